What follows belongs to an exercise in optimizing a design on an open flow for small area; a production flow would make more cautious choices.
RTL that was checked went through simulation tests only; none was proved equivalent to the original.
The runs stand in the order in which they began. Some may have run side by side, so a run need not build on the results above it, and the first need not be the original design.
Not every run is shown, and edits may drop behaviour that the tests do not exercise.
Only the layout flow was run in runs 3 to 6; the RTL was not checked for function there.

$ cat flow/design.v
package bmd_reg_pkg;
    typedef enum logic [7-1:0] {
        REG_DCSR         = 0,    
        REG_DDMACR       = 1,    
        REG_WDMA_ADDR    = 2,    
        REG_WDMA_LEN     = 3,
        REG_WDMA_COUNT   = 4,
        REG_WDMA_PATTERN = 5,
        REG_RDMA_ADDR    = 6,    
        REG_RDMA_LEN     = 7,
        REG_RDMA_COUNT   = 8
    } reg_addr_e;
    typedef logic [$clog2(32)-1:0] bit_pos_t;
    localparam bit_pos_t DCSR_INIT_RST = 0;      
    localparam bit_pos_t DCSR_VER_LSB  = 24;     
    localparam bit_pos_t DCSR_VER_MSB  = 31;
    localparam bit_pos_t DDMACR_MWR_START = 0;   
    localparam bit_pos_t DDMACR_MWR_DONE  = 8;   
    localparam bit_pos_t DDMACR_MRD_START = 16;  
    localparam bit_pos_t DDMACR_MRD_DONE  = 24;  
endpackage
package bmd_access_pkg;
    typedef logic [32-1:0] data_word_t;     
    typedef logic [4-1:0]   byte_en_t;       
    typedef logic [7-1:0] reg_addr_t;      
    localparam int BYTE_W = 8;
    typedef enum logic [1:0] {
        WR_IDLE,     
        WR_FETCH,    
        WR_MERGE     
    } wr_state_e;
endpackage
`timescale 1ns/100ps
module bmd_ctrl_regs (
    input  logic                      clk,
    input  logic                      rst_n,
    input  logic                      commit_en_i,
    input  bmd_access_pkg::reg_addr_t commit_addr_i,
    input  bmd_access_pkg::data_word_t commit_data_i,
    input  bmd_access_pkg::reg_addr_t fetch_addr_i,      
    output bmd_access_pkg::data_word_t fetch_data_o,
    input  bmd_access_pkg::reg_addr_t rd_addr_i,         
    output bmd_access_pkg::data_word_t rd_raw_o,
    input  logic                      mwr_done_i,
    input  logic                      mrd_done_i,
    output logic                      init_rst_o,
    output logic                      mwr_start_o,
    output bmd_access_pkg::data_word_t mwr_addr_o,
    output bmd_access_pkg::data_word_t mwr_len_o,
    output bmd_access_pkg::data_word_t mwr_count_o,
    output bmd_access_pkg::data_word_t mwr_data_o,
    output logic                      mrd_start_o,
    output bmd_access_pkg::data_word_t mrd_addr_o,
    output bmd_access_pkg::data_word_t mrd_len_o,
    output bmd_access_pkg::data_word_t mrd_count_o
);
    logic       init_rst_q;
    logic       init_rst_d;
    logic       mwr_start_q;
    logic       mwr_done_q;
    logic       mrd_start_q;
    logic       mrd_done_q;
    bmd_access_pkg::data_word_t wdma_addr_q;
    bmd_access_pkg::data_word_t wdma_len_q;
    bmd_access_pkg::data_word_t wdma_count_q;
    bmd_access_pkg::data_word_t wdma_pattern_q;
    bmd_access_pkg::data_word_t rdma_addr_q;
    bmd_access_pkg::data_word_t rdma_len_q;
    bmd_access_pkg::data_word_t rdma_count_q;
    logic       wr_hit;
    bmd_access_pkg::reg_addr_t commit_reg;
    assign wr_hit     = commit_en_i && (commit_addr_i < 9);  
    assign commit_reg = commit_addr_i;
    assign init_rst_d = (wr_hit && commit_reg == bmd_reg_pkg::REG_DCSR) ?
                        commit_data_i[bmd_reg_pkg::DCSR_INIT_RST] : init_rst_q;
    always_ff @(posedge clk) begin
        if (!rst_n) begin
            init_rst_q  <= 1'b0;
            mwr_start_q <= 1'b0;
            mwr_done_q  <= 1'b0;
            mrd_start_q <= 1'b0;
            mrd_done_q  <= 1'b0;
        end else begin
            init_rst_q <= init_rst_d;
            if (init_rst_d) begin                        
                mwr_start_q <= 1'b0;
                mwr_done_q  <= 1'b0;
                mrd_start_q <= 1'b0;
                mrd_done_q  <= 1'b0;
            end else begin
                if (wr_hit && commit_reg == bmd_reg_pkg::REG_DDMACR) begin
                    mwr_start_q <= commit_data_i[bmd_reg_pkg::DDMACR_MWR_START];
                    mrd_start_q <= commit_data_i[bmd_reg_pkg::DDMACR_MRD_START];
                end
                if (mwr_done_i) begin
                    mwr_done_q <= 1'b1;                  
                end
                if (mrd_done_i) begin
                    mrd_done_q <= 1'b1;
                end
            end
        end
    end
    always_ff @(posedge clk) begin
        if (!rst_n) begin
            wdma_addr_q    <= '0;
            wdma_len_q     <= '0;
            wdma_count_q   <= '0;
            wdma_pattern_q <= '0;
            rdma_addr_q    <= '0;
            rdma_len_q     <= '0;
            rdma_count_q   <= '0;
        end else if (wr_hit) begin
            case (commit_reg)
                bmd_reg_pkg::REG_WDMA_ADDR:    wdma_addr_q    <= commit_data_i;
                bmd_reg_pkg::REG_WDMA_LEN:     wdma_len_q     <= commit_data_i;
                bmd_reg_pkg::REG_WDMA_COUNT:   wdma_count_q   <= commit_data_i;
                bmd_reg_pkg::REG_WDMA_PATTERN: wdma_pattern_q <= commit_data_i;
                bmd_reg_pkg::REG_RDMA_ADDR:    rdma_addr_q    <= commit_data_i;
                bmd_reg_pkg::REG_RDMA_LEN:     rdma_len_q     <= commit_data_i;
                bmd_reg_pkg::REG_RDMA_COUNT:   rdma_count_q   <= commit_data_i;
                default: ;                               
            endcase
        end
    end
    function automatic bmd_access_pkg::data_word_t read_word(input bmd_access_pkg::reg_addr_t addr);
        bmd_access_pkg::data_word_t word;
        word = '0;
        case (addr)
            bmd_reg_pkg::REG_DCSR: begin
                word[bmd_reg_pkg::DCSR_VER_MSB:bmd_reg_pkg::DCSR_VER_LSB] = 8'h02;
                word[bmd_reg_pkg::DCSR_INIT_RST]             = init_rst_q;
            end
            bmd_reg_pkg::REG_DDMACR: begin
                word[bmd_reg_pkg::DDMACR_MWR_START] = mwr_start_q;
                word[bmd_reg_pkg::DDMACR_MWR_DONE]  = mwr_done_q;
                word[bmd_reg_pkg::DDMACR_MRD_START] = mrd_start_q;
                word[bmd_reg_pkg::DDMACR_MRD_DONE]  = mrd_done_q;
            end
            bmd_reg_pkg::REG_WDMA_ADDR:    word = wdma_addr_q;
            bmd_reg_pkg::REG_WDMA_LEN:     word = wdma_len_q;
            bmd_reg_pkg::REG_WDMA_COUNT:   word = wdma_count_q;
            bmd_reg_pkg::REG_WDMA_PATTERN: word = wdma_pattern_q;
            bmd_reg_pkg::REG_RDMA_ADDR:    word = rdma_addr_q;
            bmd_reg_pkg::REG_RDMA_LEN:     word = rdma_len_q;
            bmd_reg_pkg::REG_RDMA_COUNT:   word = rdma_count_q;
            default:          word = '0;                 
        endcase
        read_word = word;
    endfunction
    always_comb begin
        fetch_data_o = read_word(fetch_addr_i);
        rd_raw_o     = read_word(rd_addr_i);
    end
    assign init_rst_o  = init_rst_q;
    assign mwr_start_o = mwr_start_q;
    assign mwr_addr_o  = wdma_addr_q;
    assign mwr_len_o   = wdma_len_q;
    assign mwr_count_o = wdma_count_q;
    assign mwr_data_o  = wdma_pattern_q;
    assign mrd_start_o = mrd_start_q;
    assign mrd_addr_o  = rdma_addr_q;
    assign mrd_len_o   = rdma_len_q;
    assign mrd_count_o = rdma_count_q;
endmodule
`timescale 1ns/100ps
module bmd_host_port (
    input  logic                       clk,
    input  logic                       rst_n,
    input  logic                       wr_valid_i,
    input  bmd_access_pkg::reg_addr_t  wr_addr_i,
    input  bmd_access_pkg::byte_en_t   wr_be_i,
    input  bmd_access_pkg::data_word_t wr_data_i,
    output logic                       wr_credit_o,
    input  bmd_access_pkg::byte_en_t   rd_be_i,
    input  bmd_access_pkg::data_word_t rd_raw_i,       
    output bmd_access_pkg::data_word_t rd_data_o,
    output bmd_access_pkg::reg_addr_t  fetch_addr_o,
    input  bmd_access_pkg::data_word_t fetch_data_i,
    output logic                       commit_en_o,
    output bmd_access_pkg::reg_addr_t  commit_addr_o,
    output bmd_access_pkg::data_word_t commit_data_o
);
    localparam int DEPTH = 2;
    localparam int PTR_W = (DEPTH > 1) ? $clog2(DEPTH) : 1;
    localparam int CNT_W = $clog2(DEPTH + 1);
    bmd_access_pkg::reg_addr_t  q_addr [DEPTH];
    bmd_access_pkg::byte_en_t   q_be   [DEPTH];
    bmd_access_pkg::data_word_t q_data [DEPTH];
    logic [PTR_W-1:0] wr_ptr;
    logic [PTR_W-1:0] rd_ptr;
    logic [CNT_W-1:0] q_count;
    logic             q_push;
    logic             q_pop;
    bmd_access_pkg::wr_state_e  state_q;
    bmd_access_pkg::wr_state_e  state_d;
    bmd_access_pkg::data_word_t fetched_q;
    bmd_access_pkg::data_word_t merged;
    logic       commit_en_q;
    bmd_access_pkg::reg_addr_t  commit_addr_q;
    bmd_access_pkg::data_word_t commit_data_q;
    assign q_push = wr_valid_i;                  
    assign q_pop  = (state_q == bmd_access_pkg::WR_MERGE);       
    always_ff @(posedge clk) begin
        if (q_push) begin
            q_addr[wr_ptr] <= wr_addr_i;
            q_be[wr_ptr]   <= wr_be_i;
            q_data[wr_ptr] <= wr_data_i;
        end
    end
    always_ff @(posedge clk) begin
        if (!rst_n) begin
            wr_ptr  <= '0;
            rd_ptr  <= '0;
            q_count <= '0;
        end else begin
            if (q_push) begin
                wr_ptr <= (wr_ptr == PTR_W'(DEPTH - 1)) ? '0 : wr_ptr + 1'b1;
            end
            if (q_pop) begin
                rd_ptr <= (rd_ptr == PTR_W'(DEPTH - 1)) ? '0 : rd_ptr + 1'b1;
            end
            case ({q_push, q_pop})
                2'b10:   q_count <= q_count + 1'b1;
                2'b01:   q_count <= q_count - 1'b1;
                default: q_count <= q_count;
            endcase
        end
    end
    always_comb begin
        state_d = state_q;
        case (state_q)
            bmd_access_pkg::WR_IDLE:  state_d = (q_count != '0 || wr_valid_i) ? bmd_access_pkg::WR_FETCH : bmd_access_pkg::WR_IDLE;
            bmd_access_pkg::WR_FETCH: state_d = bmd_access_pkg::WR_MERGE;
            bmd_access_pkg::WR_MERGE: state_d = bmd_access_pkg::WR_IDLE;         
            default:  state_d = bmd_access_pkg::WR_IDLE;
        endcase
    end
    always_ff @(posedge clk) begin
        if (!rst_n) begin
            state_q     <= bmd_access_pkg::WR_IDLE;
            commit_en_q <= 1'b0;
        end else begin
            state_q     <= state_d;
            commit_en_q <= (state_q == bmd_access_pkg::WR_MERGE);
        end
    end
    assign fetch_addr_o = q_addr[rd_ptr];
    always_ff @(posedge clk) begin
        if (state_q == bmd_access_pkg::WR_FETCH) begin
            fetched_q <= fetch_data_i;           
        end
        if (state_q == bmd_access_pkg::WR_MERGE) begin
            commit_addr_q <= q_addr[rd_ptr];
            commit_data_q <= merged;
        end
    end
    always_comb begin
        for (int k = 0; k < 4; k++) begin
            merged[bmd_access_pkg::BYTE_W*k +: bmd_access_pkg::BYTE_W] = q_be[rd_ptr][k] ?
                q_data[rd_ptr][32-bmd_access_pkg::BYTE_W-bmd_access_pkg::BYTE_W*k +: bmd_access_pkg::BYTE_W] :
                fetched_q[bmd_access_pkg::BYTE_W*k +: bmd_access_pkg::BYTE_W];
        end
    end
    assign commit_en_o   = commit_en_q;
    assign commit_addr_o = commit_addr_q;
    assign commit_data_o = commit_data_q;
    assign wr_credit_o   = commit_en_q;          
    always_comb begin
        for (int k = 0; k < 4; k++) begin
            rd_data_o[32-bmd_access_pkg::BYTE_W-bmd_access_pkg::BYTE_W*k +: bmd_access_pkg::BYTE_W] =
                rd_be_i[k] ? rd_raw_i[bmd_access_pkg::BYTE_W*k +: bmd_access_pkg::BYTE_W] : '0;   
        end
    end
endmodule
`timescale 1ns/100ps
module bmd_mem_access (
    input  logic                       clk,
    input  logic                       rst_n,
    input  logic                       wr_valid_i,
    input  bmd_access_pkg::reg_addr_t  wr_addr_i,
    input  bmd_access_pkg::byte_en_t   wr_be_i,
    input  bmd_access_pkg::data_word_t wr_data_i,
    output logic                       wr_credit_o,
    input  bmd_access_pkg::reg_addr_t  rd_addr_i,
    input  bmd_access_pkg::byte_en_t   rd_be_i,
    output bmd_access_pkg::data_word_t rd_data_o,
    input  logic                       mwr_done_i,
    input  logic                       mrd_done_i,
    output logic                       init_rst_o,
    output logic                       mwr_start_o,
    output bmd_access_pkg::data_word_t mwr_addr_o,
    output bmd_access_pkg::data_word_t mwr_len_o,
    output bmd_access_pkg::data_word_t mwr_count_o,
    output bmd_access_pkg::data_word_t mwr_data_o,
    output logic                       mrd_start_o,
    output bmd_access_pkg::data_word_t mrd_addr_o,
    output bmd_access_pkg::data_word_t mrd_len_o,
    output bmd_access_pkg::data_word_t mrd_count_o
);
    bmd_access_pkg::reg_addr_t  fetch_addr;
    bmd_access_pkg::data_word_t fetch_data;
    logic       commit_en;
    bmd_access_pkg::reg_addr_t  commit_addr;
    bmd_access_pkg::data_word_t commit_data;
    bmd_access_pkg::data_word_t rd_raw;              
    bmd_host_port u_host_port (
        .clk           (clk),
        .rst_n         (rst_n),
        .wr_valid_i    (wr_valid_i),
        .wr_addr_i     (wr_addr_i),
        .wr_be_i       (wr_be_i),
        .wr_data_i     (wr_data_i),
        .wr_credit_o   (wr_credit_o),
        .rd_be_i       (rd_be_i),
        .rd_raw_i      (rd_raw),
        .rd_data_o     (rd_data_o),
        .fetch_addr_o  (fetch_addr),
        .fetch_data_i  (fetch_data),
        .commit_en_o   (commit_en),
        .commit_addr_o (commit_addr),
        .commit_data_o (commit_data)
    );
    bmd_ctrl_regs u_ctrl_regs (
        .clk           (clk),
        .rst_n         (rst_n),
        .commit_en_i   (commit_en),
        .commit_addr_i (commit_addr),
        .commit_data_i (commit_data),
        .fetch_addr_i  (fetch_addr),
        .fetch_data_o  (fetch_data),
        .rd_addr_i     (rd_addr_i),      
        .rd_raw_o      (rd_raw),
        .mwr_done_i    (mwr_done_i),
        .mrd_done_i    (mrd_done_i),
        .init_rst_o    (init_rst_o),
        .mwr_start_o   (mwr_start_o),
        .mwr_addr_o    (mwr_addr_o),
        .mwr_len_o     (mwr_len_o),
        .mwr_count_o   (mwr_count_o),
        .mwr_data_o    (mwr_data_o),
        .mrd_start_o   (mrd_start_o),
        .mrd_addr_o    (mrd_addr_o),
        .mrd_len_o     (mrd_len_o),
        .mrd_count_o   (mrd_count_o)
    );
endmodule
$ cat flow/run.sh
#!/bin/bash
# synth_recipe.tcl (not shown) runs the flow's synth.tcl, then flattens the netlist and writes it again
# the make line also repeats each setting of config.mk as NAME=value (left out here)
make -C /OpenROAD-flow-scripts/flow DESIGN_CONFIG=/design/flow/config.mk WORK_HOME=/design/flow/orfs CLKGATE_MAP_FILE= SYNTH_SCRIPT=/design/flow/synth_recipe.tcl finish
$ cat flow/config.mk
export PLATFORM = sky130hd
export DESIGN_NAME = bmd_mem_access
export DESIGN_NICKNAME = bmd_mem_access
export VERILOG_FILES = /design/flow/design.v
export SDC_FILE = /design/flow/constraint.sdc
export NUM_CORES = 4
export LEC_CHECK = 0
export CAP_MARGIN = 20
export CORE_MARGIN = 2
export CORE_UTILIZATION = 40
export SLEW_MARGIN = 20
$ cat flow/constraint.sdc
create_clock -name core_clock -period 7.0 [get_ports {clk}]
set_input_delay 1.4000 -clock core_clock [delete_from_list [all_inputs] [get_ports {clk}]]
set_output_delay 1.4000 -clock core_clock [all_outputs]
set_load 0.01 [all_outputs]
==> summary.txt, run 1 <==
Route
  • DR iter-0 viols: 1889
  • Drt wl/cell: 27.2 um
  • Vias: 16100
  • DR pass1 iterations: 7
  • DRC viols: 0
  • Post-route antenna net violation count: 0
  • Vias/cell: 5.99
  • Final wirelength: 73000 um

Synth
  • Post-Syn Instances: 1788
  • Ys flop type: dfxtp_1
  • Post-synth ARST share: 0
  • Synth Warn #: 2
  • Seq cells post-synth: 394
  • Post-synthesis instance area: 17700 um2
  • Syn avg cell area: 9.89 um2
  • Register area share after synthesis: 0.535
  • Post-synth EDFFs: 157
  • Library cells used by synthesis: 56
  • Post-Syn Nets: 1848

STA
  • Post-route minimum period: 6.20 ns
  • Worst Tran Pin Value: 1.19 ns
  • Final hold viol count: 0
  • Final-report max-slew violation count: 0
  • RSZ-0062 raised after global routing: no
  • Final worst path period share: 0.886
  • Final Skew: 0.0138 ns
  • Max-slew headroom: 0.203
  • Highest Clock Rate: 161 MHz
  • TNS Setup: 0 ns
  • Count of final setup violators: 0

Global routing
  • First-pass GRT wire length: 105000 um
  • Gr usage total: 0.307
  • Number of global-route vias before repair: 15500
  • Largest net degree at the start of global routing: 100
  • GRT Residual Overflow: 0
  • Initial antenna violation count: 0

Clock tree
  • Clk latency of the worst-skew pair: 0.57 ns
  • CTS tree: done
  • Hold buffers post-CTS: 0
  • Clock Path Buffers: 3
  • Cts bufs inserted: 43
  • Root Buffer: clkbuf_16
  • Post-CTS sizing: 0
  • Sink Count: 394
  • Clk slew on worst S/H paths: 0.06 ns
  • H-tree depth: 2
  • Setup Buffers After CTS: 0

Floorplan
  • Die W: 214 um
  • Placement Rows: 77
  • DIE HEIGHT: 214 um
  • Core area: 43900 um2
  • I/O Pins: 319
  • Total Die Area: 45900 um2
  • Starting Density: 0.403

Critical path
  • Setup crit start kind: primary input
  • Worst Setup SP: rd_addr_i[3]
  • Critical path data arrival time: 4.80 ns
  • Crit path kind: in -> out
  • CP required: 5.60 ns
  • CP Capture Type: primary output
  • Critical Path Fanout Max: 14

Status
  • Outcome: timing/DRC/antenna clean

Layout
  • Layout cell share with drive strength beyond 1: 0.0737
  • Footprint of the multi-input gates: 7750 um2
  • Final Net Count: 2115
  • Fillcell total: 3935
  • Most frequent cells in the layout: 465 x nand2_1, 315 x clkdlybuf4s50_1, 236 x dfxtp_1
  • FF+latch area: 9460 um2
  • Area growth, synth to finish: 28.9%
  • Commonest non-fill, non-tap cell in the layout: nand2_1
  • Ant. Diodes: 0

Placed design
  • Port bufs: 318
  • Post-detail-place hpwl: 46200 um
  • Routability cong.: 0.836

Worst hold path
  • Min-Delay Path Class: reg -> reg
  • Hold path start: u_ctrl_regs.wdma_len_q[24]

Run
  • Max_cap viols: 0
==> through the flow <==
step / worst slack (ns) / hold WS [ns] / cell area [um2] / util / cells
after global placement: 0.953 / 0.477 / 21500 / 0.489 / 2602
after global routing: 0.743 / 0.531 / 22800 / 0.519 / 2681
after CTS: 0.866 / 0.503 / 22800 / 0.519 / 2681
final: 0.799 / 0.504 / 22800 / 0.519 / 2681
after floorplan: 2.42 / 0.430 / 17700 / - / 1788
after detailed placement: 0.870 / 0.494 / 21500 / 0.489 / 2602
==> worst paths after layout <==
path,to,slack [ns],cells after the start
max reg2reg,u_host_port.fetched_q[20],3.37,6
min reg2reg,u_ctrl_regs.wdma_len_q[24],0.50,2
min,u_ctrl_regs.wdma_len_q[24],0.50,2
max,rd_data_o[1],0.80,8
==> worst max-delay path, stage by stage <==
cell	delay, ns
clkdlybuf4s50_1	0.55
or4_1	0.79
nor2_1	0.24
and2_2	0.40
buf_4	0.38
a2bb2oi_1	0.12
a21oi_1	0.28
clkdlybuf4s50_1	0.61
==> area by class of cell <==
cell class,count,share of cell area
inverters,4,0.000658
well taps,592,0.0325
clock buffers,71,0.0558
multi-input cells,1249,0.340
flip-flops and latches,394,0.415
clock inverters,8,0.00269
repair buffers,363,0.154
==> cells in the mapped netlist, types with 3 or more instances <==
library cell,count,share of area
buf_4,3,0.0013
a32oi_1,4,0.0020
a21boi_0,194,0.082
nor2_1,24,0.0051
inv_1,4,0.00085
mux4_2,9,0.011
a221oi_1,30,0.015
or3b_2,4,0.0020
a31oi_1,17,0.0060
a222oi_1,14,0.0079
nand3_1,27,0.0076
mux2_2,13,0.0083
o22ai_1,11,0.0039
nor2b_1,73,0.026
buf_2,22,0.0062
nor3_1,4,0.0011
buf_1,18,0.0038
a22o_1,17,0.0084
mux2i_1,77,0.044
and3_1,3,0.0011
nand4_1,13,0.0046
edfxtp_1,157,0.27
nand3b_1,5,0.0021
a21oi_1,52,0.015
nand2b_1,6,0.0021
clkbuf_1,97,0.021
and2_1,9,0.0032
dfxtp_1,237,0.27
a22oi_1,101,0.043
a211oi_1,32,0.014
nor4b_1,4,0.0020
o21ai_0,8,0.0023
nand2_1,467,0.099
or3_1,4,0.0014
==> registers in the layout (all words and copies together), names as in the netlist, 2 cells and up, named ones only <==
| name | cells |
|---|---|
| u_ctrl_regs.rdma_len_q | 32 |
| u_host_port.commit_addr_q | 7 |
| u_host_port.q_count | 2 |
| u_ctrl_regs.wdma_count_q | 32 |
| u_ctrl_regs.rdma_addr_q | 32 |
| u_host_port.state_q | 2 |
| u_ctrl_regs.wdma_addr_q | 32 |
| u_host_port.fetched_q | 32 |
| u_ctrl_regs.rdma_count_q | 32 |
| u_host_port.q_data | 64 |
| u_host_port.q_addr | 14 |
| u_ctrl_regs.wdma_len_q | 32 |
| u_ctrl_regs.wdma_pattern_q | 32 |
| u_host_port.commit_data_q | 32 |
| u_host_port.q_be | 8 |
==> per-layer routing <==
metal / wire length, um / vias up / part of all wire / global-route usage
met5: 0 / - / 0 / 0
met4: 2790 / 0 / 0.038 / 0.128
met3: 6590 / 175 / 0.090 / 0.0593
met2: 33300 / 985 / 0.46 / 0.487
met1: 30400 / 7915 / 0.42 / 0.413
li1: - / 6995 / - / -
==> cell families (layout without fill, tap and decap cells) <==
logic type      after synthesis  after routing  synth area share
mux                          99             99            0.0633
flops                       394            394             0.535
xor+xnor                      3              3           0.00149
simple gates                656            656             0.163
compound gates              490            490             0.203
fa+ha+maj                     1              1          0.000707
buf+inv                     145            446            0.0334
Power of run 1 is not shown: the default activity estimate is doubtful for this run.
==> inputs of run 2 (changes only) <==
==> flow/design.v (replaced) <==
package bmd_reg_pkg;
    typedef enum logic [7-1:0] {
        REG_DCSR         = 0,    
        REG_DDMACR       = 1,    
        REG_WDMA_ADDR    = 2,    
        REG_WDMA_LEN     = 3,
        REG_WDMA_COUNT   = 4,
        REG_WDMA_PATTERN = 5,
        REG_RDMA_ADDR    = 6,    
        REG_RDMA_LEN     = 7,
        REG_RDMA_COUNT   = 8
    } reg_addr_e;
    typedef logic [$clog2(32)-1:0] bit_pos_t;
    localparam bit_pos_t DCSR_INIT_RST = 0;      
    localparam bit_pos_t DCSR_VER_LSB  = 24;     
    localparam bit_pos_t DCSR_VER_MSB  = 31;
    localparam bit_pos_t DDMACR_MWR_START = 0;   
    localparam bit_pos_t DDMACR_MWR_DONE  = 8;   
    localparam bit_pos_t DDMACR_MRD_START = 16;  
    localparam bit_pos_t DDMACR_MRD_DONE  = 24;  
endpackage
package bmd_access_pkg;
    typedef logic [32-1:0] data_word_t;     
    typedef logic [4-1:0]   byte_en_t;       
    typedef logic [7-1:0] reg_addr_t;      
    localparam int BYTE_W = 8;
    typedef enum logic [1:0] {
        WR_IDLE,     
        WR_FETCH,    
        WR_MERGE     
    } wr_state_e;
endpackage
`timescale 1ns/100ps
module bmd_mem_access (
    input  logic        clk,
    input  logic        rst_n,
    input  logic        wr_valid_i,
    input  logic [6:0]  wr_addr_i,
    input  logic [3:0]  wr_be_i,
    input  logic [31:0] wr_data_i,
    output logic        wr_credit_o,
    input  logic [6:0]  rd_addr_i,
    input  logic [3:0]  rd_be_i,
    output logic [31:0] rd_data_o,
    input  logic        mwr_done_i,
    input  logic        mrd_done_i,
    output logic        init_rst_o,
    output logic        mwr_start_o,
    output logic [31:0] mwr_addr_o,
    output logic [31:0] mwr_len_o,
    output logic [31:0] mwr_count_o,
    output logic [31:0] mwr_data_o,
    output logic        mrd_start_o,
    output logic [31:0] mrd_addr_o,
    output logic [31:0] mrd_len_o,
    output logic [31:0] mrd_count_o
);
    localparam logic [1:0] PH_IDLE   = 2'd0;
    localparam logic [1:0] PH_FETCH  = 2'd1;
    localparam logic [1:0] PH_MERGE  = 2'd2;
    localparam logic [1:0] PH_COMMIT = 2'd3;
    logic [1:0] ph_q;
    logic       two_q;       
    always_ff @(posedge clk) begin
        if (!rst_n) begin
            ph_q  <= PH_IDLE;
            two_q <= 1'b0;
        end else begin
            case (ph_q)
                PH_IDLE:  ph_q <= wr_valid_i ? PH_FETCH : PH_IDLE;
                PH_FETCH: ph_q <= PH_MERGE;
                PH_MERGE: ph_q <= PH_COMMIT;
                default:  ph_q <= (two_q || wr_valid_i) ? PH_FETCH : PH_IDLE;
            endcase
            two_q <= (ph_q == PH_FETCH || ph_q == PH_MERGE) && (two_q || wr_valid_i);
        end
    end
    logic commit;
    assign commit      = (ph_q == PH_COMMIT);
    assign wr_credit_o = commit;
    logic       addr_hi;
    logic [3:0] in_code;
    logic [31:0] in_data;    
    assign addr_hi = |wr_addr_i[6:4];
    assign in_code = {wr_addr_i[3] | addr_hi, wr_addr_i[2:1], wr_addr_i[0] | addr_hi};
    assign in_data = {wr_data_i[7:0], wr_data_i[15:8], wr_data_i[23:16], wr_data_i[31:24]};
    logic [3:0]  a_code, b_code;
    logic [3:0]  a_be,   b_be;
    logic [31:0] a_data, b_data;
    always_ff @(posedge clk) begin
        if (ph_q == PH_IDLE || ph_q == PH_COMMIT) begin
            a_code <= two_q ? b_code : in_code;
            a_be   <= two_q ? b_be   : wr_be_i;
            a_data <= two_q ? b_data : in_data;
        end
        if (!two_q) begin
            b_code <= in_code;
            b_be   <= wr_be_i;
            b_data <= in_data;
        end
    end
    logic hit_dcsr, hit_ddmacr;
    assign hit_dcsr   = commit && (a_code == 4'd0);
    assign hit_ddmacr = commit && (a_code == 4'd1);
    logic init_rst_q, init_rst_d;
    logic mwr_start_q, mwr_done_q, mrd_start_q, mrd_done_q;
    assign init_rst_d = (hit_dcsr && a_be[0]) ? a_data[0] : init_rst_q;
    always_ff @(posedge clk) begin
        if (!rst_n) begin
            init_rst_q  <= 1'b0;
            mwr_start_q <= 1'b0;
            mwr_done_q  <= 1'b0;
            mrd_start_q <= 1'b0;
            mrd_done_q  <= 1'b0;
        end else begin
            init_rst_q <= init_rst_d;
            if (init_rst_d) begin
                mwr_start_q <= 1'b0;
                mwr_done_q  <= 1'b0;
                mrd_start_q <= 1'b0;
                mrd_done_q  <= 1'b0;
            end else begin
                if (hit_ddmacr && a_be[0]) mwr_start_q <= a_data[0];
                if (hit_ddmacr && a_be[2]) mrd_start_q <= a_data[16];
                if (mwr_done_i) mwr_done_q <= 1'b1;
                if (mrd_done_i) mrd_done_q <= 1'b1;
            end
        end
    end
    logic [31:0] desc_q [2:8];
    logic [31:0] wdata;
    assign wdata = a_data & {32{rst_n}};
    for (genvar r = 2; r <= 8; r++) begin : g_desc
        for (genvar k = 0; k < 4; k++) begin : g_byte
            logic en;
            assign en = !rst_n || (commit && a_code == 4'(r) && a_be[k]);
            always_ff @(posedge clk) begin
                if (en) desc_q[r][8*k +: 8] <= wdata[8*k +: 8];
            end
        end
    end
    logic [31:0] rd_raw;
    always_comb begin
        case (rd_addr_i)
            7'd0:    rd_raw = {8'h02, 23'd0, init_rst_q};
            7'd1:    rd_raw = {7'd0, mrd_done_q, 7'd0, mrd_start_q, 7'd0, mwr_done_q, 7'd0, mwr_start_q};
            7'd2:    rd_raw = desc_q[2];
            7'd3:    rd_raw = desc_q[3];
            7'd4:    rd_raw = desc_q[4];
            7'd5:    rd_raw = desc_q[5];
            7'd6:    rd_raw = desc_q[6];
            7'd7:    rd_raw = desc_q[7];
            7'd8:    rd_raw = desc_q[8];
            default: rd_raw = '0;
        endcase
    end
    always_comb begin
        for (int k = 0; k < 4; k++) begin
            rd_data_o[24-8*k +: 8] = rd_be_i[k] ? rd_raw[8*k +: 8] : 8'd0;
        end
    end
    assign init_rst_o  = init_rst_q;
    assign mwr_start_o = mwr_start_q;
    assign mrd_start_o = mrd_start_q;
    assign mwr_addr_o  = desc_q[2];
    assign mwr_len_o   = desc_q[3];
    assign mwr_count_o = desc_q[4];
    assign mwr_data_o  = desc_q[5];
    assign mrd_addr_o  = desc_q[6];
    assign mrd_len_o   = desc_q[7];
    assign mrd_count_o = desc_q[8];
endmodule
==> summary.txt, run 2 <==
Critical path
  • Crit path kind: in -> out
  • CP required: 5.60 ns
  • Setup crit start kind: primary input
  • Crit path max-delay cell type: and2_1
  • Worst path max stage delay: 0.74 ns
  • Critical path data arrival time: 4.60 ns
  • Critical Path Fanout Max: 15
  • Cell Chain, Critical Path: clkdlybuf4s50_1 > nor4_2 > buf_4 > and2_1 > a22oi_1 > a31oi_1 > clkdlybuf4s50_1
  • Most used cell, CP: clkdlybuf4s50_1
  • R2R Setup Slk: 4.23 ns
  • CP Capture Type: primary output

Clock tree
  • Hold buffers post-CTS: 0
  • Setup Buffers After CTS: 0
  • Root Buffer: clkbuf_16
  • CTS tree: done
  • Post-CTS sizing: 0
  • Clock Path Buffers: 3
  • Clk latency of the worst-skew pair: 0.55 ns
  • Cts bufs inserted: 31
  • Clk slew on worst S/H paths: 0.06 ns
  • Sink Count: 312
  • H-tree depth: 1

Synth
  • Library cells used by synthesis: 54
  • Synth Warn #: 2
  • Top cell type's share of synthesized area: 0.654
  • Register area share after synthesis: 0.733
  • Post-synth ARST share: 0
  • Post-Syn Instances: 769
  • Seq cells post-synth: 312
  • Top post-synthesis cells by area: edfxtp_1 65%, dfxtp_1 7.9%, mux2_2 4.9%
  • Synth area leader: edfxtp_1
  • Ys flop type: edfxtp_1
  • Top post-synthesis cells by count: 264 x edfxtp_1, 53 x mux2_2, 48 x dfxtp_1
  • Most frequent cell after synthesis: edfxtp_1
  • Syn avg cell area: 15.8 um2
  • Post-synth EDFFs: 264
  • Post-synthesis instance area: 12100 um2
  • Post-Syn Nets: 831

STA
  • RSZ-0062 raised after global routing: no
  • Count of final setup violators: 0
  • Final worst path period share: 0.858
  • Worst Tran Pin Value: 1.18 ns
  • Post-route minimum period: 6.00 ns
  • Final Skew: 0.00768 ns
  • Highest Clock Rate: 167 MHz
  • Final hold viol count: 0
  • Final-report max-slew violation count: 0
  • TNS Setup: 0 ns
  • Max-slew headroom: 0.210

Floorplan
  • I/O Pins: 319
  • Total Die Area: 31700 um2
  • Core area: 29700 um2
  • DIE HEIGHT: 178 um
  • Placement Rows: 63
  • Die W: 178 um
  • Starting Density: 0.408

Layout
  • Area growth, synth to finish: 38.9%
  • Most frequent cells in the layout: 314 x clkdlybuf4s50_1, 264 x edfxtp_1, 53 x mux2_2
  • FF+latch area: 8890 um2
  • Biggest regs: desc_q (224), a_data (32), b_data (32)
  • Top reg by flops: desc_q
  • Non-filler cells, final: 1515
  • Fillcell total: 2444
  • Commonest non-fill, non-tap cell in the layout: clkdlybuf4s50_1
  • Layout cell share with drive strength beyond 1: 0.133
  • Max FFs per register: 224
  • Footprint of the multi-input gates: 2980 um2
  • Final Net Count: 1161

Route
  • Vias/cell: 5.58
  • DR iter-0 viols: 737
  • Post-route antenna net violation count: 0
  • Vias: 8450
  • Final wirelength: 41800 um
  • DR pass1 iterations: 5
  • Drt wl/cell: 27.6 um
  • DRC viols: 0

Global routing
  • First-pass GRT wire length: 58000 um
  • Largest net degree at the start of global routing: 65
  • Initial antenna violation count: 3
  • GRT Residual Overflow: 0
  • Number of global-route vias before repair: 8513
  • Gr usage total: 0.259

Run
  • Max_cap viols: 0

Placed design
  • Port bufs: 318
  • Routability cong.: 0.842
  • Post-detail-place hpwl: 29100 um
  • Placed instance count: 1455

Status
  • Outcome: timing/DRC/antenna clean

Worst hold path
  • Min-Delay Path Class: reg -> reg
run 2: kinds of logic after synthesis:
| group | Yosys count | synth area share |
|---|---|---|
| flip-flops | 312 | 0.733 |
| AO/OA/AOI/OAI | 179 | 0.109 |
| AND/OR/NAND/NOR | 141 | 0.0642 |
| multiplexers | 75 | 0.0674 |
| buffers and inverters | 59 | 0.0232 |
| adder cells (fa/ha/maj) | 3 | 0.00310 |
run 2: routing by layer:
layer	share of wire	GRT usage	vias to the layer above
met1	0.38	0.320	4195
met5	0.00065	0	-
met4	0.033	0.0895	4
met3	0.11	0.0750	87
li1	-	-	3683
met2	0.48	0.434	481
run 2: final timing paths:
kind,from,to,cells after the start
worst max-delay path,rd_addr_i[3],rd_data_o[6],7
worst min-delay path,b_code[3],b_code[3],2
worst max register to register,ph_q[1],desc_q[6][14],4
worst min register to register,b_code[3],b_code[3],2
run 2: stage by stage:
step | area, um2 | worst slack, ns | utilization | hold slack, ns
after global placement | 15800 | 1.16 | 0.530 | 0.451
after CTS | 16800 | 1.09 | 0.566 | 0.469
final | 16800 | 0.996 | 0.567 | 0.463
after floorplan | 12100 | 2.88 | - | 0.430
after detailed placement | 15800 | 1.11 | 0.530 | 0.459
after global routing | 16800 | 0.931 | 0.567 | 0.483
run 2: final cells by class:
class                           instances  share of cell area
Clock buffer                           34              0.0473
Antenna cell                            2            0.000297
Sequential cell                       312               0.528
Inverter                               11             0.00253
Clock inverter                         23              0.0158
Tap cell                              390              0.0290
Timing Repair Buffer                  345               0.200
Multi-Input combinational cell        398               0.177
run 2: critical path: cells and delay by family:
kind,cells,cell delay [ns]
buf+inv,3,1.46
simple gates,2,1.19
compound gates,2,0.54
Power of run 2 is not shown: the default activity estimate is doubtful for this run.
==> inputs of run 3 (changes only) <==
--- a/flow/design.v
+++ b/flow/design.v
@@ -88,15 +88,15 @@
     logic [3:0]  a_be,   b_be;
     logic [31:0] a_data, b_data;
     always_ff @(posedge clk) begin
-        if (ph_q == PH_IDLE || ph_q == PH_COMMIT) begin
-            a_code <= two_q ? b_code : in_code;
-            a_be   <= two_q ? b_be   : wr_be_i;
-            a_data <= two_q ? b_data : in_data;
-        end
-        if (!two_q) begin
+        if (wr_valid_i) begin
             b_code <= in_code;
             b_be   <= wr_be_i;
             b_data <= in_data;
+        end
+        if (ph_q == PH_FETCH) begin
+            a_code <= b_code;
+            a_be   <= b_be;
+            a_data <= b_data;
         end
     end
     logic hit_dcsr, hit_ddmacr;
==> flow/flow/run.sh (new file) <==
#!/bin/bash
# Standard layout with the smallest buffer on the ports and no CTS dummy loads
set -euo pipefail
export BUFFER_PORTS_ARGS="-buffer_cell sky130_fd_sc_hd__buf_1"
export CTS_ARGS="-sink_clustering_enable -repair_clock_nets -dont_use_dummy_load"
bash standard.sh > standard.log 2>&1
==> flow/standard.sh (new file) <==
#!/bin/bash
# synth_recipe.tcl (not shown) runs the flow's synth.tcl, then flattens the netlist and writes it again
# the make line also repeats each setting of config.mk as NAME=value (left out here)
make -C /OpenROAD-flow-scripts/flow DESIGN_CONFIG=/design/flow/config.mk WORK_HOME=/design/flow/orfs CLKGATE_MAP_FILE= SYNTH_SCRIPT=/design/flow/synth_recipe.tcl "${@:-finish}"
removed: flow/run.sh
==> summary.txt, run 3 <==
Status
  • Outcome: timing/DRC/antenna clean

STA
  • Highest Clock Rate: 188 MHz
  • Final-report max-slew violation count: 0
  • Max-slew headroom: 0.267
  • RSZ-0062 raised after global routing: no
  • Final worst slack: 1.67 ns
  • Final worst path period share: 0.761
  • TNS Setup: 0 ns
  • Worst Tran Pin Value: 1.10 ns
  • Count of final setup violators: 0
  • Post-route minimum period: 5.33 ns
  • Final hold viol count: 0
  • Final Skew: 0.0168 ns

Synth
  • Syn avg cell area: 17.6 um2
  • Top cell type's share of synthesized area: 0.765
  • Top post-synthesis cells by count: 304 x edfxtp_1, 50 x nand2_1, 34 x a21oi_1, 34 x and2_1, 29 x a22o_1
  • Synth Warn #: 2
  • Post-Syn Instances: 680
  • Synth area leader: edfxtp_1
  • Seq cells post-synth: 312
  • Post-synth ARST share: 0
  • Top post-synthesis cells by area: edfxtp_1 76%, mux4_2 4.5%, a22o_1 2.1%
  • Ys flop type: edfxtp_1
  • Register area share after synthesis: 0.778
  • Library cells used by synthesis: 47
  • Post-Syn Nets: 743
  • Post-synthesis instance area: 11900 um2
  • Post-synth EDFFs: 304
  • Most frequent cell after synthesis: edfxtp_1

Route
  • DR pass1 iterations: 5
  • DRC viols: 0
  • Vias: 7541
  • Final wirelength: 34800 um
  • DR iter-0 viols: 663
  • Drt wl/cell: 24.7 um
  • Post-route antenna net violation count: 0
  • Vias/cell: 5.35

Placed design
  • Port bufs: 318
  • Worst slack at placement: 1.74 ns
  • Post-detail-place hpwl: 24900 um
  • Routability cong.: 0.856

Layout
  • Final Net Count: 1081
  • Commonest non-fill, non-tap cell in the layout: buf_1
  • FF+latch area: 9290 um2
  • Footprint of the multi-input gates: 2460 um2
  • Most frequent cells in the layout: 314 x buf_1, 304 x edfxtp_1, 50 x nand2_1
  • Max FFs per register: 224
  • Biggest regs: desc_q (224), a_data (32), b_data (32)
  • Fillcell total: 2580
  • Top reg by flops: desc_q
  • Layout cell share with drive strength beyond 1: 0.100
  • Area growth, synth to finish: 21.0%

Floorplan
  • Starting Density: 0.405
  • Total Die Area: 31200 um2
  • Die W: 177 um
  • DIE HEIGHT: 177 um
  • I/O Pins: 319
  • Core area: 29500 um2
  • Placement Rows: 63

Global routing
  • Initial antenna violation count: 2
  • Largest net degree at the start of global routing: 65
  • First-pass GRT wire length: 48100 um
  • Gr usage total: 0.213
  • Number of global-route vias before repair: 7228
  • GRT Residual Overflow: 0

Clock tree
  • H-tree depth: 1
  • Clock Path Buffers: 3
  • CTS tree: done
  • Hold buffers post-CTS: 0
  • Clk slew on worst S/H paths: 0.06 ns
  • Cts bufs inserted: 31
  • Setup Buffers After CTS: 0
  • Post-CTS sizing: 0
  • Clk latency of the worst-skew pair: 0.54 ns
  • Root Buffer: clkbuf_16
  • Sink Count: 312

Critical path
  • Critical Path Fanout Max: 16
  • Crit path kind: in -> out
  • CP required: 5.60 ns
  • Setup crit start kind: primary input
  • CP Capture Type: primary output
  • Critical path data arrival time: 3.93 ns

Run
  • Max_cap viols: 0

Worst hold path
  • Min-Delay Path Class: reg -> reg
==> run 3: routing by layer <==
layer | track usage | up-vias | wire length, um
met5 | 0 | - | 0
met4 | 0.0782 | 0 | 1170
met3 | 0.0382 | 59 | 2640
met2 | 0.359 | 366 | 17400
met1 | 0.278 | 3773 | 13600
li1 | - | 3343 | -
==> run 3: final timing paths <==
kind,from,endpoint,slack [ns],cells past startpoint
max,rd_addr_i[3],rd_data_o[31],1.67,7
min,b_data[21],a_data[21],0.40,0
max reg2reg,ph_q[0],desc_q[6][3],4.35,4
min reg2reg,b_data[21],a_data[21],0.40,0
==> run 3: worst max-delay path: stages <==
cell and delay [ns]:
buf_1 0.32, nor4_2 0.49, and2_1 0.92, buf_4 0.32, a22oi_1 0.08, a21oi_1 0.20
buf_1 0.18
==> run 3: cell families (layout without fill, tap and decap cells) <==
group / Yosys count / after routing / share of synthesized area
flops: 312 / 312 / 0.778
simple gates: 144 / 144 / 0.0658
compound gates: 128 / 128 / 0.0718
buf+inv: 48 / 384 / 0.0175
mux: 44 / 44 / 0.0628
fa+ha+maj: 4 / 4 / 0.00419
other cells: 0 / 4 / 0
==> run 3: layout make-up <==
class | count | area share
Clock buffer | 31 | 0.0537
Tap cell | 390 | 0.0338
Inverter | 10 | 0.00260
Timing Repair Buffer | 343 | 0.0964
Antenna cell | 4 | 0.000693
Multi-Input combinational cell | 320 | 0.170
Sequential cell | 312 | 0.643
==> run 3: stage by stage <==
step | util | cells | instance area, um2 | hold WS (ns)
2_1_floorplan | - | 680 | 11900 | 0.400
3_3_place_gp | 0.463 | 1373 | 13600 | 0.401
3_5_place_dp | 0.463 | 1375 | 13700 | 0.405
4_1_cts | 0.490 | 1406 | 14400 | 0.405
5_1_grt | 0.490 | 1406 | 14400 | 0.419
6_report | 0.490 | 1410 | 14500 | 0.403
Power of run 3 is not shown: the default activity estimate is doubtful for this run.
==> inputs of run 4 (changes only) <==
==> flow/flow/run.sh (replaced) <==
#!/bin/bash
# Standard layout with the smallest buffer on the ports
set -euo pipefail
export BUFFER_PORTS_ARGS="-buffer_cell sky130_fd_sc_hd__buf_1"
bash standard.sh > standard.log 2>&1
==> summary.txt, run 4 <==
Clock tree
  • Clk slew on worst S/H paths: 0.06 ns
  • CTS tree: done
  • Hold buffers post-CTS: 0
  • Setup Buffers After CTS: 0
  • Post-CTS sizing: 0
  • Clock Path Buffers: 3
  • H-tree depth: 1
  • Clk latency of the worst-skew pair: 0.55 ns
  • Root Buffer: clkbuf_16
  • Cts bufs inserted: 31
  • Sink Count: 312

Synth
  • Synth Warn #: 2
  • Library cells used by synthesis: 47
  • Top post-synthesis cells by count: 304 x edfxtp_1, 50 x nand2_1, 34 x a21oi_1, 34 x and2_1, 29 x a22o_1
  • Top post-synthesis cells by area: edfxtp_1 76%, mux4_2 4.5%, a22o_1 2.1%
  • Post-Syn Nets: 743
  • Post-synth EDFFs: 304
  • Ys flop type: edfxtp_1
  • Seq cells post-synth: 312
  • Synth area leader: edfxtp_1
  • Post-Syn Instances: 680
  • Main combinational cell family by area after synthesis: compound AO/OA/AOI/OAI gates
  • Register area share after synthesis: 0.778
  • Simple-gate portion of the synthesized area: 0.0658
  • Syn avg cell area: 17.6 um2
  • Synthesized-area fraction occupied by adder cells: 0.00419
  • Top cell type's share of synthesized area: 0.765
  • Post-synthesis instance area: 11900 um2
  • Post-synthesis mux area share: 0.0628
  • Xor-xnor portion of the synthesized cell area: 0
  • Post-synth ARST share: 0
  • Most frequent cell after synthesis: edfxtp_1
  • Complex-gate fraction of the synthesized area: 0.0718

Route
  • Post-route antenna net violation count: 0
  • Final wirelength: 34900 um
  • DR pass1 iterations: 5
  • Vias/cell: 5.28
  • DR iter-0 viols: 643
  • Drt wl/cell: 24.4 um
  • DRC viols: 0
  • Vias: 7557

Layout
  • Layout cell share with drive strength beyond 1: 0.115
  • Area growth, synth to finish: 22.7%
  • Max FFs per register: 224
  • Top reg by flops: desc_q
  • Fillcell total: 2586
  • Commonest non-fill, non-tap cell in the layout: buf_1
  • Biggest regs: desc_q (224), a_data (32), b_data (32)
  • Non-filler cells, final: 1432
  • Final Net Count: 1081
  • Most frequent cells in the layout: 314 x buf_1, 304 x edfxtp_1, 50 x nand2_1

Critical path
  • CP bufs+invs: 3
  • CP Capture Type: primary output
  • Critical path data arrival time: 3.94 ns
  • R2r startpoint: ph_q[0]
  • Cell Chain, Critical Path: clkbuf_2 > buf_4 > or3_1 > a21oi_2 > nand2_1 > a31oi_1 > buf_1
  • Critical Path Fanout Max: 38
  • Worst Setup SP: rd_addr_i[1]
  • Setup crit start kind: primary input
  • Worst path max stage delay: 0.48 ns
  • Crit path kind: in -> out
  • Top delay family on crit path: simple AND/OR/NAND/NOR gates
  • CP required: 5.60 ns
  • Crit path max-delay cell type: or3_1

Global routing
  • Initial antenna violation count: 2
  • Largest net degree at the start of global routing: 65
  • GRT Residual Overflow: 0
  • Number of global-route vias before repair: 7287
  • First-pass GRT wire length: 48300 um
  • Gr usage total: 0.214

Placed design
  • Port bufs: 318
  • Placed instance count: 1375
  • Routability cong.: 0.856
  • Post-detail-place hpwl: 24900 um

STA
  • Final hold viol count: 0
  • Post-route minimum period: 5.34 ns
  • TNS Setup: 0 ns
  • Count of final setup violators: 0
  • Final-report max-slew violation count: 0
  • Highest Clock Rate: 187 MHz
  • Final worst path period share: 0.762
  • Final Skew: 0.0128 ns
  • RSZ-0062 raised after global routing: no
  • Worst Tran Pin Value: 1.13 ns
  • Max-slew headroom: 0.245

Floorplan
  • Total Die Area: 31200 um2
  • Die W: 177 um
  • Starting Density: 0.405
  • Placement Rows: 63
  • Core area: 29500 um2
  • DIE HEIGHT: 177 um
  • I/O Pins: 319

Worst hold path
  • Hold path start: b_data[5]
  • Min-Delay Path Class: reg -> reg

Run
  • Max_cap viols: 0

Status
  • Outcome: timing/DRC/antenna clean
-- run 4: worst paths after layout --
kind	endpoint	slack [ns]	depth (start not counted)
worst min-delay path	a_data[5]	0.41	0
worst max register to register	desc_q[6][3]	4.34	4
worst max-delay path	rd_data_o[0]	1.66	7
worst min register to register	a_data[5]	0.41	0
-- run 4: cells by family after synthesis --
| family | count (synthesis) |
|---|---|
| compound gates | 128 |
| fa+ha+maj | 4 |
| buf+inv | 48 |
| flops | 312 |
| mux | 44 |
| simple gates | 144 |
-- run 4: metal layers --
layer	up-vias	global-route usage	part of all wire
li1	3368	-	-
met1	3786	0.279	0.40
met5	-	0	0
met4	0	0.0871	0.037
met3	70	0.0367	0.067
met2	333	0.358	0.50
-- run 4: final cells by class --
cell class / count / area, um2 / share of cell area
Clock inverter: 20 / 189 / 0.0129
Inverter: 10 / 37.5 / 0.00256
Sequential cell: 312 / 9290 / 0.634
Tap cell: 390 / 488 / 0.0333
Clock buffer: 34 / 787 / 0.0537
Multi-Input combinational cell: 320 / 2460 / 0.168
Timing Repair Buffer: 343 / 1390 / 0.0951
Antenna cell: 3 / 7.51 / 0.000512
-- run 4: stage by stage --
| step | util | hold slack (ns) | setup slack [ns] | area, um2 |
|---|---|---|---|---|
| 2_1_floorplan | - | 0.400 | 2.96 | 11900 |
| 3_3_place_gp | 0.463 | 0.401 | 1.76 | 13600 |
| 3_5_place_dp | 0.463 | 0.405 | 1.74 | 13700 |
| 4_1_cts | 0.497 | 0.417 | 1.74 | 14600 |
| 5_1_grt | 0.497 | 0.423 | 1.57 | 14600 |
| 6_report | 0.497 | 0.414 | 1.66 | 14700 |
Power of run 4 is not shown: the default activity estimate is doubtful for this run.
==> inputs of run 5 (changes only) <==
--- a/flow/design.v
+++ b/flow/design.v
@@ -139,25 +139,45 @@
             end
         end
     end
-    logic [31:0] rd_raw;
+    logic       rd_lo;
+    logic [8:0] rd_hit;
+    assign rd_lo = (rd_addr_i[6:4] == 3'd0);
+    for (genvar r = 0; r <= 8; r++) begin : g_rdhit
+        assign rd_hit[r] = rd_lo && (rd_addr_i[3:0] == 4'(r));
+    end
+    logic [8:0] rd_sel [4];
+    for (genvar k = 0; k < 4; k++) begin : g_rdsel
+        assign rd_sel[k] = rd_hit & {9{rd_be_i[k]}};
+    end
+    logic [31:0] ctl_sel, ctl_val;
     always_comb begin
-        case (rd_addr_i)
-            7'd0:    rd_raw = {8'h02, 23'd0, init_rst_q};
-            7'd1:    rd_raw = {7'd0, mrd_done_q, 7'd0, mrd_start_q, 7'd0, mwr_done_q, 7'd0, mwr_start_q};
-            7'd2:    rd_raw = desc_q[2];
-            7'd3:    rd_raw = desc_q[3];
-            7'd4:    rd_raw = desc_q[4];
-            7'd5:    rd_raw = desc_q[5];
-            7'd6:    rd_raw = desc_q[6];
-            7'd7:    rd_raw = desc_q[7];
-            7'd8:    rd_raw = desc_q[8];
-            default: rd_raw = '0;
-        endcase
-    end
-    always_comb begin
-        for (int k = 0; k < 4; k++) begin
-            rd_data_o[24-8*k +: 8] = rd_be_i[k] ? rd_raw[8*k +: 8] : 8'd0;
-        end
+        ctl_sel = '0;
+        ctl_val = '0;
+        ctl_sel[0]  = rd_sel[0][0] | rd_sel[0][1];
+        ctl_val[0]  = rd_sel[0][0] ? init_rst_q : mwr_start_q;
+        ctl_sel[8]  = rd_sel[1][1];
+        ctl_val[8]  = mwr_done_q;
+        ctl_sel[16] = rd_sel[2][1];
+        ctl_val[16] = mrd_start_q;
+        ctl_sel[24] = rd_sel[3][1];
+        ctl_val[24] = mrd_done_q;
+        ctl_sel[25] = rd_sel[3][0];
+        ctl_val[25] = 1'b1;              
+    end
+    for (genvar b = 0; b < 32; b++) begin : g_rdbit
+        logic [8:0] s;
+        logic       n0, n1, n2;
+        assign s = rd_sel[b / 8];
+        bmd_aoi222 u_a (.a0(s[2]), .b0(desc_q[2][b]), .a1(s[3]), .b1(desc_q[3][b]),
+                        .a2(s[4]), .b2(desc_q[4][b]), .y(n0));
+        bmd_aoi222 u_b (.a0(s[5]), .b0(desc_q[5][b]), .a1(s[6]), .b1(desc_q[6][b]),
+                        .a2(s[7]), .b2(desc_q[7][b]), .y(n1));
+        if (b == 0 || b == 8 || b == 16 || b == 24 || b == 25) begin : g_ctl
+            bmd_aoi22 u_c (.a0(s[8]), .b0(desc_q[8][b]), .a1(ctl_sel[b]), .b1(ctl_val[b]), .y(n2));
+        end else begin : g_noctl
+            bmd_nand2 u_c (.a(s[8]), .b(desc_q[8][b]), .y(n2));
+        end
+        bmd_nand3 u_o (.a(n0), .b(n1), .c(n2), .y(rd_data_o[(3 - b / 8) * 8 + b % 8]));
     end
     assign init_rst_o  = init_rst_q;
     assign mwr_start_o = mwr_start_q;
@@ -170,3 +190,27 @@
     assign mrd_len_o   = desc_q[7];
     assign mrd_count_o = desc_q[8];
 endmodule
+module bmd_aoi222 (
+    input  logic a0, b0, a1, b1, a2, b2,
+    output logic y
+);
+    assign y = !((a0 && b0) || (a1 && b1) || (a2 && b2));
+endmodule
+module bmd_aoi22 (
+    input  logic a0, b0, a1, b1,
+    output logic y
+);
+    assign y = !((a0 && b0) || (a1 && b1));
+endmodule
+module bmd_nand2 (
+    input  logic a, b,
+    output logic y
+);
+    assign y = !(a && b);
+endmodule
+module bmd_nand3 (
+    input  logic a, b, c,
+    output logic y
+);
+    assign y = !(a && b && c);
+endmodule
==> flow/flow/run.sh (replaced) <==
#!/bin/bash
# Standard layout with the smallest buffer on the ports and a lighter clock tree
set -euo pipefail
export BUFFER_PORTS_ARGS="-buffer_cell sky130_fd_sc_hd__buf_1"
export CTS_ARGS="-sink_clustering_enable -repair_clock_nets -dont_use_dummy_load -buf_list sky130_fd_sc_hd__clkbuf_8 -sink_clustering_size 16 -sink_clustering_max_diameter 60"
bash standard.sh > standard.log 2>&1
--- a/flow/config.mk
+++ b/flow/config.mk
@@ -9,3 +9,5 @@
 export CORE_MARGIN = 2
 export CORE_UTILIZATION = 40
 export SLEW_MARGIN = 20
+export SYNTH_HIERARCHICAL = 1
+export SYNTH_MINIMUM_KEEP_SIZE = 0
==> summary.txt, run 5 <==
Status
  • Outcome: timing/DRC/antenna clean

Critical path
  • Crit path kind: in -> out
  • Critical Path Fanout Max: 9
  • Setup crit start kind: primary input
  • Most used cell, CP: buf_1
  • CP Capture Type: primary output
  • FF-to-FF End: desc_q[8][0]
  • Crit path max-delay cell type: or4_4
  • Top delay family on crit path: simple AND/OR/NAND/NOR gates
  • R2r startpoint: ph_q[0]
  • CP required: 5.60 ns
  • CP bufs+invs: 2
  • R2R depth: 4
  • Worst path max stage delay: 0.64 ns
  • Cell Chain, Critical Path: buf_1 > or4_4 > nor3_1 > and2_1 > a222oi_1 > nand3_1 > buf_1
  • R2R Setup Slk: 4.23 ns
  • Critical path data arrival time: 3.73 ns

Synth
  • Syn avg cell area: 18.5 um2
  • Top post-synthesis cells by area: edfxtp_1 81%, a222oi_1 5.7%, and2_1 2.2%
  • Complex-gate fraction of the synthesized area: 0.0779
  • Most frequent cell after synthesis: edfxtp_1
  • Library cells used by synthesis: 33
  • Xor-xnor portion of the synthesized cell area: 0
  • Post-synth ARST share: 0
  • Synthesized-area fraction occupied by adder cells: 0.00557
  • Synth Warn #: 11
  • Ys flop type: edfxtp_1
  • Seq cells post-synth: 312
  • Simple-gate portion of the synthesized area: 0.0792
  • Synth area leader: edfxtp_1
  • Post-synthesis instance area: 11200 um2
  • Post-synth EDFFs: 304
  • Post-Syn Instances: 609
  • Register area share after synthesis: 0.827
  • Post-synthesis mux area share: 0.00401
  • Top post-synthesis cells by count: 304 x edfxtp_1, 64 x a222oi_1, 40 x and2_1
  • Top cell type's share of synthesized area: 0.812
  • Main combinational cell family by area after synthesis: simple AND/OR/NAND/NOR gates
  • Post-Syn Nets: 673

Global routing
  • GRT Residual Overflow: 0
  • Number of global-route vias before repair: 6742
  • Initial antenna violation count: 3
  • Largest net degree at the start of global routing: 63
  • Gr usage total: 0.200
  • First-pass GRT wire length: 42600 um

Floorplan
  • DIE HEIGHT: 172 um
  • I/O Pins: 319
  • Total Die Area: 29500 um2
  • Starting Density: 0.406
  • Die W: 172 um
  • Core area: 27700 um2
  • Placement Rows: 61

Worst hold path
  • Hold path start: b_code[3]
  • Min-Delay Path Class: reg -> reg
  • Hold Path Depth: 0
  • WHS Endpoint: a_code[3]

Route
  • DR iter-0 viols: 949
  • Post-route antenna net violation count: 0
  • Vias/cell: 5.34
  • DR pass1 iterations: 7
  • Vias: 7187
  • Final wirelength: 30900 um
  • DRC viols: 0
  • Drt wl/cell: 22.9 um

Layout
  • Layout cell share with drive strength beyond 1: 0.0622
  • Top reg by flops: desc_q
  • Biggest regs: desc_q (224), a_data (32), b_data (32)
  • Final Net Count: 1031
  • Area growth, synth to finish: 19.2%
  • Commonest non-fill, non-tap cell in the layout: buf_1
  • Most frequent cells in the layout: 316 x buf_1, 304 x edfxtp_1, 64 x a222oi_1
  • Fin area: 13400 um2
  • Max FFs per register: 224

STA
  • Worst Tran Pin Value: 1.14 ns
  • Final hold viol count: 0
  • Final worst path period share: 0.733
  • Max-slew headroom: 0.237
  • Count of final setup violators: 0
  • Final Skew: 0.0539 ns
  • Post-route minimum period: 5.13 ns
  • RSZ-0062 raised after global routing: no
  • Final-report max-slew violation count: 0
  • TNS Setup: 0 ns
  • Highest Clock Rate: 195 MHz

Clock tree
  • Post-CTS sizing: 0
  • Clk slew on worst S/H paths: 0.09 ns
  • CTS tree: done
  • Clock Path Buffers: 3
  • Setup Buffers After CTS: 0
  • Cts bufs inserted: 26
  • Sink Count: 312
  • Clk latency of the worst-skew pair: 0.57 ns
  • Root Buffer: clkbuf_8
  • H-tree depth: 1
  • Hold buffers post-CTS: 0

Placed design
  • Routability cong.: 0.917
  • Port bufs: 318
  • Post-detail-place hpwl: 22100 um
  • Placed inst area: 13000 um2

Run
  • Max_cap viols: 0
==> run 5: metrics by stage <==
step | std cells | util | worst slack (ns) | hold slack, ns
after floorplan | 609 | - | 2.46 | 0.400
after CTS | 1343 | 0.483 | 1.86 | 0.424
after global placement | 1315 | 0.470 | 1.90 | 0.400
after global routing | 1343 | 0.483 | 1.72 | 0.427
after detailed placement | 1317 | 0.470 | 1.86 | 0.405
final | 1346 | 0.483 | 1.87 | 0.415
==> run 5: how the worst max path moves through the flow <==
stage,from,endpoint,slack [ns],cells after the start
CTS,rd_addr_i[5],rd_data_o[13],1.86,7
detailed placement,rd_addr_i[5],rd_data_o[13],1.86,7
global placement,rd_addr_i[5],rd_data_o[9],1.90,7
floorplan,rd_addr_i[5],rd_data_o[0],2.46,5
finish,rd_addr_i[5],rd_data_o[13],1.87,7
global route,rd_addr_i[5],rd_data_o[10],1.72,7
==> run 5: layout make-up <==
class	instances	area, um2
well taps	378	473
inverters	8	30.0
clock buffers	26	358
fillers	2420	14300
multi-input cells	280	1890
flip-flops and latches	312	9290
diodes	3	7.51
repair buffers	339	1350
==> run 5: Yosys stat by module, one instance, submodules excluded <==
| module | times used | area (um2) |
|---|---|---|
| bmd_mem_access | 1 | 10300 |
| bmd_aoi22 | 5 | 12.5 |
| bmd_aoi222 | 64 | 10.0 |
| bmd_nand3 | 32 | 5.00 |
| bmd_nand2 | 27 | 3.75 |
==> run 5: per-layer routing <==
layer | track usage | vias up | share of wire
met5 | 0 | - | 0
met4 | 0.0575 | 0 | 0.024
met3 | 0.0412 | 49 | 0.079
met2 | 0.347 | 365 | 0.50
met1 | 0.254 | 3545 | 0.40
li1 | - | 3228 | -
==> run 5: kinds of logic after synthesis <==
group,Yosys count
AO/OA/AOI/OAI,101
multiplexers,4
buffers and inverters,17
flip-flops,312
other,1
AND/OR/NAND/NOR,169
adder cells (fa/ha/maj),5
Power of run 5 is not shown: the default activity estimate is doubtful for this run.
==> inputs of run 6 (changes only) <==
==> flow/flow/run.sh (replaced) <==
#!/bin/bash
# Standard layout with the smallest buffer on the ports and a lighter clock tree
set -euo pipefail
export BUFFER_PORTS_ARGS="-buffer_cell sky130_fd_sc_hd__buf_1"
export CTS_ARGS="-sink_clustering_enable -repair_clock_nets -dont_use_dummy_load -buf_list sky130_fd_sc_hd__clkbuf_4 -sink_clustering_size 10 -sink_clustering_max_diameter 50"
bash standard.sh > standard.log 2>&1
==> summary.txt, run 6 <==
STA
  • Post-route minimum period: 5.12 ns
  • Worst Tran Pin Value: 1.10 ns
  • Highest Clock Rate: 195 MHz
  • Count of final setup violators: 0
  • Hold_ws: 0.360 ns
  • Final-report max-slew violation count: 0
  • Final Skew: 0.0513 ns
  • TNS Setup: 0 ns
  • Final worst path period share: 0.731
  • Max-slew headroom: 0.265
  • Final hold viol count: 0
  • RSZ-0062 raised after global routing: no

Floorplan
  • Die W: 172 um
  • Core area: 27700 um2
  • DIE HEIGHT: 172 um
  • Placement Rows: 61
  • Starting Density: 0.406
  • I/O Pins: 319
  • Total Die Area: 29500 um2

Global routing
  • GRT Residual Overflow: 0
  • Number of global-route vias before repair: 6866
  • Largest net degree at the start of global routing: 63
  • Gr usage total: 0.203
  • Initial antenna violation count: 4
  • First-pass GRT wire length: 42900 um

Route
  • Post-route antenna net violation count: 0
  • DR pass1 iterations: 9
  • DR iter-0 viols: 975
  • Final wirelength: 31100 um
  • Vias: 7268
  • Drt wl/cell: 22.9 um
  • DRC viols: 0
  • Vias/cell: 5.34

Synth
  • Post-Syn Nets: 673
  • Syn avg cell area: 18.5 um2
  • Most frequent cell after synthesis: edfxtp_1
  • Library cells used by synthesis: 33
  • Top post-synthesis cells by count: 304 x edfxtp_1, 64 x a222oi_1, 40 x and2_1
  • Post-synthesis mux area share: 0.00401
  • Synth Warn #: 11
  • Post-synthesis instance area: 11200 um2
  • Xor-xnor portion of the synthesized cell area: 0
  • Top post-synthesis cells by area: edfxtp_1 81%, a222oi_1 5.7%, and2_1 2.2%
  • Synth area leader: edfxtp_1
  • Simple-gate portion of the synthesized area: 0.0792
  • Post-Syn Instances: 609
  • Complex-gate fraction of the synthesized area: 0.0779
  • Register area share after synthesis: 0.827
  • Post-synth ARST share: 0
  • Main combinational cell family by area after synthesis: simple AND/OR/NAND/NOR gates
  • Top cell type's share of synthesized area: 0.812
  • Post-synth EDFFs: 304
  • Seq cells post-synth: 312
  • Ys flop type: edfxtp_1
  • Synthesized-area fraction occupied by adder cells: 0.00557

Critical path
  • CP bufs+invs: 2
  • Crit path kind: in -> out
  • CP Capture Type: primary output
  • Worst path max stage delay: 0.63 ns
  • Crit path max-delay cell type: or4_4
  • R2R depth: 4
  • Most used cell, CP: buf_1
  • Critical path data arrival time: 3.72 ns
  • Critical Path Fanout Max: 9
  • Top delay family on crit path: simple AND/OR/NAND/NOR gates
  • FF-to-FF End: desc_q[8][4]
  • Cell Chain, Critical Path: buf_1 > or4_4 > nor3_1 > and2_1 > a222oi_1 > nand3_1 > buf_1
  • R2r startpoint: ph_q[0]
  • R2R Setup Slk: 4.31 ns
  • Setup crit start kind: primary input
  • CP required: 5.60 ns

Layout
  • Most frequent cells in the layout: 316 x buf_1, 304 x edfxtp_1, 64 x a222oi_1
  • Layout cell share with drive strength beyond 1: 0.0746
  • Biggest regs: desc_q (224), a_data (32), b_data (32)
  • Area growth, synth to finish: 18.7%
  • Top reg by flops: desc_q
  • Final Net Count: 1044
  • Max FFs per register: 224
  • Commonest non-fill, non-tap cell in the layout: buf_1
  • Fin area: 13300 um2

Clock tree
  • Cts bufs inserted: 39
  • Clk slew on worst S/H paths: 0.10 ns
  • CTS tree: done
  • Clock Path Buffers: 3
  • Hold buffers post-CTS: 0
  • Clk latency of the worst-skew pair: 0.64 ns
  • H-tree depth: 2
  • Root Buffer: clkbuf_4
  • Setup Buffers After CTS: 0
  • Sink Count: 312
  • Post-CTS sizing: 0

Placed design
  • Port bufs: 318
  • Routability cong.: 0.917
  • Placed inst area: 13000 um2
  • Post-detail-place hpwl: 22100 um

Worst hold path
  • Min-Delay Path Class: reg -> reg
  • Hold Path Depth: 0
  • WHS Endpoint: a_data[2]
  • Hold path start: b_data[2]

Status
  • Outcome: timing/DRC/antenna clean

Run
  • Max_cap viols: 0
==> run 6: worst max-delay path by stage <==
stage,from,end,depth (start not counted),slack (ns)
after floorplan,rd_addr_i[5],rd_data_o[0],5,2.46
final,rd_addr_i[5],rd_data_o[13],7,1.88
after global routing,rd_addr_i[5],rd_data_o[10],7,1.72
after detailed placement,rd_addr_i[5],rd_data_o[13],7,1.86
after global placement,rd_addr_i[5],rd_data_o[9],7,1.90
after CTS,rd_addr_i[5],rd_data_o[13],7,1.86
==> run 6: area by class of cell <==
type	count	area, um2
Antenna cell	4	10.0
Clock buffer	39	293
Fill cell	2440	14400
Inverter	8	30.0
Multi-Input combinational cell	280	1890
Sequential cell	312	9290
Tap cell	378	473
Timing Repair Buffer	339	1350
==> run 6: cell families after synthesis <==
| kind of cell | Yosys count |
|---|---|
| other | 1 |
| adders and majority gates | 5 |
| and+or+nand+nor | 169 |
| DFF | 312 |
| AOI/OAI and AO/OA | 101 |
| muxes | 4 |
| buffers and inverters | 17 |
==> run 6: modules after synthesis (local to each module, per instance) <==
module,flip-flops and latches,cell area (um2),times used
bmd_mem_access,312,10300,1
bmd_aoi22,0,12.5,5
bmd_aoi222,0,10.0,64
bmd_nand3,0,5.00,32
bmd_nand2,0,3.75,27
==> run 6: per-layer routing <==
metal | GRT usage | routed length (um) | vias to the layer above
met1 | 0.254 | 12400 | 3556
li1 | - | - | 3271
met4 | 0.0674 | 770 | 0
met3 | 0.0467 | 2520 | 51
met5 | 0 | 0 | -
met2 | 0.349 | 15400 | 390
==> run 6: through the flow <==
stage / setup slack (ns) / std cells / utilization
after floorplan: 2.46 / 609 / -
after global placement: 1.90 / 1315 / 0.470
after detailed placement: 1.86 / 1317 / 0.470
after CTS: 1.86 / 1356 / 0.481
after global routing: 1.72 / 1357 / 0.481
final: 1.88 / 1360 / 0.481
Power of run 6 is not shown: the default activity estimate is doubtful for this run.
==> inputs of run 7 (changes only) <==
--- a/flow/design.v
+++ b/flow/design.v
@@ -55,28 +55,22 @@
     output logic [31:0] mrd_len_o,
     output logic [31:0] mrd_count_o
 );
-    localparam logic [1:0] PH_IDLE   = 2'd0;
-    localparam logic [1:0] PH_FETCH  = 2'd1;
-    localparam logic [1:0] PH_MERGE  = 2'd2;
-    localparam logic [1:0] PH_COMMIT = 2'd3;
-    logic [1:0] ph_q;
-    logic       two_q;       
+    logic ph0_q, ph1_q;
+    logic two_q;         
     always_ff @(posedge clk) begin
         if (!rst_n) begin
-            ph_q  <= PH_IDLE;
+            ph0_q <= 1'b0;
+            ph1_q <= 1'b0;
             two_q <= 1'b0;
         end else begin
-            case (ph_q)
-                PH_IDLE:  ph_q <= wr_valid_i ? PH_FETCH : PH_IDLE;
-                PH_FETCH: ph_q <= PH_MERGE;
-                PH_MERGE: ph_q <= PH_COMMIT;
-                default:  ph_q <= (two_q || wr_valid_i) ? PH_FETCH : PH_IDLE;
-            endcase
-            two_q <= (ph_q == PH_FETCH || ph_q == PH_MERGE) && (two_q || wr_valid_i);
-        end
-    end
-    logic commit;
-    assign commit      = (ph_q == PH_COMMIT);
+            ph0_q <= ph1_q ? (!ph0_q && (two_q || wr_valid_i)) : (ph0_q || wr_valid_i);
+            ph1_q <= ph0_q;
+            two_q <= ph0_q && (two_q || wr_valid_i);
+        end
+    end
+    logic fetch, commit;
+    assign fetch       = ph0_q && !ph1_q;
+    assign commit      = ph1_q && !ph0_q;
     assign wr_credit_o = commit;
     logic       addr_hi;
     logic [3:0] in_code;
@@ -93,7 +87,7 @@
             b_be   <= wr_be_i;
             b_data <= in_data;
         end
-        if (ph_q == PH_FETCH) begin
+        if (fetch) begin
             a_code <= b_code;
             a_be   <= b_be;
             a_data <= b_data;
@@ -145,39 +139,33 @@
     for (genvar r = 0; r <= 8; r++) begin : g_rdhit
         assign rd_hit[r] = rd_lo && (rd_addr_i[3:0] == 4'(r));
     end
-    logic [8:0] rd_sel [4];
-    for (genvar k = 0; k < 4; k++) begin : g_rdsel
-        assign rd_sel[k] = rd_hit & {9{rd_be_i[k]}};
-    end
     logic [31:0] ctl_sel, ctl_val;
     always_comb begin
         ctl_sel = '0;
         ctl_val = '0;
-        ctl_sel[0]  = rd_sel[0][0] | rd_sel[0][1];
-        ctl_val[0]  = rd_sel[0][0] ? init_rst_q : mwr_start_q;
-        ctl_sel[8]  = rd_sel[1][1];
+        ctl_sel[0]  = rd_hit[0] | rd_hit[1];
+        ctl_val[0]  = rd_hit[0] ? init_rst_q : mwr_start_q;
+        ctl_sel[8]  = rd_hit[1];
         ctl_val[8]  = mwr_done_q;
-        ctl_sel[16] = rd_sel[2][1];
+        ctl_sel[16] = rd_hit[1];
         ctl_val[16] = mrd_start_q;
-        ctl_sel[24] = rd_sel[3][1];
+        ctl_sel[24] = rd_hit[1];
         ctl_val[24] = mrd_done_q;
-        ctl_sel[25] = rd_sel[3][0];
+        ctl_sel[25] = rd_hit[0];
         ctl_val[25] = 1'b1;              
     end
     for (genvar b = 0; b < 32; b++) begin : g_rdbit
-        logic [8:0] s;
-        logic       n0, n1, n2;
-        assign s = rd_sel[b / 8];
-        bmd_aoi222 u_a (.a0(s[2]), .b0(desc_q[2][b]), .a1(s[3]), .b1(desc_q[3][b]),
-                        .a2(s[4]), .b2(desc_q[4][b]), .y(n0));
-        bmd_aoi222 u_b (.a0(s[5]), .b0(desc_q[5][b]), .a1(s[6]), .b1(desc_q[6][b]),
-                        .a2(s[7]), .b2(desc_q[7][b]), .y(n1));
+        logic n0, n1, n2;
+        bmd_aoi222 u_a (.a0(rd_hit[2]), .b0(desc_q[2][b]), .a1(rd_hit[3]), .b1(desc_q[3][b]),
+                        .a2(rd_hit[4]), .b2(desc_q[4][b]), .y(n0));
+        bmd_aoi222 u_b (.a0(rd_hit[5]), .b0(desc_q[5][b]), .a1(rd_hit[6]), .b1(desc_q[6][b]),
+                        .a2(rd_hit[7]), .b2(desc_q[7][b]), .y(n1));
         if (b == 0 || b == 8 || b == 16 || b == 24 || b == 25) begin : g_ctl
-            bmd_aoi22 u_c (.a0(s[8]), .b0(desc_q[8][b]), .a1(ctl_sel[b]), .b1(ctl_val[b]), .y(n2));
+            bmd_aoi22 u_c (.a0(rd_hit[8]), .b0(desc_q[8][b]), .a1(ctl_sel[b]), .b1(ctl_val[b]), .y(n2));
         end else begin : g_noctl
-            bmd_nand2 u_c (.a(s[8]), .b(desc_q[8][b]), .y(n2));
-        end
-        bmd_nand3 u_o (.a(n0), .b(n1), .c(n2), .y(rd_data_o[(3 - b / 8) * 8 + b % 8]));
+            bmd_nand2 u_c (.a(rd_hit[8]), .b(desc_q[8][b]), .y(n2));
+        end
+        bmd_a31oi u_o (.a0(n0), .a1(n1), .a2(n2), .b(!rd_be_i[b / 8]), .y(rd_data_o[(3 - b / 8) * 8 + b % 8]));
     end
     assign init_rst_o  = init_rst_q;
     assign mwr_start_o = mwr_start_q;
@@ -208,9 +196,9 @@
 );
     assign y = !(a && b);
 endmodule
-module bmd_nand3 (
-    input  logic a, b, c,
-    output logic y
-);
-    assign y = !(a && b && c);
-endmodule
+module bmd_a31oi (
+    input  logic a0, a1, a2, b,
+    output logic y
+);
+    assign y = !((a0 && a1 && a2) || b);
+endmodule
==> flow/flow/run.sh (replaced) <==
#!/bin/bash
# The standard layout (standard.sh, unchanged synthesis) with two changes:
#  - the ports get the smallest buffer, sky130_fd_sc_hd__buf_1, instead of the one
#    buffer_ports picks by default;
#  - the clock tree uses clkbuf_4 in small clusters and no dummy loads.
# All tool output goes to standard.log here; ORFS keeps its per-step logs in orfs/logs.
set -euo pipefail
export BUFFER_PORTS_ARGS="-buffer_cell sky130_fd_sc_hd__buf_1"
export CTS_ARGS="-sink_clustering_enable -repair_clock_nets -dont_use_dummy_load -buf_list sky130_fd_sc_hd__clkbuf_4 -sink_clustering_size 10 -sink_clustering_max_diameter 50"
bash standard.sh > standard.log 2>&1
--- a/flow/config.mk
+++ b/flow/config.mk
@@ -5,9 +5,9 @@
 export SDC_FILE = /design/flow/constraint.sdc
 export NUM_CORES = 4
 export LEC_CHECK = 0
-export CAP_MARGIN = 20
+export CAP_MARGIN = 0
 export CORE_MARGIN = 2
 export CORE_UTILIZATION = 40
-export SLEW_MARGIN = 20
+export SLEW_MARGIN = 0
 export SYNTH_HIERARCHICAL = 1
 export SYNTH_MINIMUM_KEEP_SIZE = 0
==> summary.txt, run 7 <==
Synth
  • Top cell type's share of synthesized area: 0.822
  • Post-synth ARST share: 0
  • Ys flop type: edfxtp_1
  • Seq cells post-synth: 312
  • Top post-synthesis cells by area: edfxtp_1 82%, a222oi_1 5.8%, a31oi_1 1.9%
  • Most frequent cell after synthesis: edfxtp_1
  • Post-Syn Nets: 635
  • Post-synth EDFFs: 304
  • Synth area leader: edfxtp_1
  • Register area share after synthesis: 0.837
  • Top post-synthesis cells by count: 304 x edfxtp_1, 64 x a222oi_1, 34 x nand2_1
  • Syn avg cell area: 19.3 um2
  • Library cells used by synthesis: 34
  • Post-synthesis instance area: 11100 um2
  • Synth Warn #: 9
  • Post-Syn Instances: 576

Status
  • Outcome: timing/DRC/antenna clean

Layout
  • Final Net Count: 997
  • Area growth, synth to finish: 18.6%
  • Footprint of the multi-input gates: 1780 um2
  • Max FFs per register: 224
  • Fillcell total: 2361
  • Biggest regs: desc_q (224), a_data (32), b_data (32)
  • Non-filler cells, final: 1313
  • FF+latch area: 9290 um2
  • Layout cell share with drive strength beyond 1: 0.0780
  • Commonest non-fill, non-tap cell in the layout: buf_1
  • Top reg by flops: desc_q
  • Most frequent cells in the layout: 316 x buf_1, 304 x edfxtp_1, 64 x a222oi_1

Global routing
  • GRT Residual Overflow: 0
  • First-pass GRT wire length: 43900 um
  • Number of global-route vias before repair: 6827
  • Initial antenna violation count: 5
  • Largest net degree at the start of global routing: 65
  • Gr usage total: 0.210

STA
  • Highest Clock Rate: 195 MHz
  • Count of final setup violators: 0
  • Final-report max-slew violation count: 0
  • Final Skew: 0.0718 ns
  • Max-slew headroom: 0.172
  • RSZ-0062 raised after global routing: no
  • Post-route minimum period: 5.13 ns
  • Final hold viol count: 0
  • Final worst path period share: 0.732
  • TNS Setup: 0 ns
  • Worst Tran Pin Value: 1.23 ns

Clock tree
  • Setup Buffers After CTS: 0
  • Sink Count: 312
  • CTS tree: done
  • Hold buffers post-CTS: 0
  • Cts bufs inserted: 40
  • Root Buffer: clkbuf_4
  • Clk latency of the worst-skew pair: 0.64 ns
  • H-tree depth: 2
  • Clk slew on worst S/H paths: 0.10 ns
  • Post-CTS sizing: 0
  • Clock Path Buffers: 3

Route
  • Drt wl/cell: 24.5 um
  • Vias/cell: 5.49
  • Final wirelength: 32200 um
  • DR pass1 iterations: 6
  • Post-route antenna net violation count: 0
  • Vias: 7211
  • DRC viols: 0
  • DR iter-0 viols: 953

Critical path
  • Setup crit start kind: primary input
  • R2R depth: 3
  • Crit path kind: in -> out
  • CP Capture Type: primary output
  • R2r startpoint: a_code[3]
  • Critical path data arrival time: 3.73 ns
  • Critical Path Fanout Max: 32
  • FF-to-FF End: desc_q[3][20]
  • CP required: 5.60 ns
  • R2R Setup Slk: 4.25 ns

Worst hold path
  • Hold Path Depth: 0
  • Hold path start: b_data[25]
  • Min-Delay Path Class: reg -> reg
  • WHS Endpoint: a_data[25]

Floorplan
  • Core area: 27100 um2
  • Placement Rows: 60
  • I/O Pins: 319
  • Starting Density: 0.410
  • Total Die Area: 29100 um2
  • DIE HEIGHT: 171 um
  • Die W: 171 um

Placed design
  • Port bufs: 318
  • Placed instance count: 1268
  • Post-detail-place hpwl: 20100 um
  • Routability cong.: 0.810

Run
  • Max_cap viols: 0
run 7: cell types whose count changed in the layout (fill, tap and decap cells not counted), moves of 7 or more:
cell,before,now
and2_1,40,33
a31oi_1,0,33
buf_4,19,12
nor2_1,27,4
o21ai_0,18,5
o21ai_1,10,25
nand3_1,37,2
run 7: worst max-delay path: stages:
cell	delay (ns)
buf_1	0.08
nor4b_1	0.38
nand2_1	0.18
nor2_4	0.89
a222oi_1	0.26
a31oi_1	0.31
buf_1	0.20
run 7: through the flow:
stage,setup slack (ns),hold WS [ns],cell area (um2),utilization
4_1_cts,1.92,0.394,13200,0.486
3_3_place_gp,1.95,0.400,12900,0.475
2_1_floorplan,0.124,0.400,11100,-
3_5_place_dp,1.93,0.405,12900,0.475
5_1_grt,1.80,0.391,13200,0.486
6_report,1.87,0.391,13200,0.486
run 7: worst max path at each step:
| stage | endpoint | from | cells past startpoint | slack, ns |
|---|---|---|---|---|
| floorplan | rd_data_o[0] | rd_addr_i[5] | 5 | 0.12 |
| global placement | rd_data_o[0] | rd_addr_i[5] | 7 | 1.95 |
| detailed placement | rd_data_o[0] | rd_addr_i[5] | 7 | 1.93 |
| CTS | rd_data_o[0] | rd_addr_i[5] | 7 | 1.92 |
| global route | rd_data_o[0] | rd_addr_i[5] | 7 | 1.80 |
| finish | rd_data_o[0] | rd_addr_i[5] | 7 | 1.87 |
run 7: metal layers:
layer  up-vias  share of wire  GRT usage
met1      3555           0.41      0.282
met4         0          0.032     0.0803
met5         -              0          0
li1       3178              -          -
met2       405           0.48      0.339
met3        73          0.080     0.0437
run 7: cell families (layout without fill, tap and decap cells):
logic type / after synthesis / in the layout / share of synthesized area
buffers and inverters: 20 / 380 / 0.00744
and+or+nand+nor: 103 / 103 / 0.0530
AOI/OAI and AO/OA: 139 / 139 / 0.102
muxes: 1 / 1 / 0.00101
DFF: 312 / 312 / 0.837
other: 1 / 6 / 0.000338
run 7: area by class of cell:
| class | count | area share |
|---|---|---|
| well taps | 372 | 0.0353 |
| clock buffers | 40 | 0.0228 |
| flip-flops and latches | 312 | 0.705 |
| diodes | 5 | 0.000950 |
| multi-input cells | 244 | 0.135 |
| repair buffers | 330 | 0.0976 |
| inverters | 10 | 0.00285 |
run 7: per-module statistics from Yosys, one instance, submodules excluded:
| module | times used | cells | flip-flops and latches |
|---|---|---|---|
| bmd_aoi222 | 64 | 1 | 0 |
| bmd_aoi22 | 5 | 1 | 0 |
| bmd_a31oi | 32 | 1 | 0 |
| bmd_nand2 | 27 | 1 | 0 |
| bmd_mem_access | 1 | 448 | 312 |
Power of run 7 is not shown: the default activity estimate is doubtful for this run.
==> inputs of run 8 (changes only) <==
--- a/flow/config.mk
+++ b/flow/config.mk
@@ -7,7 +7,7 @@
 export LEC_CHECK = 0
 export CAP_MARGIN = 0
 export CORE_MARGIN = 2
-export CORE_UTILIZATION = 40
+export CORE_UTILIZATION = 50
 export SLEW_MARGIN = 0
 export SYNTH_HIERARCHICAL = 1
 export SYNTH_MINIMUM_KEEP_SIZE = 0
==> summary.txt, run 8 <==
Status
  • Outcome: timing/DRC/antenna clean

Layout
  • Area growth, synth to finish: 17.3%
  • Most frequent cells in the layout: 316 x buf_1, 304 x edfxtp_1, 64 x a222oi_1
  • Layout cell share with drive strength beyond 1: 0.0751
  • Commonest non-fill, non-tap cell in the layout: buf_1
  • Top reg by flops: desc_q
  • Final Net Count: 993
  • Max FFs per register: 224
  • Biggest regs: desc_q (224), a_data (32), b_data (32)

Route
  • DRC viols: 0
  • DR pass1 iterations: 9
  • Post-route antenna net violation count: 0
  • Top sig layer: met4
  • Drt wl/cell: 25.4 um
  • Vias/cell: 6.06
  • Metal2 WL: 15500 um
  • Wl on met1: 11400 um
  • Vias: 7368
  • Routed wl met3: 3230 um
  • Final wirelength: 30900 um
  • DR iter-0 viols: 974

Clock tree
  • Sink Count: 312
  • Clk slew on worst S/H paths: 0.11 ns
  • CTS tree: done
  • Setup Buffers After CTS: 0
  • H-tree depth: 2
  • Root Buffer: clkbuf_4
  • Clock Path Buffers: 3
  • Cts bufs inserted: 37
  • Post-CTS sizing: 0
  • Clk latency of the worst-skew pair: 0.63 ns
  • Hold buffers post-CTS: 0

Synth
  • Syn avg cell area: 19.3 um2
  • Synth area leader: edfxtp_1
  • Post-Syn Instances: 576
  • Top post-synthesis cells by count: 304 x edfxtp_1, 64 x a222oi_1, 34 x nand2_1
  • Synth Warn #: 9
  • Library cells used by synthesis: 34
  • Seq cells post-synth: 312
  • Register area share after synthesis: 0.837
  • Post-synth ARST share: 0
  • Top post-synthesis cells by area: edfxtp_1 82%, a222oi_1 5.8%, a31oi_1 1.9%
  • Post-synth EDFFs: 304
  • Post-Syn Nets: 635
  • Ys flop type: edfxtp_1
  • Post-synthesis instance area: 11100 um2
  • Top cell type's share of synthesized area: 0.822
  • Most frequent cell after synthesis: edfxtp_1

Run
  • Max_cap viols: 0

Critical path
  • Critical Path Fanout Max: 32
  • Crit path max-delay cell type: nor2_4
  • Critical path data arrival time: 3.69 ns
  • CP required: 5.60 ns
  • CP Capture Type: primary output
  • Most used cell, CP: buf_1
  • Setup crit start kind: primary input
  • Crit path kind: in -> out
  • Worst path max stage delay: 0.87 ns
  • Cell Chain, Critical Path: buf_1 > nor4b_1 > nand2_1 > nor2_4 > a222oi_1 > a31oi_1 > buf_1

STA
  • Worst Tran Pin Value: 1.16 ns
  • RSZ-0062 raised after global routing: no
  • Post-route minimum period: 5.09 ns
  • Final worst slack: 1.91 ns
  • Max-slew headroom: 0.223
  • Final hold viol count: 0
  • Final Skew: 0.0469 ns
  • Final-report max-slew violation count: 0
  • Highest Clock Rate: 197 MHz
  • TNS Setup: 0 ns
  • Count of final setup violators: 0
  • Hold_ws: 0.392 ns
  • Final worst path period share: 0.727

Floorplan
  • Starting Density: 0.509
  • Placement Rows: 54
  • Total Die Area: 23400 um2
  • I/O Pins: 319
  • Core area: 21800 um2
  • Die W: 153 um
  • DIE HEIGHT: 153 um

Global routing
  • Number of global-route vias before repair: 7554
  • Initial antenna violation count: 1
  • GRT Residual Overflow: 0
  • Largest net degree at the start of global routing: 65
  • Gr usage total: 0.258
  • First-pass GRT wire length: 45400 um

Placed design
  • Post-detail-place hpwl: 20000 um
  • Worst slack at placement: 2.00 ns
  • Routability cong.: 0.826
  • Port bufs: 318

Worst hold path
  • Min-Delay Path Class: reg -> reg
run 8: cell counts after synthesis:
Identical to the previous run, type by type.
run 8: per-stage QoR:
step,cell area [um2],utilization,std cells
after detailed placement,12700,0.584,1175
after global routing,13000,0.597,1213
after global placement,12700,0.584,1175
final,13000,0.597,1215
after CTS,13000,0.597,1212
after floorplan,11100,-,576
run 8: worst paths after layout:
path	to	slack [ns]	cells after the start	from
max reg2reg	desc_q[3][28]	4.41	3	a_code[3]
min	a_data[15]	0.39	0	b_data[15]
min reg2reg	a_data[15]	0.39	0	b_data[15]
max	rd_data_o[0]	1.91	7	rd_addr_i[5]
run 8: cell families after synthesis:
kind of cell | count (synthesis) | share of synthesized area
AND/OR/NAND/NOR | 103 | 0.0530
AO/OA/AOI/OAI | 139 | 0.102
buffers and inverters | 20 | 0.00744
other | 1 | 0.000338
multiplexers | 1 | 0.00101
flip-flops | 312 | 0.837
run 8: critical path, delay by kind of cell:
family	cells	cell delay, ns
simple gates	3	1.45
compound gates	2	0.55
buf+inv	2	0.27
run 8: layer usage:
layer  GRT usage  vias to the layer above
met5           0                        -
met4      0.0904                        0
met3      0.0663                       66
met2       0.438                      512
met1       0.324                     3607
li1            -                     3183
run 8: modules after synthesis (local to each module, per instance):
module          copies in the design  cells  flops+latches
bmd_mem_access                     1    448            312
bmd_aoi22                          5      1              0
bmd_aoi222                        64      1              0
bmd_a31oi                         32      1              0
bmd_nand2                         27      1              0
run 8: area by class of cell:
type / count / area (um2)
timing repair buffer: 329 / 1280
multi-input combinational: 244 / 1790
fill: 1744 / 8790
antenna: 3 / 7.51
tap: 280 / 350
clock buffer: 37 / 278
inverter: 10 / 37.5
sequential: 312 / 9290
Power of run 8 is not shown: the default activity estimate is doubtful for this run.
==> inputs of run 9 (changes only) <==
--- a/flow/config.mk
+++ b/flow/config.mk
@@ -7,7 +7,8 @@
 export LEC_CHECK = 0
 export CAP_MARGIN = 0
 export CORE_MARGIN = 2
-export CORE_UTILIZATION = 50
+export CORE_UTILIZATION = 55
+export GPL_TIMING_DRIVEN = 0
 export SLEW_MARGIN = 0
 export SYNTH_HIERARCHICAL = 1
 export SYNTH_MINIMUM_KEEP_SIZE = 0
==> summary.txt, run 9 <==
STA
  • Post-route minimum period: 5.57 ns
  • Final Skew: 0.0455 ns
  • Max-slew headroom: 0.0928
  • RSZ-0062 raised after global routing: no
  • Final worst path period share: 0.796
  • Highest Clock Rate: 179 MHz
  • Final hold viol count: 0
  • Final-report max-slew violation count: 0
  • Worst Tran Pin Value: 1.35 ns
  • Count of final setup violators: 0
  • TNS Setup: 0 ns

Synth
  • Seq cells post-synth: 312
  • Syn avg cell area: 19.3 um2
  • Post-synth ARST share: 0
  • Top cell type's share of synthesized area: 0.822
  • Most frequent cell after synthesis: edfxtp_1
  • Post-Syn Nets: 635
  • Ys flop type: edfxtp_1
  • Top post-synthesis cells by count: 304 x edfxtp_1, 64 x a222oi_1, 34 x nand2_1
  • Synth Warn #: 9
  • Synth area leader: edfxtp_1
  • Library cells used by synthesis: 34
  • Register area share after synthesis: 0.837
  • Post-Syn Instances: 576
  • Top post-synthesis cells by area: edfxtp_1 82%, a222oi_1 5.8%, a31oi_1 1.9%
  • Post-synth EDFFs: 304
  • Post-synthesis instance area: 11100 um2

Clock tree
  • Setup Buffers After CTS: 0
  • Post-CTS sizing: 0
  • Clock Path Buffers: 3
  • Cts bufs inserted: 37
  • Clk latency of the worst-skew pair: 0.65 ns
  • Sink Count: 312
  • Clk slew on worst S/H paths: 0.09 ns
  • Root Buffer: clkbuf_4
  • CTS tree: done
  • H-tree depth: 2
  • Hold buffers post-CTS: 0

Layout
  • Final Net Count: 1031
  • Layout cell share with drive strength beyond 1: 0.101
  • Top reg by flops: desc_q
  • Most frequent cells in the layout: 316 x buf_1, 304 x edfxtp_1, 64 x a222oi_1
  • Max FFs per register: 224
  • Commonest non-fill, non-tap cell in the layout: buf_1
  • Final Util: 0.680
  • Area growth, synth to finish: 20.4%
  • Biggest regs: desc_q (224), a_data (32), b_data (32)

Floorplan
  • Core area: 19700 um2
  • Total Die Area: 21300 um2
  • Starting Density: 0.565
  • I/O Pins: 319
  • Placement Rows: 51
  • DIE HEIGHT: 146 um
  • Die W: 146 um

Worst hold path
  • Min-Delay Path Class: reg -> reg

Route
  • Post-route antenna net violation count: 0
  • Vias/cell: 6.05
  • Vias: 7480
  • DR iter-0 viols: 722
  • Final wirelength: 31700 um
  • Drt wl/cell: 25.6 um
  • DRC viols: 0
  • DR pass1 iterations: 6

Global routing
  • Largest net degree at the start of global routing: 25
  • Number of global-route vias before repair: 7581
  • Gr usage total: 0.294
  • Initial antenna violation count: 1
  • First-pass GRT wire length: 46700 um
  • GRT Residual Overflow: 0

Placed design
  • Routability cong.: 0.889
  • Post-detail-place hpwl: 23000 um
  • Port bufs: 317

Run
  • Max_cap viols: 0

Critical path
  • Critical path data arrival time: 4.17 ns
  • CP required: 5.60 ns
  • Crit path kind: in -> out
  • Setup crit start kind: primary input
  • Critical Path Fanout Max: 8
  • CP Capture Type: primary output

Status
  • Outcome: timing/DRC/antenna clean
-- run 9: cell counts after synthesis --
Identical to the previous run, type by type.
-- run 9: cell type report --
| type | count | area, um2 |
|---|---|---|
| timing repair buffer | 357 | 1600 |
| clock buffer | 37 | 278 |
| buffer | 10 | 45.0 |
| tap | 265 | 332 |
| inverter | 10 | 37.5 |
| multi-input combinational | 244 | 1780 |
| fill | 1434 | 6280 |
| sequential | 312 | 9290 |
| antenna | 1 | 2.50 |
-- run 9: critical path, stage by stage --
cell and delay [ns]:
buf_1 0.08, or4_4 0.54, buf_6 0.16, nor4b_2 0.78
buf_4 0.31, buf_4 0.21, buf_4 0.19, nand2_1 0.06
a31oi_1 0.24, buf_1 0.19
-- run 9: per-layer routing --
metal	wire length (um)	global-route usage	part of all wire	vias up
li1	-	-	-	3243
met3	3580	0.0709	0.11	66
met5	0	0	0	-
met4	967	0.0995	0.031	0
met1	11100	0.363	0.35	3669
met2	16000	0.512	0.50	502
-- run 9: through the flow --
step | std cells | hold slack (ns) | setup WS (ns) | area, um2
finish | 1236 | 0.394 | 1.43 | 13400
CTS | 1235 | 0.392 | 1.43 | 13400
global placement | 1158 | 0.401 | -3.95 | 12600
global route | 1236 | 0.388 | 1.36 | 13400
detailed placement | 1198 | 0.405 | 1.41 | 13100
floorplan | 576 | 0.400 | 0.124 | 11100
-- run 9: worst paths after layout --
check               startpoint       endpoint  slack [ns]  cells after the start
setup / recovery  rd_addr_i[5]  rd_data_o[29]        1.43                     10
hold / removal      b_data[19]     a_data[19]        0.39                      0
hold reg to reg     b_data[19]     a_data[19]        0.39                      0
setup reg to reg     a_code[3]  desc_q[7][10]        4.46                      3
-- run 9: logic make-up after synthesis --
group	count (synthesis)	synth area share
other cells	1	0.000338
simple gates	103	0.0530
mux	1	0.00101
buf+inv	20	0.00744
flops	312	0.837
compound gates	139	0.102
-- run 9: per-module statistics from Yosys (local to each module, per instance) --
module          flip-flops and latches  cells
bmd_mem_access                     312    448
bmd_aoi22                            0      1
bmd_aoi222                           0      1
bmd_a31oi                            0      1
bmd_nand2                            0      1
Power of run 9 is not shown: the default activity estimate is doubtful for this run.
==> inputs of run 10 (changes only) <==
--- a/flow/flow/run.sh
+++ b/flow/flow/run.sh
@@ -6,5 +6,5 @@
 # All tool output goes to standard.log here; ORFS keeps its per-step logs in orfs/logs.
 set -euo pipefail
 export BUFFER_PORTS_ARGS="-buffer_cell sky130_fd_sc_hd__buf_1"
-export CTS_ARGS="-sink_clustering_enable -repair_clock_nets -dont_use_dummy_load -buf_list sky130_fd_sc_hd__clkbuf_4 -sink_clustering_size 10 -sink_clustering_max_diameter 50"
+export CTS_ARGS="-sink_clustering_enable -repair_clock_nets -dont_use_dummy_load -buf_list sky130_fd_sc_hd__clkbuf_4 -sink_clustering_size 11 -sink_clustering_max_diameter 60"
 bash standard.sh > standard.log 2>&1
--- a/flow/config.mk
+++ b/flow/config.mk
@@ -7,8 +7,7 @@
 export LEC_CHECK = 0
 export CAP_MARGIN = 0
 export CORE_MARGIN = 2
-export CORE_UTILIZATION = 55
-export GPL_TIMING_DRIVEN = 0
+export CORE_UTILIZATION = 50
 export SLEW_MARGIN = 0
 export SYNTH_HIERARCHICAL = 1
 export SYNTH_MINIMUM_KEEP_SIZE = 0
==> summary.txt, run 10 <==
STA
  • RSZ-0062 raised after global routing: no
  • TNS Setup: 0 ns
  • Final worst path period share: 0.731
  • Final Skew: 0.0332 ns
  • Highest Clock Rate: 195 MHz
  • Final-report max-slew violation count: 0
  • Worst Tran Pin Value: 1.18 ns
  • Count of final setup violators: 0
  • Post-route minimum period: 5.12 ns
  • Final hold viol count: 0
  • Max-slew headroom: 0.205

Placed design
  • Post-detail-place hpwl: 20000 um
  • Routability cong.: 0.826
  • Port bufs: 318

Synth
  • Top post-synthesis cells by area: edfxtp_1 82%, a222oi_1 5.8%, a31oi_1 1.9%
  • Top post-synthesis cells by count: 304 x edfxtp_1, 64 x a222oi_1, 34 x nand2_1
  • Register area share after synthesis: 0.837
  • Synth Warn #: 9
  • Most frequent cell after synthesis: edfxtp_1
  • Post-synth ARST share: 0
  • Syn avg cell area: 19.3 um2
  • Top cell type's share of synthesized area: 0.822
  • Seq cells post-synth: 312
  • Post-synthesis instance area: 11100 um2
  • Post-Syn Instances: 576
  • Synth area leader: edfxtp_1
  • Post-synth EDFFs: 304
  • Ys flop type: edfxtp_1
  • Library cells used by synthesis: 34
  • Post-Syn Nets: 635

Floorplan
  • Starting Density: 0.509
  • DIE HEIGHT: 153 um
  • Placement Rows: 54
  • Core area: 21800 um2
  • I/O Pins: 319
  • Total Die Area: 23400 um2
  • Die W: 153 um

Clock tree
  • Clk latency of the worst-skew pair: 0.62 ns
  • Hold buffers post-CTS: 0
  • Setup Buffers After CTS: 0
  • H-tree depth: 2
  • Root Buffer: clkbuf_4
  • Sink Count: 312
  • Post-CTS sizing: 0
  • Cts bufs inserted: 34
  • Clock Path Buffers: 3
  • CTS tree: done
  • Clk slew on worst S/H paths: 0.11 ns

Layout
  • Biggest regs: desc_q (224), a_data (32), b_data (32)
  • Most frequent cells in the layout: 316 x buf_1, 304 x edfxtp_1, 64 x a222oi_1
  • Fillcell total: 1758
  • Commonest non-fill, non-tap cell in the layout: buf_1
  • Top reg by flops: desc_q
  • Area growth, synth to finish: 17.1%
  • Max FFs per register: 224
  • Final Net Count: 990
  • Layout cell share with drive strength beyond 1: 0.0721

Route
  • Drt wl/cell: 25.3 um
  • Vias/cell: 6.00
  • Post-route antenna net violation count: 0
  • DR iter-0 viols: 937
  • Vias: 7274
  • DRC viols: 0
  • DR pass1 iterations: 9
  • Final wirelength: 30700 um

Critical path
  • Critical path data arrival time: 3.72 ns
  • CP Capture Type: primary output
  • Crit path kind: in -> out
  • CP required: 5.60 ns
  • Critical Path Fanout Max: 32
  • Setup crit start kind: primary input

Run
  • Max_cap viols: 0

Global routing
  • Initial antenna violation count: 1
  • GRT Residual Overflow: 0
  • Gr usage total: 0.257
  • First-pass GRT wire length: 45200 um
  • Number of global-route vias before repair: 7520
  • Largest net degree at the start of global routing: 65

Status
  • Outcome: timing/DRC/antenna clean

Worst hold path
  • Min-Delay Path Class: reg -> reg
-- run 10: changes by cell type in the layout (fill, tap and decap cells not counted), sizes merged --
cell / change
buf: -31
clkbuf: -10
diode: +3
-- run 10: modules after synthesis, one instance, submodules excluded --
| module | copies in the design | cell area, um2 |
|---|---|---|
| bmd_a31oi | 32 | 6.26 |
| bmd_mem_access | 1 | 10100 |
| bmd_aoi22 | 5 | 12.5 |
| bmd_aoi222 | 64 | 10.0 |
| bmd_nand2 | 27 | 3.75 |
-- run 10: worst paths after layout --
check	slack, ns	depth (start not counted)	to	from
worst min register to register	0.42	0	a_data[3]	b_data[3]
worst min-delay path	0.42	0	a_data[3]	b_data[3]
worst max-delay path	1.88	7	rd_data_o[0]	rd_addr_i[5]
worst max register to register	4.37	3	desc_q[3][28]	a_code[3]
-- run 10: logic make-up (layout without fill, tap and decap cells) --
kind of cell | after synthesis | count (layout) | share of synthesized area
AND/OR/NAND/NOR | 103 | 103 | 0.0530
buffers and inverters | 20 | 373 | 0.00744
other | 1 | 5 | 0.000338
multiplexers | 1 | 1 | 0.00101
flip-flops | 312 | 312 | 0.837
AO/OA/AOI/OAI | 139 | 139 | 0.102
-- run 10: layout make-up --
class                      count  area (um2)  area share
sequential                   312        9290       0.714
multi-input combinational    244        1790       0.137
timing repair buffer         329        1280      0.0983
tap                          280         350      0.0269
clock buffer                  34         255      0.0196
inverter                      10        37.5     0.00289
antenna                        4        10.0    0.000769
-- run 10: layer usage --
layer / global-route usage / up-vias / part of all wire
li1: - / 3169 / -
met1: 0.323 / 3571 / 0.37
met2: 0.435 / 475 / 0.51
met3: 0.0683 / 59 / 0.099
met4: 0.0904 / 0 / 0.024
met5: 0 / - / 0
-- run 10: worst max-delay path: stages --
cell,delay [ns]
buf_1,0.08
nor4b_1,0.39
nand2_1,0.19
nor2_4,0.90
a222oi_1,0.21
a31oi_1,0.34
buf_1,0.19
-- run 10: per-stage QoR --
step	instances	setup slack (ns)	hold slack (ns)	utilization	instance area [um2]
6_report	1213	1.88	0.422	0.596	13000
5_1_grt	1210	1.78	0.436	0.596	13000
4_1_cts	1209	1.99	0.422	0.596	13000
3_5_place_dp	1175	2.00	0.405	0.584	12700
3_3_place_gp	1175	2.06	0.400	0.584	12700
2_1_floorplan	576	0.124	0.400	-	11100
Power of run 10 is not shown: the default activity estimate is doubtful for this run.
==> inputs of run 11 (changes only) <==
--- a/flow/flow/run.sh
+++ b/flow/flow/run.sh
@@ -2,7 +2,7 @@
 # The standard layout (standard.sh, unchanged synthesis) with two changes:
 #  - the ports get the smallest buffer, sky130_fd_sc_hd__buf_1, instead of the one
 #    buffer_ports picks by default;
-#  - the clock tree uses clkbuf_4 in small clusters and no dummy loads.
+#  - the clock tree uses clkbuf_4 in small clusters (at most 11 sinks within 60 um) and no dummy loads.
 # All tool output goes to standard.log here; ORFS keeps its per-step logs in orfs/logs.
 set -euo pipefail
 export BUFFER_PORTS_ARGS="-buffer_cell sky130_fd_sc_hd__buf_1"
==> summary.txt, run 11 <==
Synth
  • Ys flop type: edfxtp_1
  • Post-synth EDFFs: 304
  • Most frequent cell after synthesis: edfxtp_1
  • Synth Warn #: 9
  • Top post-synthesis cells by area: edfxtp_1 82%, a222oi_1 5.8%, a31oi_1 1.9%
  • Top cell type's share of synthesized area: 0.822
  • Register area share after synthesis: 0.837
  • Post-synthesis instance area: 11100 um2
  • Post-synth ARST share: 0
  • Seq cells post-synth: 312
  • Syn avg cell area: 19.3 um2
  • Synth area leader: edfxtp_1
  • Library cells used by synthesis: 34
  • Top post-synthesis cells by count: 304 x edfxtp_1, 64 x a222oi_1, 34 x nand2_1
  • Post-Syn Instances: 576
  • Post-Syn Nets: 635

Route
  • Vias: 7274
  • Final wirelength: 30700 um
  • Top sig layer: met4
  • Post-route antenna net violation count: 0
  • Wl on met1: 11300 um
  • Vias/cell: 6.00
  • Drt wl/cell: 25.3 um
  • DR iter-0 viols: 937
  • DR pass1 iterations: 9
  • Routed wl met3: 3030 um
  • Metal2 WL: 15600 um
  • DRC viols: 0

Clock tree
  • CTS tree: done
  • Clock Path Buffers: 3
  • Clk latency of the worst-skew pair: 0.62 ns
  • Post-CTS sizing: 0
  • H-tree depth: 2
  • Hold buffers post-CTS: 0
  • Clk slew on worst S/H paths: 0.11 ns
  • Sink Count: 312
  • Root Buffer: clkbuf_4
  • Setup Buffers After CTS: 0
  • Cts bufs inserted: 34

Floorplan
  • DIE HEIGHT: 153 um
  • Die W: 153 um
  • Total Die Area: 23400 um2
  • Core area: 21800 um2
  • Placement Rows: 54
  • Starting Density: 0.509
  • I/O Pins: 319

Critical path
  • CP Capture Type: primary output
  • Cell Chain, Critical Path: buf_1 > nor4b_1 > nand2_1 > nor2_4 > a222oi_1 > a31oi_1 > buf_1
  • R2r startpoint: a_code[3]
  • Most used cell, CP: buf_1
  • R2R depth: 3
  • CP endpoint: rd_data_o[0]
  • Top delay family on crit path: simple AND/OR/NAND/NOR gates
  • CP Depth: 7
  • CP bufs+invs: 2
  • Crit path kind: in -> out
  • CP required: 5.60 ns
  • Worst Setup SP: rd_addr_i[5]
  • Critical Path Fanout Max: 32
  • Setup crit start kind: primary input
  • Critical path data arrival time: 3.72 ns
  • Crit path max-delay cell type: nor2_4
  • FF-to-FF End: desc_q[3][28]
  • Worst path max stage delay: 0.90 ns
  • R2R Setup Slk: 4.37 ns

STA
  • Worst Tran Pin Value: 1.18 ns
  • Final worst path period share: 0.731
  • RSZ-0062 raised after global routing: no
  • Final-report max-slew violation count: 0
  • Count of final setup violators: 0
  • Final Skew: 0.0332 ns
  • Final hold viol count: 0
  • TNS Setup: 0 ns
  • Max-slew headroom: 0.205
  • Highest Clock Rate: 195 MHz
  • Post-route minimum period: 5.12 ns
  • Hold_ws: 0.422 ns

Placed design
  • Post-detail-place hpwl: 20000 um
  • Routability cong.: 0.826
  • Port bufs: 318
  • Placed instance count: 1175

Layout
  • Final Net Count: 990
  • Max FFs per register: 224
  • Biggest regs: desc_q (224), a_data (32), b_data (32)
  • Most frequent cells in the layout: 316 x buf_1, 304 x edfxtp_1, 64 x a222oi_1
  • Top reg by flops: desc_q
  • Area growth, synth to finish: 17.1%
  • Commonest non-fill, non-tap cell in the layout: buf_1
  • Layout cell share with drive strength beyond 1: 0.0721
  • Non-filler cells, final: 1213

Global routing
  • Initial antenna violation count: 1
  • First-pass GRT wire length: 45200 um
  • Largest net degree at the start of global routing: 65
  • Gr usage total: 0.257
  • Number of global-route vias before repair: 7520
  • GRT Residual Overflow: 0

Run
  • Max_cap viols: 0

Worst hold path
  • Min-Delay Path Class: reg -> reg

Status
  • Outcome: timing/DRC/antenna clean
==> run 11: cell counts in the layout (fill, tap and decap cells not counted) <==
Identical to the previous run, type by type.
==> run 11: how the worst min path moves through the flow <==
stage                     from          to  slack (ns)  cells past startpoint
floorplan              b_be[0]     a_be[0]        0.40                      0
global placement    b_data[26]  a_data[26]        0.40                      0
detailed placement   b_code[1]   a_code[1]        0.40                      0
CTS                    b_be[3]     a_be[3]        0.42                      0
global route         b_data[2]   a_data[2]        0.44                      0
finish               b_data[3]   a_data[3]        0.42                      0
==> run 11: Yosys stat by module, one instance, submodules excluded <==
module	cell area (um2)	cells	flip-flops and latches	times used
bmd_mem_access	10100	448	312	1
bmd_aoi222	10.0	1	0	64
bmd_nand2	3.75	1	0	27
bmd_aoi22	12.5	1	0	5
bmd_a31oi	6.26	1	0	32
==> run 11: kinds of logic (layout without fill, tap and decap cells) <==
group,count (synthesis),in the layout,share of synthesized area
mux,1,1,0.00101
buf+inv,20,373,0.00744
compound gates,139,139,0.102
other cells,1,5,0.000338
simple gates,103,103,0.0530
flops,312,312,0.837
==> run 11: final cells by class <==
| type | count | area (um2) |
|---|---|---|
| sequential | 312 | 9290 |
| fill | 1758 | 8810 |
| multi-input combinational | 244 | 1790 |
| timing repair buffer | 329 | 1280 |
| tap | 280 | 350 |
| clock buffer | 34 | 255 |
| inverter | 10 | 37.5 |
| antenna | 4 | 10.0 |
==> run 11: through the flow <==
| stage | setup slack, ns | cell area, um2 | utilization |
|---|---|---|---|
| 3_3_place_gp | 2.06 | 12700 | 0.584 |
| 3_5_place_dp | 2.00 | 12700 | 0.584 |
| 5_1_grt | 1.78 | 13000 | 0.596 |
| 4_1_cts | 1.99 | 13000 | 0.596 |
| 2_1_floorplan | 0.124 | 11100 | - |
| 6_report | 1.88 | 13000 | 0.596 |
==> run 11: layer usage <==
layer	track usage	up-vias
met2	0.435	475
met4	0.0904	0
li1	-	3169
met1	0.323	3571
met5	0	-
met3	0.0683	59
Power of run 11 is not shown: the default activity estimate is doubtful for this run.

## what the ideal ports hide
The results above use ideal ports. As a check the final layouts listed here were re-extracted and re-timed, cells and wires unchanged. Step 1 (the two cells are an assumption about what drives the block):
set clk [get_ports {clk}]
set_driving_cell -lib_cell sky130_fd_sc_hd__clkbuf_16 $clk
set_driving_cell -lib_cell sky130_fd_sc_hd__buf_2 [delete_from_list [all_inputs] $clk]
Step 2 adds t to the input delays and takes it off the output delays; t is the mean of the earliest and latest rising clock arrival at the registers after step 1. Input paths then give back, and output paths get back, about the clock's delay inside the block. a / b / c = ideal / step 1 / step 2; a / b = the first two.
| run | shift t [ns] | slack for setup (ns) | pins driven straight from the clock port |
|---|---|---|---|
| run 1 | 0.614 | 0.799 / 0.773 / 0.773 | 1 |
| run 2 | 0.597 | 0.996 / 0.924 / 0.924 | 1 |
| run 3 | 0.583 | 1.674 / 1.651 / 1.651 | 1 |
| run 4 | 0.590 | 1.664 / 1.632 / 1.632 | 1 |
| run 5 | 0.583 | 1.872 / 1.849 / 1.849 | 1 |
| run 6 | 0.655 | 1.881 / 1.857 / 1.857 | 1 |
| run 7 | 0.643 | 1.874 / 1.852 / 1.852 | 1 |
| run 8 | 0.646 | 1.912 / 1.887 / 1.887 | 1 |
| run 9 | 0.659 | 1.429 / 1.404 / 1.404 | 1 |
| run 10 | 0.647 | 1.883 / 1.859 / 1.859 | 1 |
| run 11 | 0.647 | 1.883 / 1.859 / 1.859 | 1 |
After both steps setup and hold are still met in every run listed. The setup slack of run 2, which loses most, moves by -0.072 ns with the drivers and by -0.072 ns with both steps.
